This is an optimization exercise on Yosys and OpenROAD, whose aim is small area and a short achievable clock period, not a production implementation. Where RTL was checked, it was by simulation tests only, not by an equivalence proof against the original. Order is by start time. A run may have started before the one above it ended, and the first run may already hold edits. Not every run is shown, and edits may drop behaviour that the tests do not exercise. The RTL of runs 2 and 7 to 10 was laid out without a check of its function. The clock port is modelled as an ideal driver, which makes a skipped or thinned clock tree look cheaper than it is; a real chip needs a root buffer or a tree. Power is estimated from default activity; no workload was simulated.

==> design/flow/design.v <==
`default_nettype none
package probe_pkg;
	localparam int ADDR_W = 8;
	localparam int DATA_W = 8;
	localparam int DIV_W  = 24;
	localparam int SEL_W  = 8;
	localparam logic [ADDR_W-1:0] REG_PIN_SEL0  = 8'h00;
	localparam logic [ADDR_W-1:0] REG_DATA      = 8'h01;
	localparam logic [ADDR_W-1:0] REG_IDX_RESET = 8'h02;
	localparam logic [ADDR_W-1:0] REG_ARM       = 8'h03;
	localparam logic [ADDR_W-1:0] REG_PIN_SEL1  = 8'h04;
	localparam logic [ADDR_W-1:0] REG_DIV0      = 8'h05;
	localparam logic [ADDR_W-1:0] REG_DIV1      = 8'h08;
	localparam logic [ADDR_W-1:0] REG_DIV2      = 8'h09;
	localparam logic [ADDR_W-1:0] REG_READY     = 8'h0E;
	typedef struct packed {
		logic [ADDR_W-1:0] addr;
		logic              wr;
		logic [DATA_W-1:0] wdata;
	} host_req_t;
	typedef struct packed {
		logic [SEL_W-1:0] pin_sel0;
		logic [SEL_W-1:0] pin_sel1;
		logic [DIV_W-1:0] divider;
	} probe_cfg_t;
	typedef struct packed {
		logic       we;
		logic [7:0] addr;
		logic [7:0] byte0;
		logic [7:0] byte1;
	} cap_wr_t;
endpackage
`default_nettype wire
`timescale 1ns/1ns
`default_nettype none
import probe_pkg::*;
module capture_buffer #(
	parameter int SAMPLE_BYTES = 128
) (
	input  logic                         mai,
	input  probe_pkg::cap_wr_t           wr,
	input  logic [7:0]                   rd_index,
	output logic [probe_pkg::DATA_W-1:0] rd_byte
);
	localparam int IDX_W = $clog2(SAMPLE_BYTES);
	logic [DATA_W-1:0] mem0 [SAMPLE_BYTES];
	logic [DATA_W-1:0] mem1 [SAMPLE_BYTES];
	logic [IDX_W-1:0] wr_entry;
	logic [IDX_W-1:0] rd_entry;
	logic             rd_chan;
	assign wr_entry = wr.addr[IDX_W-1:0];
	assign rd_entry = rd_index[IDX_W-1:0];
	assign rd_chan  = rd_index[7];
	always_ff @(posedge mai) begin
		if (wr.we) begin
			mem0[wr_entry] <= wr.byte0;
			mem1[wr_entry] <= wr.byte1;
		end
	end
	always_ff @(posedge mai) begin
		if (rd_chan) begin
			rd_byte <= mem1[rd_entry];
		end else begin
			rd_byte <= mem0[rd_entry];
		end
	end
endmodule
`default_nettype wire
`timescale 1ns/1ns
`default_nettype none
import probe_pkg::*;
module pin_sampler #(
	parameter int PROBE_WIDTH  = 16,
	parameter int SAMPLE_BYTES = 128
) (
	input  logic                  mai,
	input  logic                  voltage_idx_reset,
	input  probe_pkg::probe_cfg_t cfg,
	input  logic                  arm,
	input  logic [PROBE_WIDTH-1:0] probe_pins,
	output probe_pkg::cap_wr_t    wr,
	output logic                  ready
);
	localparam int         PIN_SPACE = 2 ** SEL_W;
	localparam logic [7:0] LAST_BYTE = 8'(SAMPLE_BYTES - 1);
	logic [PIN_SPACE-1:0] pins_ext;
	logic                 pin0;
	logic                 pin1;
	logic             capturing;
	logic [DIV_W-1:0] div_cnt;
	logic [2:0]       bit_cnt;
	logic [7:0]       byte_addr;
	logic             tick;
	logic             store;
	logic [7:0] shift0;
	logic [7:0] shift1;
	logic       wr_we;
	logic [7:0] wr_addr;
	logic [7:0] wr_byte0;
	logic [7:0] wr_byte1;
	assign pins_ext = PIN_SPACE'(probe_pins);
	assign pin0     = pins_ext[cfg.pin_sel0];
	assign pin1     = pins_ext[cfg.pin_sel1];
	assign tick  = capturing && (div_cnt >= cfg.divider);
	assign store = tick && (bit_cnt == 3'd7);
	always_ff @(posedge mai) begin
		if (voltage_idx_reset) begin
			capturing <= 1'b0;
			ready     <= 1'b0;
			div_cnt   <= '0;
			bit_cnt   <= '0;
			byte_addr <= '0;
			wr_we     <= 1'b0;
		end else if (arm) begin
			capturing <= 1'b1;
			ready     <= 1'b0;
			div_cnt   <= '0;
			bit_cnt   <= '0;
			byte_addr <= '0;
			wr_we     <= 1'b0;
		end else begin
			wr_we <= store;
			if (capturing) begin
				div_cnt <= tick ? '0 : div_cnt + 1'b1;
			end
			if (tick) begin
				bit_cnt <= bit_cnt + 3'd1;
			end
			if (store) begin
				byte_addr <= byte_addr + 8'd1;
				if (byte_addr == LAST_BYTE) begin
					capturing <= 1'b0;
					ready     <= 1'b1;
				end
			end
		end
	end
	always_ff @(posedge mai) begin
		if (tick) begin
			shift0 <= {shift0[6:0], pin0};
			shift1 <= {shift1[6:0], pin1};
		end
		if (store) begin
			wr_addr  <= byte_addr;
			wr_byte0 <= {shift0[6:0], pin0};
			wr_byte1 <= {shift1[6:0], pin1};
		end
	end
	assign wr = {wr_we, wr_addr, wr_byte0, wr_byte1};
endmodule
`default_nettype wire
`timescale 1ns/1ns
`default_nettype none
import probe_pkg::*;
module probe_regs (
	input  logic                         mai,
	input  logic                         voltage_idx_reset,
	input  logic                         req,
	input  probe_pkg::host_req_t         host_in,
	output logic                         ack,
	output logic [probe_pkg::DATA_W-1:0] rdata,
	output probe_pkg::probe_cfg_t        cfg,
	output logic                         arm,
	input  logic                         ready,
	output logic [7:0]                   rd_index,
	input  logic [probe_pkg::DATA_W-1:0] rd_byte
);
	typedef enum logic [2:0] {
		ST_IDLE,
		ST_WAIT1,
		ST_WAIT2,
		ST_ACK,
		ST_DROP
	} hs_state_t;
	hs_state_t         state;
	logic              access;
	logic              is_wr;
	logic              is_rd;
	logic [DATA_W-1:0] rd_mux;
	assign access = (state == ST_WAIT2);
	assign is_wr  = access && host_in.wr;
	assign is_rd  = access && !host_in.wr;
	assign ack    = (state == ST_ACK) || (state == ST_DROP);
	assign arm    = is_wr && (host_in.addr == REG_ARM);
	always_ff @(posedge mai) begin
		if (voltage_idx_reset) begin
			state <= ST_IDLE;
		end else begin
			case (state)
				ST_IDLE:  if (req) state <= ST_WAIT1;
				ST_WAIT1: state <= ST_WAIT2;
				ST_WAIT2: state <= ST_ACK;
				ST_ACK:   if (!req) state <= ST_DROP;
				ST_DROP:  state <= ST_IDLE;
				default:  state <= ST_IDLE;
			endcase
		end
	end
	always_ff @(posedge mai) begin
		if (voltage_idx_reset) begin
			cfg.pin_sel0 <= '0;
			cfg.pin_sel1 <= SEL_W'(2);
			cfg.divider  <= '0;
		end else if (is_wr) begin
			case (host_in.addr)
				REG_PIN_SEL0: cfg.pin_sel0 <= host_in.wdata;
				REG_PIN_SEL1: cfg.pin_sel1 <= host_in.wdata;
				REG_DIV0:     cfg.divider[7:0] <= host_in.wdata;
				REG_DIV1:     cfg.divider[15:8] <= host_in.wdata;
				REG_DIV2:     cfg.divider[23:16] <= host_in.wdata;
				default:      ;
			endcase
		end
	end
	always_ff @(posedge mai) begin
		if (voltage_idx_reset) begin
			rd_index <= '0;
		end else if (is_wr && (host_in.addr == REG_IDX_RESET)) begin
			rd_index <= '0;
		end else if (is_rd && (host_in.addr == REG_DATA)) begin
			rd_index <= rd_index + 8'd1;
		end
	end
	always_comb begin
		case (host_in.addr)
			REG_PIN_SEL0: rd_mux = cfg.pin_sel0;
			REG_PIN_SEL1: rd_mux = cfg.pin_sel1;
			REG_DIV0:     rd_mux = cfg.divider[7:0];
			REG_DIV1:     rd_mux = cfg.divider[15:8];
			REG_DIV2:     rd_mux = cfg.divider[23:16];
			REG_READY:    rd_mux = {{(DATA_W - 1){1'b0}}, ready};
			REG_DATA:     rd_mux = rd_byte;
			default:      rd_mux = '0;
		endcase
	end
	always_ff @(posedge mai) begin
		if (voltage_idx_reset) begin
			rdata <= '0;
		end else if (is_rd) begin
			rdata <= rd_mux;
		end
	end
endmodule
`default_nettype wire
`timescale 1ns/1ns
`default_nettype none
import probe_pkg::*;
module probe_top #(
	parameter int PROBE_WIDTH  = 16,
	parameter int SAMPLE_BYTES = 128
) (
	input  logic                         mai,
	input  logic                         voltage_idx_reset,
	input  logic                         req,
	input  probe_pkg::host_req_t         host_in,
	output logic                         ack,
	output logic [probe_pkg::DATA_W-1:0] rdata,
	input  logic [PROBE_WIDTH-1:0]       probe_pins
);
	probe_pkg::probe_cfg_t cfg;
	logic              arm;
	logic              ready;
	probe_pkg::cap_wr_t cap_wr;
	logic [7:0]        rd_index;
	logic [DATA_W-1:0] rd_byte;
	probe_regs u_regs (
		.mai               (mai),
		.voltage_idx_reset (voltage_idx_reset),
		.req               (req),
		.host_in           (host_in),
		.ack               (ack),
		.rdata             (rdata),
		.cfg               (cfg),
		.arm               (arm),
		.ready             (ready),
		.rd_index          (rd_index),
		.rd_byte           (rd_byte)
	);
	pin_sampler #(
		.PROBE_WIDTH  (PROBE_WIDTH),
		.SAMPLE_BYTES (SAMPLE_BYTES)
	) u_sampler (
		.mai               (mai),
		.voltage_idx_reset (voltage_idx_reset),
		.cfg               (cfg),
		.arm               (arm),
		.probe_pins        (probe_pins),
		.wr                (cap_wr),
		.ready             (ready)
	);
	capture_buffer #(
		.SAMPLE_BYTES (SAMPLE_BYTES)
	) u_buffer (
		.mai      (mai),
		.wr       (cap_wr),
		.rd_index (rd_index),
		.rd_byte  (rd_byte)
	);
endmodule
`default_nettype wire
==> design/flow/run.sh <==
#!/bin/bash
# synth_recipe.tcl (not shown) runs the flow's synth.tcl, then flattens the netlist and writes it again
# the make line also repeats each setting of config.mk as NAME=value (left out here)
make -C /OpenROAD-flow-scripts/flow DESIGN_CONFIG=/design/flow/config.mk WORK_HOME=/design/flow/orfs CLKGATE_MAP_FILE= SYNTH_SCRIPT=/design/flow/synth_recipe.tcl finish
==> design/flow/config.mk <==
export PLATFORM = sky130hd
export DESIGN_NAME = probe_top
export DESIGN_NICKNAME = probe_top
export VERILOG_FILES = /design/flow/design.v
export SDC_FILE = /design/flow/constraint.sdc
export NUM_CORES = 4
export LEC_CHECK = 0
export CAP_MARGIN = 20
export CORE_MARGIN = 2
export CORE_UTILIZATION = 40
export SLEW_MARGIN = 20
==> design/flow/constraint.sdc <==
create_clock -name core_clock -period 3.75 [get_ports {mai}]
set_input_delay 0.7500 -clock core_clock [delete_from_list [all_inputs] [get_ports {mai}]]
set_output_delay 0.7500 -clock core_clock [all_outputs]
set_load 0.01 [all_outputs]
==> impl_metrics.toml, run 1 <==
[clock_tree]
clk_latency_ps = 860
cts_tree = "done"
cts_buffers = 211
cts_resized = 0
cts_buffer_depth = 3
hold_buffers = 0
cts-htree-levels = 4
clkTransAtPathRegs_ps = 60
root_buffer = "clkbuf_16"
post_cts_buffers = 0
clock_sinks = 2197

[drt]
routed_wl_um = 208000
ant_nets = 0
wire_per_inst_um = 27.9
dr.pass1.iters = 10
drt_iter0_markers = 4668
routed-via-count = 42200
routed_via_density = 5.66
drc = 0

[logic_synthesis]
avgSynthCellArea_um2 = 20.6
synth_area_um2 = 84500
synth_cell_types = 69
ys.flop_type = "edfxtp_1"
synth_edf_count = 2085
synth_area_leaders = "edfxtp_1 (74%), mux4_2 (13%), dfxtp_1 (2.7%)"
ys_warn_count = 3
synth_area_leader_cell = "edfxtp_1"
ys_ff_latch = 2197
synth_nets = 4167
ys_seq_area_share_pct = 76.7
netlist.area_leader.share_pct = 74.1
synth_cells = 4102
async_reset_ff_share_pct = 0

[timing]
slew_viol_final = 0
period_needed_ps = 3440
tightest_slew_ps = 1140
fmax_mhz = 291
timing.final.crit_share_pct = 91.7
rsz0062_at_grt = "no"
finalHoldViolations = 0
finalSetupTns_ps = 0
fin_skew_ps = 72.4
hold_ws_ps = 395
setup_viol = 0
max_slew_margin_pct = 24.0

[grt]
grt_pass1_vias = 42000
grt.overflow.total = 0
grtUsageTotal_pct = 19.1
grt_pass1_wl_um = 300000
antenna_found_initial = 4
grt_start_max_net_pins = 129

[worst_setup_path]
slowest_stage = "dfxtp_4"
crit_top_cell = "buf_4"
critPathMaxFanout = 35
crit_path_start_kind = "register"
critPathKind = "register to register"
ff2ff_path_depth = 8
critPathArrivalTime_ps = 4170
r2r_end = "u_buffer.rd_byte[7]"
rrSetupSlack_ps = 310
crit_required_ps = 4480
max_stage_delay_ps = 830
worstPathCellList = "buf_12, buf_4, mux4_2, a22oi_1, a21oi_1, o41ai_1, buf_4, nor3_1"
endpoint_kind = "register"

[die]
start_util_pct = 40.3
die_area_um2 = 215000
rows = 168
die_h_um = 464
die_w_um = 464
ios = 45
coreArea_um2 = 210000

[hold_path]
whs_endpoint = "u_sampler.byte_addr[6]"
hp-class = "primary input to register"
holdPathStages = 4
hp-start = "voltage_idx_reset"

[final_layout]
fin_nets = 4527
drive_gt1_share_pct = 24.7
n_fill_cell = 17600
syn_to_final_growth_pct = 15.2

[placed_design]
hpwl_um = 125000
place.gp.congestion = 0.841
portBuffers = 44

[job]
maxCapViolations = 0

[outcome]
status = "finished clean"
==> cells in the final DEF, fill, tap and decap left out, types with 16 or more instances in the layout <==
master	synthesis	routed
a211oi_1	32	32
a21oi_1	125	125
a22o_1	17	17
a22oi_1	125	125
a31oi_1	16	16
buf_12	0	43
buf_4	45	285
bufinv_16	0	21
clkbuf_1	105	56
clkbuf_16	0	215
clkdlybuf4s50_1	0	43
clkinv_1	0	37
clkinv_2	0	38
dfxtp_1	112	109
edfxtp_1	2085	2085
ha_1	29	29
inv_1	30	30
mux2i_1	96	96
mux4_2	482	482
nand2_1	86	86
nand2b_1	17	17
nand3_1	79	79
nand4_1	17	17
nor2_1	197	191
nor3_1	31	29
nor4_1	18	18
o221ai_1	16	16
o22ai_1	80	80
xnor2_1	16	16
==> routing by layer <==
layer  share of wire (%)  track usage [%]  vias to the layer above
met4                 2.7             5.35                        2
met3                 6.2             2.97                      316
met1                  43             27.1                    22500
met5              0.0063                0                        -
met2                  48             30.6                     1455
li1                    -                -                    17900
==> per-stage QoR <==
step                      cells  worst slack, ps  instance area [um^2]  utilization, %
after floorplan            4102              567                 84500               -
after global placement     7053              262                 90400            43.1
after detailed placement   7053              263                 90400            43.1
after CTS                  7444              246                 97300            46.4
after global routing       7446             32.7                 97300            46.4
final                      7448              311                 97300            46.4
==> synth_stat cells (all sizes together) (16+ instances only) <==
| cell | number |
|---|---|
| xnor2 | 16 |
| nor4 | 22 |
| nand3 | 79 |
| nor2 | 198 |
| a22o | 17 |
| a21oi | 125 |
| dfxtp | 112 |
| a211oi | 32 |
| mux2i | 96 |
| edfxtp | 2085 |
| nand2 | 86 |
| buf | 121 |
| nand4 | 17 |
| inv | 30 |
| a22oi | 125 |
| ha | 29 |
| clkbuf | 106 |
| mux4 | 482 |
| a31oi | 16 |
| o221ai | 16 |
| nor3 | 32 |
| o22ai | 80 |
| nand2b | 17 |
==> flip-flops by register name (all words and copies together), names as in the netlist, 3 cells and up, named ones only <==
register / count
u_regs.rdata: 8
u_regs.rd_index: 8
u_sampler.shift1: 7
u_sampler.shift0: 7
u_sampler.wr_byte0: 8
u_regs.state: 3
u_sampler.wr_addr: 7
u_sampler.wr_byte1: 8
u_buffer.rd_byte: 8
u_sampler.div_cnt: 24
u_regs.cfg: 40
u_sampler.bit_cnt: 3
u_buffer.mem1: 1024
u_sampler.byte_addr: 8
u_buffer.mem0: 1024
==> area by class of cell <==
type                            instances  area, um^2  share of cell area (%)
Sequential cell                      2197       64900                    66.6
Multi-Input combinational cell       1648       18400                    19.0
Clock buffer                          278        5690                    5.84
Tap cell                             2805        3510                    3.61
Timing Repair Buffer                  374        3470                    3.57
Clock inverter                        113        1220                    1.25
Inverter                               30         113                   0.116
Antenna cell                            3        7.51                 0.00771
==> critical path, delay by kind of cell, from the launching register on <==
family	cells	cell delay (ps)
AND/OR/NAND/NOR	1	50
buffers and inverters	3	950
flip-flops	1	830
multiplexers	1	580
AO/OA/AOI/OAI	3	840
==> how the worst max path moves through the flow <==
stage                         from                   end  slack, ps  cells after the start
floorplan           u_regs.cfg[21]  u_sampler.wr_addr[0]        570                      9
detailed placement        register   u_buffer.rd_byte[7]        260                      8
CTS                       register   u_buffer.rd_byte[7]        250                      8
global placement          register   u_buffer.rd_byte[7]        260                      8
global route              register   u_buffer.rd_byte[7]         30                      8
finish                    register   u_buffer.rd_byte[7]        310                      8
==> cell families after synthesis <==
| logic type | synth area share [%] |
|---|---|
| adders and majority gates | 0.429 |
| muxes | 14.0 |
| xor gates and xnor gates | 0.311 |
| DFF | 76.7 |
| and+or+nand+nor | 3.04 |
| AOI/OAI and AO/OA | 3.96 |
| buffers and inverters | 1.52 |
Power of run 1 is not shown: the default activity estimate is doubtful for this run.
==> run 2, diff against run 1 <==
==> design/flow/design.v (replaced) <==
`default_nettype none
package probe_pkg;
	localparam int ADDR_W = 8;
	localparam int DATA_W = 8;
	localparam int DIV_W  = 24;
	localparam int SEL_W  = 8;
	localparam logic [ADDR_W-1:0] REG_PIN_SEL0  = 8'h00;
	localparam logic [ADDR_W-1:0] REG_DATA      = 8'h01;
	localparam logic [ADDR_W-1:0] REG_IDX_RESET = 8'h02;
	localparam logic [ADDR_W-1:0] REG_ARM       = 8'h03;
	localparam logic [ADDR_W-1:0] REG_PIN_SEL1  = 8'h04;
	localparam logic [ADDR_W-1:0] REG_DIV0      = 8'h05;
	localparam logic [ADDR_W-1:0] REG_DIV1      = 8'h08;
	localparam logic [ADDR_W-1:0] REG_DIV2      = 8'h09;
	localparam logic [ADDR_W-1:0] REG_READY     = 8'h0E;
endpackage
`default_nettype wire
`timescale 1ns/1ns
`default_nettype none
module capture_buffer (
	input  logic       mai,
	input  logic       voltage_idx_reset,
	input  logic       arm,
	input  logic       store,
	input  logic [7:0] byte0,
	input  logic [7:0] byte1,
	input  logic       idx_rst,
	input  logic       data_rd,
	output logic [7:0] rd_byte
);
	logic [7:0] phi;     
	logic [7:0] rpos;    
	logic [7:0] wp;      
	logic       pend;
	logic [7:0] wb0, wb1;
	logic       write_now;
	logic [7:0] ring [256];
	logic [7:0] wd_lo, wd_hi;
	logic       match;
	assign write_now = pend && (wp[2:0] == 3'd6);
	assign wd_lo = wp[7] ? wb1 : wb0;
	assign wd_hi = wp[7] ? wb0 : wb1;
	assign match = pend && (rpos[6:0] == wp[6:0]);
	always_ff @(posedge mai) begin
		if (voltage_idx_reset) begin
			phi  <= '0;
			rpos <= '0;
			wp   <= '0;
			pend <= 1'b0;
		end else begin
			phi  <= phi + 8'd1;
			rpos <= idx_rst ? (phi + 8'd1) : (rpos + (data_rd ? 8'd2 : 8'd1));
			if (arm) begin
				wp   <= phi + 8'd1;
				pend <= 1'b0;
			end else begin
				wp <= wp + (write_now ? 8'd2 : 8'd1);
				if (store) pend <= 1'b1;
				else if (write_now) pend <= 1'b0;
			end
		end
	end
	always_ff @(posedge mai) begin
		if (store) begin
			wb0 <= byte0;
			wb1 <= byte1;
		end
	end
	for (genvar p = 0; p < 256; p++) begin : g_ring
		if ((p % 8) == 7) begin : g_head
			always_ff @(posedge mai) begin
				if (write_now && (wp[6:3] == 4'((p / 8) % 16)))
					ring[p] <= (p >= 128) ? wd_hi : wd_lo;
				else
					ring[p] <= ring[(p + 255) % 256];
			end
		end else begin : g_plain
			always_ff @(posedge mai) begin
				ring[p] <= ring[(p + 255) % 256];
			end
		end
	end
	always_ff @(posedge mai) begin
		if (match)
			rd_byte <= (rpos[7] ^ wp[7]) ? wb1 : wb0;
		else if (rpos[1:0] == 2'd3)
			rd_byte <= ring[{rpos[7:2], 2'b11}];
	end
endmodule
`default_nettype wire
`timescale 1ns/1ns
`default_nettype none
module pin_sampler (
	input  logic        mai,
	input  logic        voltage_idx_reset,
	input  logic [7:0]  pin_sel0,
	input  logic [7:0]  pin_sel1,
	input  logic [23:0] div,
	input  logic        arm,
	input  logic [15:0] probe_pins,
	output logic        store,
	output logic [7:0]  byte0,
	output logic [7:0]  byte1,
	output logic        ready
);
	logic        capturing;
	logic        ge;
	logic [23:0] cnt;
	logic [9:0]  k;
	logic [6:0]  sh0, sh1;
	logic        pin0, pin1;
	logic        tick;
	assign pin0 = (pin_sel0[7:4] == 4'd0) && probe_pins[pin_sel0[3:0]];
	assign pin1 = (pin_sel1[7:4] == 4'd0) && probe_pins[pin_sel1[3:0]];
	assign tick  = capturing && ge;
	assign store = tick && (k[2:0] == 3'd7);
	assign byte0 = {sh0, pin0};
	assign byte1 = {sh1, pin1};
	always_ff @(posedge mai) begin
		if (voltage_idx_reset) begin
			capturing <= 1'b0;
			ready     <= 1'b0;
			k         <= '0;
		end else if (arm) begin
			capturing <= 1'b1;
			ready     <= 1'b0;
			k         <= '0;
		end else if (tick) begin
			k <= k + 10'd1;
			if (k == 10'd1023) begin
				capturing <= 1'b0;
				ready     <= 1'b1;
			end
		end
	end
	always_ff @(posedge mai) begin
		if (arm || tick) begin
			cnt <= '0;
			ge  <= (div == 24'd0);
		end else begin
			cnt <= cnt + 24'd1;
			ge  <= ({1'b0, cnt} + 25'd1) >= {1'b0, div};
		end
	end
	always_ff @(posedge mai) begin
		if (tick) begin
			sh0 <= {sh0[5:0], pin0};
			sh1 <= {sh1[5:0], pin1};
		end
	end
endmodule
`default_nettype wire
`timescale 1ns/1ns
`default_nettype none
import probe_pkg::*;
module probe_regs (
	input  logic        mai,
	input  logic        voltage_idx_reset,
	input  logic        req,
	input  logic [16:0] host_in,
	output logic        ack,
	output logic [7:0]  rdata,
	output logic [7:0]  pin_sel0,
	output logic [7:0]  pin_sel1,
	output logic [23:0] div,
	output logic        arm,
	output logic        idx_rst,
	output logic        data_rd,
	input  logic        ready,
	input  logic [7:0]  rd_byte
);
	logic       w1, w2, a;
	logic       idle;
	logic [7:0] addr;
	logic       wr;
	logic [7:0] wdata;
	logic [7:0] rd_mux;
	assign addr  = host_in[16:9];
	assign wr    = host_in[8];
	assign wdata = host_in[7:0];
	assign idle  = !w1 && !w2 && !ack;
	assign arm     = w2 && wr && (addr == REG_ARM);
	assign idx_rst = w2 && wr && (addr == REG_IDX_RESET);
	assign data_rd = w2 && !wr && (addr == REG_DATA);
	always_ff @(posedge mai) begin
		if (voltage_idx_reset) begin
			w1  <= 1'b0;
			w2  <= 1'b0;
			a   <= 1'b0;
			ack <= 1'b0;
		end else begin
			w1  <= idle && req;
			w2  <= w1;
			a   <= w2 || (a && req);
			ack <= w2 || a;
		end
	end
	always_ff @(posedge mai) begin
		if (voltage_idx_reset) begin
			pin_sel0 <= '0;
			pin_sel1 <= 8'd2;
			div      <= '0;
		end else begin
			if (w2 && wr && (addr == REG_PIN_SEL0)) pin_sel0 <= wdata;
			if (w2 && wr && (addr == REG_PIN_SEL1)) pin_sel1 <= wdata;
			if (w1 && wr && (addr == REG_DIV0)) div[7:0]   <= wdata;
			if (w1 && wr && (addr == REG_DIV1)) div[15:8]  <= wdata;
			if (w1 && wr && (addr == REG_DIV2)) div[23:16] <= wdata;
		end
	end
	always_comb begin
		case (addr)
			REG_PIN_SEL0: rd_mux = pin_sel0;
			REG_PIN_SEL1: rd_mux = pin_sel1;
			REG_DIV0:     rd_mux = div[7:0];
			REG_DIV1:     rd_mux = div[15:8];
			REG_DIV2:     rd_mux = div[23:16];
			REG_READY:    rd_mux = {7'd0, ready};
			REG_DATA:     rd_mux = rd_byte;
			default:      rd_mux = '0;
		endcase
	end
	always_ff @(posedge mai) begin
		if (voltage_idx_reset) begin
			rdata <= '0;
		end else if (w2 && !wr) begin
			rdata <= rd_mux;
		end
	end
endmodule
`default_nettype wire
`timescale 1ns/1ns
`default_nettype none
module probe_top #(
	parameter int PROBE_WIDTH  = 16,
	parameter int SAMPLE_BYTES = 128
) (
	input  logic                   mai,
	input  logic                   voltage_idx_reset,
	input  logic                   req,
	input  logic [16:0]            host_in,
	output logic                   ack,
	output logic [7:0]             rdata,
	input  logic [PROBE_WIDTH-1:0] probe_pins
);
	logic [7:0]  pin_sel0, pin_sel1;
	logic [23:0] div;
	logic        arm, idx_rst, data_rd;
	logic        ready;
	logic        store;
	logic [7:0]  byte0, byte1;
	logic [7:0]  rd_byte;
	probe_regs u_regs (
		.mai               (mai),
		.voltage_idx_reset (voltage_idx_reset),
		.req               (req),
		.host_in           (host_in),
		.ack               (ack),
		.rdata             (rdata),
		.pin_sel0          (pin_sel0),
		.pin_sel1          (pin_sel1),
		.div               (div),
		.arm               (arm),
		.idx_rst           (idx_rst),
		.data_rd           (data_rd),
		.ready             (ready),
		.rd_byte           (rd_byte)
	);
	pin_sampler u_sampler (
		.mai               (mai),
		.voltage_idx_reset (voltage_idx_reset),
		.pin_sel0          (pin_sel0),
		.pin_sel1          (pin_sel1),
		.div               (div),
		.arm               (arm),
		.probe_pins        (probe_pins),
		.store             (store),
		.byte0             (byte0),
		.byte1             (byte1),
		.ready             (ready)
	);
	capture_buffer u_buffer (
		.mai               (mai),
		.voltage_idx_reset (voltage_idx_reset),
		.arm               (arm),
		.store             (store),
		.byte0             (byte0),
		.byte1             (byte1),
		.idx_rst           (idx_rst),
		.data_rd           (data_rd),
		.rd_byte           (rd_byte)
	);
endmodule
`default_nettype wire
==> impl_metrics.toml, run 2 <==
[worst_setup_path]
max_stage_delay_ps = 480
crit_path_start_kind = "register"
critPathMaxFanout = 4
endpoint_kind = "register"
critPathKind = "register to register"
worstPathCellList = "ha_1, nand2_1, nor4_1, buf_4, nand2_1, nor3_1, xnor2_1, ha_1, nand3_1, or3_1, a2111oi_0, o41a_1"
crit_required_ps = 4520
slowest_stage = "a2111oi_0"
critPathArrivalTime_ps = 4060

[clock_tree]
cts_tree = "done"
clock_sinks = 2200
post_cts_buffers = 0
cts-htree-levels = 4
cts_buffer_depth = 3
clkTransAtPathRegs_ps = 70
root_buffer = "clkbuf_16"
hold_buffers = 0
clk_latency_ps = 840
cts_resized = 0
cts_buffers = 195

[logic_synthesis]
avgSynthCellArea_um2 = 13.5
ys.flop_type = "dfxtp_1"
ys_ff_latch = 2200
netlist.area_leader.share_pct = 77.8
synth_nets = 4196
synth_area_um2 = 55600
synth_area_leader_cell = "dfxtp_1"
ys_seq_area_share_pct = 79.9
ys_warn_count = 4
synth_edf_count = 38
ys_top_cells_by_count = "dfxtp_1 (2,162), nor2_1 (360), a21oi_1 (248)"
synth_cells = 4127
async_reset_ff_share_pct = 0
yosysMostFrequentCell = "dfxtp_1"
synth_area_leaders = "dfxtp_1 (78%), nor2_1 (2.4%), a21oi_1 (2.2%)"
synth_cell_types = 63

[final_layout]
n_fill_cell = 11800
final_cell_mix = "dfxtp_1 (2,160), nor2_1 (347), a21oi_1 (248)"
syn_to_final_growth_pct = 18.3
seqCellArea_um2 = 44400
largest_register = "u_buffer.ring"
largest_reg_flops = 2048
final_common_cell = "dfxtp_1"
fin_nets = 4366
top_regs = "u_buffer.ring: 2048 flops, u_regs.div: 24 flops, u_sampler.cnt: 24 flops"
drive_gt1_share_pct = 11.6
multiInputGateArea_um2 = 10500

[timing]
max_slew_margin_pct = 27.3
fmax_mhz = 303
finalSetupTns_ps = 0
finalHoldViolations = 0
period_needed_ps = 3300
tightest_slew_ps = 1090
fin_skew_ps = 61.8
rsz0062_at_grt = "no"
timing.final.crit_share_pct = 88.0
slew_viol_final = 0
setup_viol = 0

[grt]
antenna_found_initial = 7
grt_pass1_vias = 30200
grt_pass1_wl_um = 206000
grtUsageTotal_pct = 20.0
grt.overflow.total = 0
grt_start_max_net_pins = 41

[die]
die_h_um = 377
rows = 136
ios = 45
die_area_um2 = 142000
start_util_pct = 40.4
coreArea_um2 = 138000
die_w_um = 377

[power_and_ir_drop]
ir_worst_vdd_mv = 0.397
power_mw = 44.7
leakagePower_nw = 26.2
powerDensity_nw_per_um2 = 680

[drt]
routed_wl_um = 143000
dr.pass1.iters = 5
drc = 0
ant_nets = 0
drt_iter0_markers = 3124
routed_via_density = 5.00
wire_per_inst_um = 22.9
routed-via-count = 31200

[hold_path]
hp-class = "register to register"

[placed_design]
portBuffers = 44
place.gp.congestion = 0.885
hpwl_um = 95700

[outcome]
status = "finished clean"

[job]
maxCapViolations = 0
-- run 2: final cells by class --
cell class | count | share of cell area (%)
tap | 1794 | 3.41
multi-input combinational | 1689 | 16.0
timing repair buffer | 175 | 2.45
antenna | 4 | 0.0152
clock buffer | 264 | 8.39
inverter | 36 | 0.205
clock inverter | 89 | 2.03
sequential | 2200 | 67.5
-- run 2: per-layer routing --
layer	vias up	track usage, %	wire, um
met5	-	0	16
li1	14400	-	-
met4	2	8.04	5250
met2	1284	29.8	61400
met1	15200	28.2	65500
met3	314	4.30	11100
-- run 2: worst paths after layout --
check,from,to,slack (ps),cells past startpoint
min reg2reg,u_buffer.ring[242][1],u_buffer.ring[243][1],270,0
max reg2reg,u_sampler.cnt[0],u_sampler.ge,450,12
max,u_sampler.cnt[0],u_sampler.ge,450,12
min,u_buffer.ring[242][1],u_buffer.ring[243][1],270,0
-- run 2: per-stage QoR --
stage	setup WS, ps	cells	cell area (um^2)	utilization, %	hold WS (ps)
4_1_cts	420	6247	65800	47.8	269
6_report	451	6251	65800	47.8	269
2_1_floorplan	715	4127	55600	-	310
3_3_place_gp	174	5893	58900	42.8	310
3_5_place_dp	141	5894	59000	42.8	312
5_1_grt	29.6	6248	65800	47.8	271
-- run 2: where the power goes --
group,internal [mW],total (mW),switching (mW)
clock network,11.9,20.7,8.81
registers,23.5,23.6,0.0861
logic,0.223,0.477,0.253
total,35.6,44.7,9.15
-- run 2: kinds of logic (layout without fill, tap and decap cells) --
family / Yosys count / after routing / synth area share, %
DFF: 2200 / 2200 / 79.9
and+or+nand+nor: 1053 / 1053 / 9.87
AOI/OAI and AO/OA: 473 / 473 / 5.35
buffers and inverters: 238 / 564 / 1.70
muxes: 74 / 74 / 1.56
xor gates and xnor gates: 56 / 56 / 0.882
adders and majority gates: 33 / 33 / 0.756
other: 0 / 4 / 0
-- run 2: worst max-delay path: cells and delay by family (launching register included) --
family,cells,cell delay [ps]
xor gates and xnor gates,1,120
adders and majority gates,2,540
AOI/OAI and AO/OA,2,700
and+or+nand+nor,6,1310
DFF,1,370
buffers and inverters,1,190
==> run 3, diff against run 2 <==
--- a/design/flow/design.v
+++ b/design/flow/design.v
@@ -24,12 +24,12 @@
 	input  logic       store,
 	input  logic [7:0] byte0,
 	input  logic [7:0] byte1,
-	input  logic       idx_rst,
-	input  logic       data_rd,
+	input  logic       idx_rst_e,
+	input  logic       data_rd_e,
 	output logic [7:0] rd_byte
 );
 	logic [7:0] phi;     
-	logic [7:0] rpos;    
+	logic [7:0] rq;      
 	logic [7:0] wp;      
 	logic       pend;
 	logic [7:0] wb0, wb1;
@@ -37,19 +37,29 @@
 	logic [7:0] ring [256];
 	logic [7:0] wd_lo, wd_hi;
 	logic       match;
+	logic [7:0] s1 [4];
+	logic [7:0] s1_d [4];
+	logic [1:0] gsel;
+	logic       s1v;
+	logic [7:0] rq_n;
+	logic [15:0] tsel;    
+	logic        al;      
+	logic [15:0] hen;     
 	assign write_now = pend && (wp[2:0] == 3'd6);
+	assign rq_n = idx_rst_e ? (phi + 8'd1) : data_rd_e ? (rq + 8'd2) : (rq + 8'd1);
 	assign wd_lo = wp[7] ? wb1 : wb0;
 	assign wd_hi = wp[7] ? wb0 : wb1;
-	assign match = pend && (rpos[6:0] == wp[6:0]);
+	assign match = pend && (rq[6:0] == wp[6:0]);
 	always_ff @(posedge mai) begin
 		if (voltage_idx_reset) begin
 			phi  <= '0;
-			rpos <= '0;
+			rq   <= '0;
 			wp   <= '0;
 			pend <= 1'b0;
+			s1v  <= 1'b0;
 		end else begin
-			phi  <= phi + 8'd1;
-			rpos <= idx_rst ? (phi + 8'd1) : (rpos + (data_rd ? 8'd2 : 8'd1));
+			phi <= phi + 8'd1;
+			rq  <= rq_n;
 			if (arm) begin
 				wp   <= phi + 8'd1;
 				pend <= 1'b0;
@@ -58,6 +68,18 @@
 				if (store) pend <= 1'b1;
 				else if (write_now) pend <= 1'b0;
 			end
+			s1v <= al && !match;
+		end
+	end
+	always_ff @(posedge mai) begin
+		if (voltage_idx_reset) begin
+			tsel <= 16'd1;
+			al   <= 1'b0;
+			hen  <= '0;
+		end else begin
+			tsel <= 16'd1 << rq_n[5:2];
+			al   <= (rq_n[1:0] == 2'd3);
+			hen  <= (!arm && (wp[2:0] == 3'd5) && (pend || store)) ? (16'd1 << wp[6:3]) : 16'd0;
 		end
 	end
 	always_ff @(posedge mai) begin
@@ -69,7 +91,7 @@
 	for (genvar p = 0; p < 256; p++) begin : g_ring
 		if ((p % 8) == 7) begin : g_head
 			always_ff @(posedge mai) begin
-				if (write_now && (wp[6:3] == 4'((p / 8) % 16)))
+				if (hen[(p / 8) % 16])
 					ring[p] <= (p >= 128) ? wd_hi : wd_lo;
 				else
 					ring[p] <= ring[(p + 255) % 256];
@@ -80,11 +102,24 @@
 			end
 		end
 	end
+	for (genvar g = 0; g < 4; g++) begin : g_s1
+		always_comb begin
+			s1_d[g] = '0;
+			for (int k = 0; k < 16; k++)
+				s1_d[g] = s1_d[g] | ({8{tsel[k]}} & ring[64 * g + 4 * k + 3]);
+		end
+		always_ff @(posedge mai) begin
+			s1[g] <= s1_d[g];
+		end
+	end
+	always_ff @(posedge mai) begin
+		gsel <= rq[7:6];
+	end
 	always_ff @(posedge mai) begin
 		if (match)
-			rd_byte <= (rpos[7] ^ wp[7]) ? wb1 : wb0;
-		else if (rpos[1:0] == 2'd3)
-			rd_byte <= ring[{rpos[7:2], 2'b11}];
+			rd_byte <= (rq[7] ^ wp[7]) ? wb1 : wb0;
+		else if (s1v)
+			rd_byte <= s1[gsel];
 	end
 endmodule
 `default_nettype wire
@@ -105,7 +140,7 @@
 );
 	logic        capturing;
 	logic        ge;
-	logic [23:0] cnt;
+	logic [23:0] c;
 	logic [9:0]  k;
 	logic [6:0]  sh0, sh1;
 	logic        pin0, pin1;
@@ -135,11 +170,11 @@
 	end
 	always_ff @(posedge mai) begin
 		if (arm || tick) begin
-			cnt <= '0;
-			ge  <= (div == 24'd0);
+			c  <= 24'd1;
+			ge <= (div == 24'd0);
 		end else begin
-			cnt <= cnt + 24'd1;
-			ge  <= ({1'b0, cnt} + 25'd1) >= {1'b0, div};
+			c  <= c + 24'd1;
+			ge <= (c >= div);
 		end
 	end
 	always_ff @(posedge mai) begin
@@ -164,34 +199,58 @@
 	output logic [7:0]  pin_sel1,
 	output logic [23:0] div,
 	output logic        arm,
-	output logic        idx_rst,
-	output logic        data_rd,
+	output logic        idx_rst_e,
+	output logic        data_rd_e,
 	input  logic        ready,
 	input  logic [7:0]  rd_byte
 );
-	logic       w1, w2, a;
+	logic       w1, w2, a, d;    
 	logic       idle;
 	logic [7:0] addr;
 	logic       wr;
 	logic [7:0] wdata;
-	logic [7:0] rd_mux;
+	logic d_ps0, d_ps1, d_dv0, d_dv1, d_dv2, d_rdy, d_dat, d_idx, d_arm;
+	logic f_ps0, f_ps1, f_dv0, f_dv1, f_dv2, f_rdy, f_dat, f_arm, f_idx, f_wr;
 	assign addr  = host_in[16:9];
 	assign wr    = host_in[8];
 	assign wdata = host_in[7:0];
-	assign idle  = !w1 && !w2 && !ack;
-	assign arm     = w2 && wr && (addr == REG_ARM);
-	assign idx_rst = w2 && wr && (addr == REG_IDX_RESET);
-	assign data_rd = w2 && !wr && (addr == REG_DATA);
+	assign idle  = !w1 && !w2 && !a && !d;
+	assign d_ps0 = (addr == REG_PIN_SEL0);
+	assign d_ps1 = (addr == REG_PIN_SEL1);
+	assign d_dv0 = (addr == REG_DIV0);
+	assign d_dv1 = (addr == REG_DIV1);
+	assign d_dv2 = (addr == REG_DIV2);
+	assign d_rdy = (addr == REG_READY);
+	assign d_dat = (addr == REG_DATA);
+	assign d_idx = (addr == REG_IDX_RESET);
+	assign d_arm = (addr == REG_ARM);
+	assign idx_rst_e = w1 && f_idx;
+	assign data_rd_e = w1 && !f_wr && f_dat;
+	assign arm       = w2 && f_arm;
+	always_ff @(posedge mai) begin
+		f_ps0 <= d_ps0;
+		f_ps1 <= d_ps1;
+		f_dv0 <= d_dv0;
+		f_dv1 <= d_dv1;
+		f_dv2 <= d_dv2;
+		f_rdy <= d_rdy;
+		f_dat <= d_dat;
+		f_arm <= wr && d_arm;
+		f_idx <= wr && d_idx;
+		f_wr  <= wr;
+	end
 	always_ff @(posedge mai) begin
 		if (voltage_idx_reset) begin
 			w1  <= 1'b0;
 			w2  <= 1'b0;
 			a   <= 1'b0;
+			d   <= 1'b0;
 			ack <= 1'b0;
 		end else begin
 			w1  <= idle && req;
 			w2  <= w1;
 			a   <= w2 || (a && req);
+			d   <= a && !req;
 			ack <= w2 || a;
 		end
 	end
@@ -201,30 +260,24 @@
 			pin_sel1 <= 8'd2;
 			div      <= '0;
 		end else begin
-			if (w2 && wr && (addr == REG_PIN_SEL0)) pin_sel0 <= wdata;
-			if (w2 && wr && (addr == REG_PIN_SEL1)) pin_sel1 <= wdata;
-			if (w1 && wr && (addr == REG_DIV0)) div[7:0]   <= wdata;
-			if (w1 && wr && (addr == REG_DIV1)) div[15:8]  <= wdata;
-			if (w1 && wr && (addr == REG_DIV2)) div[23:16] <= wdata;
-		end
-	end
-	always_comb begin
-		case (addr)
-			REG_PIN_SEL0: rd_mux = pin_sel0;
-			REG_PIN_SEL1: rd_mux = pin_sel1;
-			REG_DIV0:     rd_mux = div[7:0];
-			REG_DIV1:     rd_mux = div[15:8];
-			REG_DIV2:     rd_mux = div[23:16];
-			REG_READY:    rd_mux = {7'd0, ready};
-			REG_DATA:     rd_mux = rd_byte;
-			default:      rd_mux = '0;
-		endcase
+			if (w2 && f_wr && f_ps0) pin_sel0 <= wdata;
+			if (w2 && f_wr && f_ps1) pin_sel1 <= wdata;
+			if (w1 && f_wr && f_dv0) div[7:0]   <= wdata;
+			if (w1 && f_wr && f_dv1) div[15:8]  <= wdata;
+			if (w1 && f_wr && f_dv2) div[23:16] <= wdata;
+		end
 	end
 	always_ff @(posedge mai) begin
 		if (voltage_idx_reset) begin
 			rdata <= '0;
-		end else if (w2 && !wr) begin
-			rdata <= rd_mux;
+		end else if (w2 && !f_wr) begin
+			rdata <= ({8{f_ps0}} & pin_sel0)
+			       | ({8{f_ps1}} & pin_sel1)
+			       | ({8{f_dv0}} & div[7:0])
+			       | ({8{f_dv1}} & div[15:8])
+			       | ({8{f_dv2}} & div[23:16])
+			       | ({8{f_rdy}} & {7'd0, ready})
+			       | ({8{f_dat}} & rd_byte);
 		end
 	end
 endmodule
@@ -245,7 +298,7 @@
 );
 	logic [7:0]  pin_sel0, pin_sel1;
 	logic [23:0] div;
-	logic        arm, idx_rst, data_rd;
+	logic        arm, idx_rst_e, data_rd_e;
 	logic        ready;
 	logic        store;
 	logic [7:0]  byte0, byte1;
@@ -261,8 +314,8 @@
 		.pin_sel1          (pin_sel1),
 		.div               (div),
 		.arm               (arm),
-		.idx_rst           (idx_rst),
-		.data_rd           (data_rd),
+		.idx_rst_e         (idx_rst_e),
+		.data_rd_e         (data_rd_e),
 		.ready             (ready),
 		.rd_byte           (rd_byte)
 	);
@@ -286,8 +339,8 @@
 		.store             (store),
 		.byte0             (byte0),
 		.byte1             (byte1),
-		.idx_rst           (idx_rst),
-		.data_rd           (data_rd),
+		.idx_rst_e         (idx_rst_e),
+		.data_rd_e         (data_rd_e),
 		.rd_byte           (rd_byte)
 	);
 endmodule
--- a/design/flow/config.mk
+++ b/design/flow/config.mk
@@ -7,5 +7,8 @@
 export LEC_CHECK = 0
 export CAP_MARGIN = 20
 export CORE_MARGIN = 2
-export CORE_UTILIZATION = 40
+export CORE_UTILIZATION = 65
+export CTS_CLUSTER_DIAMETER = 60
+export CTS_CLUSTER_SIZE = 30
+export SETUP_SLACK_MARGIN = 2.1
 export SLEW_MARGIN = 20
==> impl_metrics.toml, run 3 <==
[grt]
grt.overflow.total = 0
grt_pass1_vias = 28300
grt_pass1_wl_um = 187000
antenna_found_initial = 2
grtUsageTotal_pct = 29.6
grt_start_max_net_pins = 59

[logic_synthesis]
ys.flop_type = "dfxtp_1"
ys_ff_latch = 2279
synth_area_leader_cell = "dfxtp_1"
synth_area_um2 = 55600
synth_edf_count = 38
avgSynthCellArea_um2 = 14.4
async_reset_ff_share_pct = 0
synth_cells = 3864
yosysMostFrequentCell = "dfxtp_1"
synth_cell_types = 55
synth_nets = 3933
ys_seq_area_share_pct = 82.7
netlist.area_leader.share_pct = 80.6
synth_area_leaders = "dfxtp_1 (81%), a21oi_1 (2.6%), nor2_1 (2.5%)"
ys_top_cells_by_count = "dfxtp_1 (2,241), nor2_1 (373), a21oi_1 (293)"
ys_warn_count = 6

[die]
die_h_um = 297
coreArea_um2 = 85000
ios = 45
die_area_um2 = 88000
start_util_pct = 65.5
die_w_um = 297
rows = 107

[placed_design]
place.gp.congestion = 0.862
post-place-ws_ps = 1170
hpwl_um = 68200
dp_cells = 4932
portBuffers = 44

[drt]
drc = 0
wire_per_inst_um = 25.1
routed_via_density = 5.57
drt_iter0_markers = 2448
routed_wl_um = 131000
dr.pass1.iters = 6
routed-via-count = 29000
ant_nets = 0

[timing]
finalHoldViolations = 0
tightest_slew_ps = 1220
period_needed_ps = 1960
timing.final.crit_share_pct = 52.2
max_slew_margin_pct = 18.9
layout_setup_ws_ps = 1790
fmax_mhz = 511
setup_viol = 0
finalSetupTns_ps = 0
rsz0062_at_grt = "yes"
fin_skew_ps = 37.3
slew_viol_final = 0

[final_layout]
syn_to_final_growth_pct = 13.8
fin_nets = 4065
drive_gt1_share_pct = 13.7
final_cell_mix = "dfxtp_1 (2,150), nor2_1 (370), a21oi_1 (286)"
top_regs = "u_buffer.ring: 2048 flops, u_buffer.s1: 32 flops"
final_common_cell = "dfxtp_1"
largest_reg_flops = 2048
utilization_pct = 74.5
largest_register = "u_buffer.ring"
stdcell_count = 5214

[power_and_ir_drop]
powerDensity_nw_per_um2 = 626
p_comb_share_pct = 1.9
seqPwrFrac_pct = 62.1
p_sw_mw = 8.68
ir_worst_vdd_mv = 0.664
swShare_pct = 21.9
intPower_mw = 30.9
leakagePower_nw = 24.7
clkPwrFrac_pct = 36.0

[worst_setup_path]
crit_path_start_kind = "register"
endpoint_kind = "register"
ff2ff_path_depth = 7
critPathMaxFanout = 6
critPathArrivalTime_ps = 2540
rrSetupSlack_ps = 1790
crit_required_ps = 4330
r2r_start = "u_regs.f_wr"
r2r_end = "u_buffer.tsel[6]"
critPathKind = "register to register"

[hold_path]
holdPathStages = 0
hp-start = "u_buffer.ring[244][3]"
hp-class = "register to register"
whs_endpoint = "u_buffer.ring[245][3]"

[clock_tree]
cts_buffer_depth = 3
clkTransAtPathRegs_ps = 100
cts_buffers = 108
cts-htree-levels = 3
clk_latency_ps = 720
clock_sinks = 2279
cts_tree = "done"
root_buffer = "clkbuf_16"
hold_buffers = 0

[outcome]
status = "finished clean"

[job]
maxCapViolations = 0
## run 3: through the flow
step           hold WS [ps]  area (um^2)  total power [mW]
3_3_place_gp            310        57400              25.7
4_1_cts                 319        62400              39.6
3_5_place_dp            312        57400              25.7
2_1_floorplan           310        55800              25.5
5_1_grt                 321        63300              40.7
6_report                317        63300              39.6
## run 3: how the worst max path moves through the flow
stage / from / slack (ps) / cells past startpoint / endpoint
after floorplan: probe_pins[15] / 1710 / 3 / u_buffer.wb0[0]
after global placement: probe_pins[15] / 1230 / 4 / u_buffer.wb0[0]
after detailed placement: probe_pins[8] / 1170 / 4 / u_buffer.wb1[0]
after CTS: u_regs.rdata[4] / 1760 / 1 / rdata[4]
after global routing: u_regs.f_wr / 1770 / 7 / u_buffer.tsel[6]
final: u_regs.f_wr / 1790 / 7 / u_buffer.tsel[6]
## run 3: power groups by stage
stage	logic, mW	registers (mW)	clock network (mW)
final	0.766	24.6	14.2
after global routing	0.844	24.6	15.2
after CTS	0.673	24.6	14.3
after detailed placement	0.541	25.2	0
after global placement	0.513	25.2	0
after floorplan	0.409	25.1	0
## run 3: cell families after synthesis
| group | Yosys count | synth area share, % |
|---|---|---|
| compound gates | 625 | 7.74 |
| xor+xnor | 54 | 0.850 |
| fa+ha+maj | 33 | 0.756 |
| buf+inv | 189 | 1.31 |
| flops | 2279 | 82.7 |
| mux | 79 | 1.83 |
| simple gates | 605 | 4.83 |
## run 3: layout make-up
type	count	area, um^2
Clock buffer	116	2840
Sequential cell	2279	46200
Fill cell	5256	21700
Multi-Input combinational cell	1398	9870
Antenna cell	1	2.50
Clock inverter	67	922
Inverter	35	135
Tap cell	1144	1430
Timing Repair Buffer	174	1870
## run 3: critical path, cell delays in order (launching register included)
cell and delay [ps]:
dfxtp_4 370, and3b_2 400, buf_6 150, nor2_2 50, a21oi_4 200, buf_6 140, a32oi_4 160, nor4_2 370
## run 3: metal layers
layer  part of all wire (%)  track usage, %  vias to the layer above  wire [um]
li1                       -               -                    13400          -
met1                     47            44.5                    14600      61600
met2                     45            45.6                      872      58600
met3                    5.4            3.70                      206       7010
met4                    2.8            7.70                        2       3700
met5                 0.0084               0                        -         11
## run 3: what timing repair did
action / 4_1_cts / 5_1_grt
setup endpoints to repair: 263 / 143
cloned: 2 / 1
gates resized for setup: 198 / 97
setup buffers: 47 / 48
pin swaps: 42 / 31
==> run 4, diff against run 3 <==
--- a/design/flow/config.mk
+++ b/design/flow/config.mk
@@ -10,5 +10,5 @@
 export CORE_UTILIZATION = 65
 export CTS_CLUSTER_DIAMETER = 60
 export CTS_CLUSTER_SIZE = 30
-export SETUP_SLACK_MARGIN = 2.1
+export SETUP_SLACK_MARGIN = 1.9
 export SLEW_MARGIN = 20
==> impl_metrics.toml, run 4 <==
[outcome]
status = "finished clean"

[grt]
grt_start_max_net_pins = 55
grtUsageTotal_pct = 27.2
antenna_found_initial = 3
grt_pass1_vias = 27600
grt_pass1_wl_um = 176000
grt.overflow.total = 0

[logic_synthesis]
synth_area_um2 = 55600
ys_seq_area_share_pct = 82.7
synth-compound-area-share_pct = 7.74
synth_area_leaders = "dfxtp_1 (81%), a21oi_1 (2.6%), nor2_1 (2.5%)"
synth_area_leader_cell = "dfxtp_1"
ys_ff_latch = 2279
synth_cell_types = 55
ys_top_cells_by_count = "dfxtp_1 (2,241), nor2_1 (373), a21oi_1 (293)"
ys_warn_count = 6
netlist.area_leader.share_pct = 80.6
muxShareOfSynthArea_pct = 1.83
synth_nets = 3933
synth_cells = 3864
yosys.area_share.simple_pct = 4.83
ys.flop_type = "dfxtp_1"
synth-adder-area-share_pct = 0.756
avgSynthCellArea_um2 = 14.4
synth_comb_area_leader = "compound AO/OA/AOI/OAI gates"
synth_edf_count = 38
synth_xor_area_share_pct = 0.850
async_reset_ff_share_pct = 0
yosysMostFrequentCell = "dfxtp_1"

[drt]
routed_via_density = 5.48
drc = 0
wire_per_inst_um = 23.3
routed-via-count = 28100
routed_wl_um = 119000
ant_nets = 0
dr.pass1.iters = 6
drt_iter0_markers = 1895

[die]
die_area_um2 = 88000
die_h_um = 297
ios = 45
rows = 107
coreArea_um2 = 85000
start_util_pct = 65.5
die_w_um = 297

[timing]
fmax_mhz = 508
setup_viol = 0
max_slew_margin_pct = 21.9
layout_setup_ws_ps = 1780
tightest_slew_ps = 1170
finalSetupTns_ps = 0
hold_ws_ps = 314
rsz0062_at_grt = "yes"
period_needed_ps = 1970
finalHoldViolations = 0
slew_viol_final = 0
fin_skew_ps = 30.3
timing.final.crit_share_pct = 52.5

[worst_setup_path]
critPathKind = "register to primary output"
path_buf_inv = 1
crit_required_ps = 3000
max_stage_delay_ps = 380
critPathMaxFanout = 2
slowest_stage = "dfxtp_2"
worstPathCellList = "buf_2"
path_delay_family = "flip-flops"
endpoint_kind = "primary output"
critPathArrivalTime_ps = 1220
crit_path_start_kind = "register"

[final_layout]
syn_to_final_growth_pct = 10.2
largest_reg_flops = 2048
final_common_cell = "dfxtp_1"
finalInstanceArea_um2 = 61300
fin_nets = 3984
top_regs = "u_buffer.ring: 2048 flops, u_buffer.s1: 32 flops"
largest_register = "u_buffer.ring"
final_cell_mix = "dfxtp_1 (2,173), nor2_1 (373), a21oi_1 (291)"
antennaDiodeCount = 0
drive_gt1_share_pct = 9.31
n_fill_cell = 5598

[power_and_ir_drop]
clkPwrFrac_pct = 35.0
ir_worst_vdd_mv = 0.484
intPower_mw = 30.4
powerDensity_nw_per_um2 = 632
p_comb_share_pct = 1.6
power_mw = 38.7
swShare_pct = 21.5
leakagePower_nw = 23.9
seqPwrFrac_pct = 63.4
p_sw_mw = 8.34

[placed_design]
post-place-ws_ps = 1220
hpwl_um = 66000
portBuffers = 44
place.gp.congestion = 0.865
postPlaceCellArea_um2 = 57300

[clock_tree]
clkTransAtPathRegs_ps = 100
hold_buffers = 0
cts_buffer_depth = 3
cts-htree-levels = 3
root_buffer = "clkbuf_16"
clk_latency_ps = 720
clock_sinks = 2279
cts_buffers = 104
cts_tree = "done"

[job]
maxCapViolations = 0

[hold_path]
hp-class = "register to register"
-- run 4: changes by cell type in the layout (fill, tap and decap cells not counted), moves of 11 or more --
cell,change
dfxtp_4,-19
nor3_1,+11
buf_6,-11
buf_12,-25
buf_4,-36
dfxtp_1,+23
-- run 4: power groups by stage --
stage	logic, mW	clock network (mW)	registers, mW
after floorplan	0.403	0	25.1
after global placement	0.522	0	25.1
after detailed placement	0.552	0	25.1
after CTS	0.585	13.8	24.6
after global routing	0.689	14.6	24.6
final	0.604	13.6	24.6
-- run 4: area by class of cell --
type	instances	area [um^2]	share of cell area, %
flip-flops and latches	2279	46200	75.3
inverters	35	135	0.220
clock buffers	114	2740	4.46
well taps	1144	1430	2.34
clock inverters	63	803	1.31
multi-input cells	1397	9160	14.9
repair buffers	98	875	1.43
-- run 4: path summary, 6_finish.rpt --
check	start	end	slack, ps	depth (start not counted)
setup / recovery	u_regs.rdata[7]	rdata[7]	1780	1
hold / removal	u_buffer.ring[138][1]	u_buffer.ring[139][1]	310	0
setup reg to reg	u_buffer.wp[0]	u_buffer.wp[6]	1800	9
hold reg to reg	u_buffer.ring[138][1]	u_buffer.ring[139][1]	310	0
-- run 4: what timing repair did --
| item | 4_1_cts | 5_1_grt |
|---|---|---|
| setup buffers | 9 | 8 |
| resized for setup | 93 | 40 |
| gates cloned | 0 | 1 |
| pin swaps | 17 | 10 |
| endpoints found under the setup margin | 91 | 59 |
-- run 4: logic make-up (layout without fill, tap and decap cells) --
| group | Yosys count | in the layout |
|---|---|---|
| buffers and inverters | 189 | 310 |
| AOI/OAI and AO/OA | 625 | 625 |
| xor gates and xnor gates | 54 | 54 |
| adders and majority gates | 33 | 33 |
| DFF | 2279 | 2279 |
| muxes | 79 | 79 |
| and+or+nand+nor | 605 | 606 |
-- run 4: metrics by stage --
stage	utilization, %	instances
finish	72.1	5130
global placement	67.4	4935
global route	72.1	5130
floorplan	-	3864
CTS	71.9	5121
detailed placement	67.4	4935
-- run 4: per-layer routing --
| metal | vias to the layer above | wire length [um] | track usage [%] |
|---|---|---|---|
| li1 | 13200 | - | - |
| met1 | 14100 | 57300 | 40.5 |
| met2 | 614 | 54200 | 42.5 |
| met3 | 167 | 5410 | 3.83 |
| met4 | 2 | 2450 | 6.18 |
| met5 | - | 11 | 0 |
==> run 5, diff against run 4 <==
==> design/flow/flow/run.sh (new file) <==
#!/bin/bash
# The standard layout, except for the clock tree: after CTS, the clock
# port drives four root buffers, one per quarter of the die, and each of
# them drives the leaf clock buffers of its quarter directly (flow/retree.tcl
# replaces the H-tree's root and branch buffers and CTS's dummy loads).
# Every tool's output goes to a log file of its own in this folder.
set -euo pipefail
results=orfs/results/sky130hd/probe_top/base
OPENROAD=openroad
if [[ -x "$FLOW_HOME/../tools/install/OpenROAD/bin/openroad" ]]; then
  OPENROAD="$FLOW_HOME/../tools/install/OpenROAD/bin/openroad"
fi
bash standard.sh cts > standard_to_cts.log 2>&1
"$OPENROAD" -no_init -exit flow/retree_run.tcl > retree.log 2>&1
touch "$results/4_cts.sdc"
bash standard.sh finish > standard_finish.log 2>&1
==> design/flow/flow/retree.tcl (new file) <==
# Rebuild the clock tree of the placed, clock-tree-synthesised design: the
# clock port drives NROOT clkbuf_16, one per region of the die, and each of
# them drives the leaf clock buffers (those that drive flip-flops) of its
# region. The old root and branch buffers and the dummy loads are removed.
# Objects are kept by name: odb handles go stale when other objects are
# destroyed.
proc rt_loads {net} {
  set res {}
  foreach it [$net getITerms] { if {[$it isInputSignal]} { lappend res $it } }
  return $res
}
proc rt_kill {block iname} {
  # give every signal pin its own temporary net, then destroy the cell
  # (destroying a cell with an open output crashes this OpenROAD build)
  set inst [$block findInst $iname]
  set k 0
  set tnames {}
  foreach it [$inst getITerms] {
    if {[$it isInputSignal] || [$it isOutputSignal]} {
      if {[$it getNet] != "NULL"} { $it disconnect }
      set tn "rt_tmp_${iname}_$k"
      odb::dbNet_create $block $tn
      $it connect [$block findNet $tn]
      lappend tnames $tn
      incr k
    }
  }
  odb::dbInst_destroy [$block findInst $iname]
  foreach tn $tnames { odb::dbNet_destroy [$block findNet $tn] }
}
proc retree {nroot} {
  set block [ord::get_db_block]
  set clk [$block findNet mai]
  set level {}
  foreach it [rt_loads $clk] { lappend level [[$it getInst] getName] }
  set internal {}
  set leaves {}
  set dummies {}
  while {[llength $level] > 0} {
    set next {}
    foreach iname $level {
      set inst [$block findInst $iname]
      set xt "NULL"
      foreach it [$inst getITerms] { if {[$it isOutputSignal]} { set xt $it } }
      set out "NULL"
      if {$xt != "NULL"} { set out [$xt getNet] }
      if {$out == "NULL"} { lappend dummies $iname; continue }
      set isleaf 0
      set sub {}
      foreach it [rt_loads $out] {
        set li [$it getInst]
        set m [[$li getMaster] getName]
        if {[string match *clkbuf* $m] || [string match clkload* [$li getName]]} { lappend sub [$li getName] } else { set isleaf 1 }
      }
      if {$isleaf} { lappend leaves $iname } else { lappend internal $iname }
      lappend next {*}$sub
    }
    set level $next
  }
  set dummies [lsort -unique $dummies]
  puts "RETREE internal [llength $internal] leaves [llength $leaves] dummies [llength $dummies]"
  # split the leaves into nroot groups by position (halves in y, then x, ...)
  set pts {}
  foreach l $leaves {
    set b [[$block findInst $l] getBBox]
    lappend pts [list $l [expr {([$b xMin]+[$b xMax])/2}] [expr {([$b yMin]+[$b yMax])/2}]]
  }
  set groups [list $pts]
  set axis 1
  while {[llength $groups] < $nroot} {
    set ng {}
    foreach g $groups {
      set s [lsort -integer -index $axis $g]
      set h [expr {[llength $s]/2}]
      lappend ng [lrange $s 0 [expr {$h-1}]] [lrange $s $h end]
    }
    set groups $ng
    set axis [expr {3 - $axis}]
  }
  foreach d $dummies { rt_kill $block $d }
  # detach the leaves from the old branch nets, remove the old tree
  set master [[ord::get_db] findMaster sky130_fd_sc_hd__clkbuf_16]
  set i 0
  foreach g $groups {
    set sx 0; set sy 0
    foreach p $g { set sx [expr {$sx + [lindex $p 1]}]; set sy [expr {$sy + [lindex $p 2]}] }
    set cx [expr {$sx / [llength $g]}]; set cy [expr {$sy / [llength $g]}]
    odb::dbNet_create $block "clknet_root_$i"
    set net [$block findNet "clknet_root_$i"]
    $net setSigType CLOCK
    odb::dbInst_create $block $master "clkbuf_root_$i"
    set b [$block findInst "clkbuf_root_$i"]
    $b setLocation $cx $cy
    $b setPlacementStatus PLACED
    $b setSourceType TIMING
    [$b findITerm A] connect [$block findNet mai]
    [$b findITerm X] connect [$block findNet "clknet_root_$i"]
    foreach p $g {
      set a [[$block findInst [lindex $p 0]] findITerm A]
      $a disconnect
      $a connect [$block findNet "clknet_root_$i"]
    }
    incr i
  }
  foreach iname $internal {
    set inst [$block findInst $iname]
    set outname [[[$inst findITerm X] getNet] getName]
    rt_kill $block $iname
    set out [$block findNet $outname]
    if {$out != "NULL" && [llength [$out getITerms]] == 0 && [llength [$out getBTerms]] == 0} { odb::dbNet_destroy $out }
  }
}
==> design/flow/flow/retree_run.tcl (new file) <==
# Rebuild the CTS result's clock tree (see retree.tcl), legalise the new
# root buffers and write the design back as the CTS result.
set results orfs/results/sky130hd/probe_top/base
source flow/retree.tcl
read_db $results/4_cts.odb
retree 4
read_liberty $::env(FLOW_HOME)/platforms/sky130hd/lib/sky130_fd_sc_hd__tt_025C_1v80.lib
detailed_placement
check_placement -verbose
write_db $results/4_cts.odb
==> design/flow/standard.sh (new file) <==
#!/bin/bash
# synth_recipe.tcl (not shown) runs the flow's synth.tcl, then flattens the netlist and writes it again
# the make line also repeats each setting of config.mk as NAME=value (left out here)
make -C /OpenROAD-flow-scripts/flow DESIGN_CONFIG=/design/flow/config.mk WORK_HOME=/design/flow/orfs CLKGATE_MAP_FILE= SYNTH_SCRIPT=/design/flow/synth_recipe.tcl "${@:-finish}"
--- a/design/flow/config.mk
+++ b/design/flow/config.mk
@@ -7,8 +7,9 @@
 export LEC_CHECK = 0
 export CAP_MARGIN = 20
 export CORE_MARGIN = 2
-export CORE_UTILIZATION = 65
+export CORE_UTILIZATION = 75
 export CTS_CLUSTER_DIAMETER = 60
 export CTS_CLUSTER_SIZE = 30
+export PLACE_DENSITY = 0.85
 export SETUP_SLACK_MARGIN = 1.9
 export SLEW_MARGIN = 20
removed: design/flow/run.sh
==> impl_metrics.toml, run 5 <==
[placed_design]
place.gp.congestion = 0.885
portBuffers = 44
hpwl_um = 70200

[worst_setup_path]
endpoint_kind = "register"
critPathKind = "register to register"
crit_path_start_kind = "register"
critPathMaxFanout = 5
critPathArrivalTime_ps = 2380
crit_required_ps = 4200

[timing]
fin_skew_ps = 60.3
tightest_slew_ps = 1240
fmax_mhz = 520
setup_viol = 0
rsz0062_at_grt = "yes"
slew_viol_final = 0
finalSetupTns_ps = 0
hold_ws_ps = 305
timing.final.crit_share_pct = 51.3
max_slew_margin_pct = 17.2
finalHoldViolations = 0
period_needed_ps = 1920

[grt]
grt_pass1_vias = 30200
grt.overflow.total = 0
grtUsageTotal_pct = 33.7
antenna_found_initial = 1
grt_pass1_wl_um = 191000
grt_start_max_net_pins = 68

[final_layout]
fin_nets = 3974
drive_gt1_share_pct = 7.79
final_cell_mix = "dfxtp_1 (2,172), nor2_1 (373), a21oi_1 (289)"
syn_to_final_growth_pct = 7.65
largest_reg_flops = 2048
antennaDiodeCount = 0
final_common_cell = "dfxtp_1"
top_regs = "u_buffer.ring: 2048 flops, u_buffer.s1: 32 flops"
largest_register = "u_buffer.ring"

[drt]
routed-via-count = 29600
dr.pass1.iters = 7
routed_via_density = 6.10
drc = 0
routed_wl_um = 131000
drt_iter0_markers = 3008
wire_per_inst_um = 27.0
ant_nets = 0

[logic_synthesis]
synth_xor_area_share_pct = 0.850
synth_cells = 3864
muxShareOfSynthArea_pct = 1.83
synth-compound-area-share_pct = 7.74
synth_area_um2 = 55600
ys_seq_area_share_pct = 82.7
ys_warn_count = 6
synth_comb_area_leader = "compound AO/OA/AOI/OAI gates"
synth-adder-area-share_pct = 0.756
avgSynthCellArea_um2 = 14.4
ys.flop_type = "dfxtp_1"
yosysMostFrequentCell = "dfxtp_1"
synth_area_leader_cell = "dfxtp_1"
ys_top_cells_by_count = "dfxtp_1 (2,241), nor2_1 (373), a21oi_1 (293)"
synth_area_leaders = "dfxtp_1 (81%), a21oi_1 (2.6%), nor2_1 (2.5%)"
synth_cell_types = 55
yosys.area_share.simple_pct = 4.83
synth_edf_count = 38
ys_ff_latch = 2279
async_reset_ff_share_pct = 0
netlist.area_leader.share_pct = 80.6
synth_nets = 3933

[outcome]
status = "finished clean"

[die]
coreArea_um2 = 73200
ios = 45
die_area_um2 = 76400
start_util_pct = 76.0
die_h_um = 276
rows = 99
die_w_um = 276

[clock_tree]
clock_sinks = 2279
hold_buffers = 0
clk_latency_ps = 560
clkTransAtPathRegs_ps = 100

[hold_path]
hp-class = "register to register"

[power_and_ir_drop]
leakagePower_nw = 23.5
powerDensity_nw_per_um2 = 603
ir_worst_vdd_mv = 0.573

[job]
maxCapViolations = 0
-- run 5: cell count changes in the layout (fill, tap and decap cells not counted), sizes merged, moves of 5 or more --
cell           delta
clkinvlp          -6
dlymetal6s2s     +16
clkbuf           -26
clkinv           -24
clkdlybuf4s50    -16
buf               +5
inv              -32
-- run 5: layer usage --
metal  global-route usage [%]  vias up  routed length [um]
met4                     13.6        0                6540
met5                        0        -                   0
met2                     55.4     1359               61700
met3                     6.19      419               11000
met1                     44.7    14800               51900
li1                         -    13100                   -
-- run 5: worst paths after layout --
path	from	endpoint	slack, ps	cells after the start
worst min-delay path	u_buffer.ring[234][6]	u_buffer.ring[235][6]	300	0
worst min register to register	u_buffer.ring[234][6]	u_buffer.ring[235][6]	300	0
worst max register to register	u_buffer.phi[2]	u_buffer.tsel[0]	1830	6
worst max-delay path	u_buffer.phi[2]	u_buffer.tsel[0]	1830	6
-- run 5: area by class of cell --
class,count,area [um^2]
Sequential cell,2279,46200
Fill cell,3565,13300
Tap cell,959,1200
Inverter,35,134
Multi-Input combinational cell,1397,9230
Clock buffer,88,2200
Timing Repair Buffer,103,966
-- run 5: timing repair --
| item | CTS | global route |
|---|---|---|
| pin swaps | 14 | 17 |
| endpoints found under the setup margin | 207 | 53 |
| resized for setup | 104 | 65 |
| hold endpoints to repair | 0 | 0 |
| cloned | 1 | 0 |
| setup buffers | 10 | 11 |
-- run 5: critical path, cell delays in order (launching register included) --
cell	delay, ps
dfxtp_1	500
and3_1	270
nand3_1	130
xor2_2	400
a211o_2	320
inv_2	70
a211oi_2	140
-- run 5: cells by family (layout without fill, tap and decap cells) --
kind of cell | Yosys count | after routing
mux | 79 | 79
simple gates | 605 | 605
buf+inv | 189 | 226
fa+ha+maj | 33 | 33
xor+xnor | 54 | 54
compound gates | 625 | 626
flops | 2279 | 2279
-- run 5: per-stage QoR --
step	util (%)	instances	setup WS (ps)	total power [mW]	area, um^2
floorplan	-	3864	1710	25.5	55700
global placement	78.0	4750	1230	25.7	57100
detailed placement	78.0	4750	1210	25.7	57100
CTS	82.2	4896	1720	37.6	60200
global route	81.8	4861	1780	37.0	59900
finish	81.8	4861	1830	36.1	59900
-- run 5: where the power goes --
part | internal, mW | total (mW) | switching [mW]
sequential | 24.4 | 24.6 | 0.210
combinational | 0.287 | 0.642 | 0.355
clock | 4.16 | 10.9 | 6.71
total | 28.8 | 36.1 | 7.28
==> run 6, diff against run 5 <==
==> design/flow/run.sh (new file) <==
#!/bin/bash
# synth_recipe.tcl (not shown) runs the flow's synth.tcl, then flattens the netlist and writes it again
# the make line also repeats each setting of config.mk as NAME=value (left out here)
make -C /OpenROAD-flow-scripts/flow DESIGN_CONFIG=/design/flow/config.mk WORK_HOME=/design/flow/orfs CLKGATE_MAP_FILE= SYNTH_SCRIPT=/design/flow/synth_recipe.tcl finish
removed: design/flow/flow/run.sh
removed: design/flow/flow/retree.tcl
removed: design/flow/flow/retree_run.tcl
removed: design/flow/standard.sh
==> impl_metrics.toml, run 6 <==
[logic_synthesis]
ys_seq_area_share_pct = 82.7
ys_top_cells_by_count = "dfxtp_1 (2,241), nor2_1 (373), a21oi_1 (293)"
synth_area_leader_cell = "dfxtp_1"
synth_nets = 3933
async_reset_ff_share_pct = 0
synth_area_leaders = "dfxtp_1 (81%), a21oi_1 (2.6%), nor2_1 (2.5%)"
ys_warn_count = 6
synth_cells = 3864
netlist.area_leader.share_pct = 80.6
avgSynthCellArea_um2 = 14.4
synth_area_um2 = 55600
ys_ff_latch = 2279
synth_cell_types = 55
yosysMostFrequentCell = "dfxtp_1"
ys.flop_type = "dfxtp_1"
synth_edf_count = 38

[timing]
fmax_mhz = 519
period_needed_ps = 1930
setup_viol = 0
max_slew_margin_pct = 17.4
fin_skew_ps = 36.2
slew_viol_final = 0
tightest_slew_ps = 1240
finalHoldViolations = 0
timing.final.crit_share_pct = 51.4
layout_setup_ws_ps = 1820
rsz0062_at_grt = "yes"
finalSetupTns_ps = 0

[grt]
grtUsageTotal_pct = 33.9
grt_pass1_vias = 30200
grt_pass1_wl_um = 191000
antenna_found_initial = 2
grt_start_max_net_pins = 68
grt.overflow.total = 0

[worst_setup_path]
endpoint_kind = "register"
max_stage_delay_ps = 400
rrSetupSlack_ps = 1820
critPathKind = "register to register"
crit_required_ps = 4350
worstPathCellList = "and3b_2, mux2i_2, xnor2_2, mux2_4, nor4_2"
critPathArrivalTime_ps = 2530
slowest_stage = "and3b_2"
critPathMaxFanout = 8
crit_path_start_kind = "register"

[power_and_ir_drop]
power_mw = 37.7
powerDensity_nw_per_um2 = 622
ir_worst_vdd_mv = 0.486
leakagePower_nw = 23.7

[drt]
wire_per_inst_um = 26.9
dr.pass1.iters = 6
drc = 0
drt_iter0_markers = 3216
routed_wl_um = 132000
ant_nets = 0
routed_via_density = 6.07
routed-via-count = 29800

[clock_tree]
clk_latency_ps = 700
clock_sinks = 2279
cts_buffer_depth = 3
clkTransAtPathRegs_ps = 110
cts_tree = "done"
cts-htree-levels = 3
root_buffer = "clkbuf_16"
cts_buffers = 93
hold_buffers = 0

[placed_design]
place.gp.congestion = 0.885
post-place-ws_ps = 1210
hpwl_um = 70200
portBuffers = 44

[final_layout]
antennaDiodeCount = 0
utilization_pct = 82.8
final_common_cell = "dfxtp_1"
largest_register = "u_buffer.ring"
drive_gt1_share_pct = 8.74
largest_reg_flops = 2048
syn_to_final_growth_pct = 8.90
fin_nets = 3978
final_cell_mix = "dfxtp_1 (2,176), nor2_1 (373), a21oi_1 (289)"
top_regs = "u_buffer.ring: 2048 flops, u_buffer.s1: 32 flops"

[die]
coreArea_um2 = 73200
start_util_pct = 76.0
die_w_um = 276
ios = 45
rows = 99
die_area_um2 = 76400
die_h_um = 276

[hold_path]
hp-class = "register to register"

[job]
maxCapViolations = 0

[outcome]
status = "finished clean"
run 6: path summary, 6_finish.rpt:
kind	cells past startpoint	to	startpoint
min	0	u_buffer.ring[194][7]	u_buffer.ring[193][7]
max	5	u_buffer.tsel[4]	u_regs.f_wr
max reg2reg	5	u_buffer.tsel[4]	u_regs.f_wr
min reg2reg	0	u_buffer.ring[194][7]	u_buffer.ring[193][7]
run 6: what timing repair did:
action,in CTS,in global routing
cloned,1,1
setup endpoints to repair,207,61
endpoints found under the hold margin,0,0
resized for setup,104,55
setup buffers,10,10
pin swaps,14,21
run 6: cells by family (layout without fill, tap and decap cells):
logic type	after synthesis	in the layout	share of synthesized area, %
flip-flops	2279	2279	82.7
AO/OA/AOI/OAI	625	626	7.74
AND/OR/NAND/NOR	605	605	4.83
buffers and inverters	189	272	1.31
multiplexers	79	80	1.83
XOR/XNOR	54	54	0.850
adder cells (fa/ha/maj)	33	33	0.756
run 6: report_power, final:
| part | internal, mW | switching, mW | total (mW) |
|---|---|---|---|
| combinational | 0.288 | 0.359 | 0.647 |
| sequential | 24.4 | 0.212 | 24.6 |
| clock | 5.10 | 7.35 | 12.5 |
run 6: final cells by class:
cell class              count  area (um^2)
clock buffers             104         2460
inverters                  35          131
repair buffers            102          926
fillers                  3466        12600
clock inverters            31          403
multi-input cells        1398         9320
flip-flops and latches   2279        46200
well taps                 959         1200
run 6: per-layer routing:
metal  routed length (um)  share of wire (%)  vias to the layer above  GRT usage, %
met5                    0                  0                        -             0
met4                 6660                5.0                        0          15.3
met3                10900                8.2                      407          5.74
met2                62100                 47                     1374          55.3
met1                52500                 40                    14800          45.0
li1                     -                  -                    13200             -
run 6: critical path, delay by kind of cell (launching register included):
kind / cells / cell delay, ps
xor gates and xnor gates: 1 / 130
DFF: 1 / 390
muxes: 2 / 640
and+or+nand+nor: 2 / 660
run 6: metrics by stage:
step                      std cells  cell area [um^2]  hold slack (ps)
after detailed placement       4750             57100              312
final                          4908             60600              320
after global placement         4750             57100              310
after floorplan                3864             55700              310
after CTS                      4896             60200              326
after global routing           4908             60600              331
==> run 7, diff against run 6 <==
--- a/design/flow/design.v
+++ b/design/flow/design.v
@@ -28,7 +28,7 @@
 	input  logic       data_rd_e,
 	output logic [7:0] rd_byte
 );
-	logic [7:0] phi;     
+	logic [7:0] phn;     
 	logic [7:0] rq;      
 	logic [7:0] wp;      
 	logic       pend;
@@ -46,25 +46,25 @@
 	logic        al;      
 	logic [15:0] hen;     
 	assign write_now = pend && (wp[2:0] == 3'd6);
-	assign rq_n = idx_rst_e ? (phi + 8'd1) : data_rd_e ? (rq + 8'd2) : (rq + 8'd1);
+	assign rq_n = idx_rst_e ? phn : data_rd_e ? (rq + 8'd2) : (rq + 8'd1);
 	assign wd_lo = wp[7] ? wb1 : wb0;
 	assign wd_hi = wp[7] ? wb0 : wb1;
 	assign match = pend && (rq[6:0] == wp[6:0]);
 	always_ff @(posedge mai) begin
 		if (voltage_idx_reset) begin
-			phi  <= '0;
+			phn  <= 8'd1;
 			rq   <= '0;
 			wp   <= '0;
 			pend <= 1'b0;
 			s1v  <= 1'b0;
 		end else begin
-			phi <= phi + 8'd1;
+			phn <= phn + 8'd1;
 			rq  <= rq_n;
 			if (arm) begin
-				wp   <= phi + 8'd1;
+				wp   <= phn;
 				pend <= 1'b0;
 			end else begin
-				wp <= wp + (write_now ? 8'd2 : 8'd1);
+				wp <= write_now ? {wp[7:3] + 5'd1, 3'd0} : (wp + 8'd1);
 				if (store) pend <= 1'b1;
 				else if (write_now) pend <= 1'b0;
 			end
@@ -77,8 +77,16 @@
 			al   <= 1'b0;
 			hen  <= '0;
 		end else begin
-			tsel <= 16'd1 << rq_n[5:2];
-			al   <= (rq_n[1:0] == 2'd3);
+			if (idx_rst_e) begin
+				tsel <= 16'd1 << phn[5:2];
+				al   <= (phn[1:0] == 2'd3);
+			end else if (data_rd_e) begin
+				tsel <= rq[1] ? {tsel[14:0], tsel[15]} : tsel;
+				al   <= (rq[1:0] == 2'd1);
+			end else begin
+				tsel <= (rq[1:0] == 2'd3) ? {tsel[14:0], tsel[15]} : tsel;
+				al   <= (rq[1:0] == 2'd2);
+			end
 			hen  <= (!arm && (wp[2:0] == 3'd5) && (pend || store)) ? (16'd1 << wp[6:3]) : 16'd0;
 		end
 	end
@@ -128,8 +136,8 @@
 module pin_sampler (
 	input  logic        mai,
 	input  logic        voltage_idx_reset,
-	input  logic [7:0]  pin_sel0,
-	input  logic [7:0]  pin_sel1,
+	input  logic [15:0] pin_oh0,
+	input  logic [15:0] pin_oh1,
 	input  logic [23:0] div,
 	input  logic        arm,
 	input  logic [15:0] probe_pins,
@@ -145,8 +153,8 @@
 	logic [6:0]  sh0, sh1;
 	logic        pin0, pin1;
 	logic        tick;
-	assign pin0 = (pin_sel0[7:4] == 4'd0) && probe_pins[pin_sel0[3:0]];
-	assign pin1 = (pin_sel1[7:4] == 4'd0) && probe_pins[pin_sel1[3:0]];
+	assign pin0 = |(pin_oh0 & probe_pins);
+	assign pin1 = |(pin_oh1 & probe_pins);
 	assign tick  = capturing && ge;
 	assign store = tick && (k[2:0] == 3'd7);
 	assign byte0 = {sh0, pin0};
@@ -197,6 +205,8 @@
 	output logic [7:0]  rdata,
 	output logic [7:0]  pin_sel0,
 	output logic [7:0]  pin_sel1,
+	output logic [15:0] pin_oh0,
+	output logic [15:0] pin_oh1,
 	output logic [23:0] div,
 	output logic        arm,
 	output logic        idx_rst_e,
@@ -214,6 +224,8 @@
 	assign addr  = host_in[16:9];
 	assign wr    = host_in[8];
 	assign wdata = host_in[7:0];
+	logic [15:0] wdata_oh;
+	assign wdata_oh = (wdata[7:4] == 4'd0) ? (16'd1 << wdata[3:0]) : 16'd0;
 	assign idle  = !w1 && !w2 && !a && !d;
 	assign d_ps0 = (addr == REG_PIN_SEL0);
 	assign d_ps1 = (addr == REG_PIN_SEL1);
@@ -258,10 +270,18 @@
 		if (voltage_idx_reset) begin
 			pin_sel0 <= '0;
 			pin_sel1 <= 8'd2;
+			pin_oh0  <= 16'd1;
+			pin_oh1  <= 16'd4;
 			div      <= '0;
 		end else begin
-			if (w2 && f_wr && f_ps0) pin_sel0 <= wdata;
-			if (w2 && f_wr && f_ps1) pin_sel1 <= wdata;
+			if (w2 && f_wr && f_ps0) begin
+				pin_sel0 <= wdata;
+				pin_oh0  <= wdata_oh;
+			end
+			if (w2 && f_wr && f_ps1) begin
+				pin_sel1 <= wdata;
+				pin_oh1  <= wdata_oh;
+			end
 			if (w1 && f_wr && f_dv0) div[7:0]   <= wdata;
 			if (w1 && f_wr && f_dv1) div[15:8]  <= wdata;
 			if (w1 && f_wr && f_dv2) div[23:16] <= wdata;
@@ -297,6 +317,7 @@
 	input  logic [PROBE_WIDTH-1:0] probe_pins
 );
 	logic [7:0]  pin_sel0, pin_sel1;
+	logic [15:0] pin_oh0, pin_oh1;
 	logic [23:0] div;
 	logic        arm, idx_rst_e, data_rd_e;
 	logic        ready;
@@ -312,6 +333,8 @@
 		.rdata             (rdata),
 		.pin_sel0          (pin_sel0),
 		.pin_sel1          (pin_sel1),
+		.pin_oh0           (pin_oh0),
+		.pin_oh1           (pin_oh1),
 		.div               (div),
 		.arm               (arm),
 		.idx_rst_e         (idx_rst_e),
@@ -322,8 +345,8 @@
 	pin_sampler u_sampler (
 		.mai               (mai),
 		.voltage_idx_reset (voltage_idx_reset),
-		.pin_sel0          (pin_sel0),
-		.pin_sel1          (pin_sel1),
+		.pin_oh0           (pin_oh0),
+		.pin_oh1           (pin_oh1),
 		.div               (div),
 		.arm               (arm),
 		.probe_pins        (probe_pins),
==> design/flow/flow/run.sh (new file) <==
#!/bin/bash
# The standard layout, except for the clock tree: after CTS, the clock
# port drives four root buffers, one per quarter of the die, and each of
# them drives the leaf clock buffers of its quarter directly (flow/retree.tcl
# replaces the H-tree's root and branch buffers and CTS's dummy loads).
# Every tool's output goes to a log file of its own in this folder.
set -euo pipefail
results=orfs/results/sky130hd/probe_top/base
OPENROAD=openroad
if [[ -x "$FLOW_HOME/../tools/install/OpenROAD/bin/openroad" ]]; then
  OPENROAD="$FLOW_HOME/../tools/install/OpenROAD/bin/openroad"
fi
bash standard.sh cts > standard_to_cts.log 2>&1
"$OPENROAD" -no_init -exit flow/retree_run.tcl > retree.log 2>&1
touch "$results/4_cts.sdc"
bash standard.sh finish > standard_finish.log 2>&1
==> design/flow/flow/retree.tcl: back to that of run 5 <==
==> design/flow/flow/retree_run.tcl (new file) <==
# Rebuild the CTS result's clock tree (see retree.tcl), legalise the new
# root buffers and write the design back as the CTS result.
set results orfs/results/sky130hd/probe_top/base
source flow/retree.tcl
read_db $results/4_cts.odb
retree 4
read_liberty $::env(FLOW_HOME)/platforms/sky130hd/lib/sky130_fd_sc_hd__tt_025C_1v80.lib
detailed_placement
check_placement -verbose
write_db $results/4_cts.odb
==> design/flow/standard.sh (new file) <==
#!/bin/bash
# synth_recipe.tcl (not shown) runs the flow's synth.tcl, then flattens the netlist and writes it again
# the make line also repeats each setting of config.mk as NAME=value (left out here)
make -C /OpenROAD-flow-scripts/flow DESIGN_CONFIG=/design/flow/config.mk WORK_HOME=/design/flow/orfs CLKGATE_MAP_FILE= SYNTH_SCRIPT=/design/flow/synth_recipe.tcl "${@:-finish}"
--- a/design/flow/config.mk
+++ b/design/flow/config.mk
@@ -8,8 +8,8 @@
 export CAP_MARGIN = 20
 export CORE_MARGIN = 2
 export CORE_UTILIZATION = 75
-export CTS_CLUSTER_DIAMETER = 60
-export CTS_CLUSTER_SIZE = 30
+export CTS_CLUSTER_DIAMETER = 50
+export CTS_CLUSTER_SIZE = 25
 export PLACE_DENSITY = 0.85
-export SETUP_SLACK_MARGIN = 1.9
+export SETUP_SLACK_MARGIN = 2.15
 export SLEW_MARGIN = 20
removed: design/flow/run.sh
==> impl_metrics.toml, run 7 <==
[worst_setup_path]
r2r_start = "u_buffer.rq[7]"
crit_path_start_kind = "register"
path_buf_inv = 1
worstPathCellList = "xnor2_4, buf_12, mux2i_1, a21oi_1"
critPathArrivalTime_ps = 2390
slowest_stage = "mux2i_1"
critPathMaxFanout = 8
crit_path_start = "u_buffer.rq[7]"
critPathKind = "register to register"
crit_required_ps = 4090
endpoint_kind = "register"
path_delay_family = "multiplexers"
max_stage_delay_ps = 610

[logic_synthesis]
synth_area_leader_cell = "dfxtp_1"
avgSynthCellArea_um2 = 14.0
synth_cells = 4095
ys_top_cells_by_count = "dfxtp_1 (2,273), nor2_1 (397), a21oi_1 (337)"
async_reset_ff_share_pct = 0
yosysMostFrequentCell = "dfxtp_1"
ys.flop_type = "dfxtp_1"
ys_seq_area_share_pct = 81.6
synth_cell_types = 52
ys_ff_latch = 2311
synth_area_um2 = 57200
netlist.area_leader.share_pct = 79.6
synth_area_leaders = "dfxtp_1 (80%), a21oi_1 (3.0%), nor2_1 (2.6%)"
ys_warn_count = 6
synth_edf_count = 38
synth_nets = 4172

[power_and_ir_drop]
power_mw = 38.8
ir_worst_vdd_mv = 0.573
powerDensity_nw_per_um2 = 608
leakagePower_nw = 24.9

[timing]
max_slew_margin_pct = 19.9
fmax_mhz = 489
hold_ws_ps = 287
tightest_slew_ps = 1200
rsz0062_at_grt = "yes"
finalSetupTns_ps = 0
finalHoldViolations = 0
timing.final.crit_share_pct = 54.6
slew_viol_final = 0
fin_skew_ps = 55.8
period_needed_ps = 2050
setup_viol = 0

[grt]
grt.overflow.total = 0
grt_start_max_net_pins = 72
grt_pass1_wl_um = 217000
grt_pass1_vias = 33800
antenna_found_initial = 4
grtUsageTotal_pct = 37.7

[clock_tree]
clock_sinks = 2311
clk_latency_ps = 630
hold_buffers = 0
clkTransAtPathRegs_ps = 90

[drt]
drc = 0
ant_nets = 0
routed_via_density = 6.43
drt_iter0_markers = 4175
routed_wl_um = 155000
dr.pass1.iters = 7
wire_per_inst_um = 29.8
routed-via-count = 33400

[placed_design]
portBuffers = 44
hpwl_um = 73000
place.gp.congestion = 0.891

[die]
die_area_um2 = 78400
die_h_um = 280
ios = 45
coreArea_um2 = 75700
start_util_pct = 75.5
rows = 101
die_w_um = 280

[final_layout]
final_cell_mix = "dfxtp_1 (2,174), nor2_1 (391), a21oi_1 (324)"
seqCellArea_um2 = 46900
multiInputGateArea_um2 = 10600
top_regs = "u_buffer.ring: 2048 flops, u_buffer.s1: 32 flops"
largest_register = "u_buffer.ring"
fin_nets = 4285
largest_reg_flops = 2048
final_common_cell = "dfxtp_1"
drive_gt1_share_pct = 12.7
utilization_pct = 84.4
n_fill_cell = 3192
syn_to_final_growth_pct = 11.8

[hold_path]
hp-class = "register to register"
hp-start = "u_buffer.ring[129][6]"

[job]
maxCapViolations = 0

[outcome]
status = "finished clean"
run 7: per-stage QoR:
step	std cells	setup slack [ps]	area [um^2]
6_report	5185	1700	63900
5_1_grt	5183	1760	63900
2_1_floorplan	4095	2070	57300
4_1_cts	5253	1780	64300
3_5_place_dp	4968	1140	58600
3_3_place_gp	4968	1180	58600
run 7: layout make-up:
type,count,area share [%]
Sequential cell,2311,73.4
Multi-Input combinational cell,1554,16.6
Clock buffer,121,4.74
Timing Repair Buffer,182,3.11
Tap cell,978,1.92
Inverter,37,0.231
Antenna cell,2,0.00783
run 7: report_power, final:
group,switching [mW],internal [mW],total (mW)
sequential,0.180,24.7,24.9
combinational,0.427,0.393,0.820
clock,7.48,5.63,13.1
run 7: path summary, 6_finish.rpt:
path,cells after the start,to,slack [ps]
min reg2reg,0,u_buffer.ring[130][6],290
max,4,u_buffer.rd_byte[6],1700
max reg2reg,4,u_buffer.rd_byte[6],1700
min,0,u_buffer.ring[130][6],290
run 7: routing by layer:
metal  track usage, %  share of wire (%)
met5                0             0.0052
met4             19.7                6.6
met3             6.74                9.0
met2             61.8                 47
met1             48.4                 38
run 7: cells by family after synthesis:
group / count (synthesis) / synth area share [%]
AOI/OAI and AO/OA: 696 / 8.29
xor gates and xnor gates: 52 / 0.797
adders and majority gates: 41 / 0.897
buffers and inverters: 231 / 1.57
DFF: 2311 / 81.6
muxes: 73 / 1.46
and+or+nand+nor: 691 / 5.38
run 7: worst reg2reg max path: stages, from the launching register on:
cell and delay (ps):
dfxtp_1 560, xnor2_4 190, buf_12 180, mux2i_1 620
a21oi_1 200
run 7: what timing repair did:
item	in CTS	in global routing
resized for setup	220	165
cloned	2	1
pin swaps	24	43
setup buffers	52	39
endpoints found under the setup margin	265	198
==> run 8, diff against run 7 <==
--- a/design/flow/design.v
+++ b/design/flow/design.v
@@ -31,6 +31,8 @@
 	logic [7:0] phn;     
 	logic [7:0] rq;      
 	logic [7:0] wp;      
+	logic [7:0] dq;      
+	logic [7:0] pw;      
 	logic       pend;
 	logic [7:0] wb0, wb1;
 	logic       write_now;
@@ -49,12 +51,14 @@
 	assign rq_n = idx_rst_e ? phn : data_rd_e ? (rq + 8'd2) : (rq + 8'd1);
 	assign wd_lo = wp[7] ? wb1 : wb0;
 	assign wd_hi = wp[7] ? wb0 : wb1;
-	assign match = pend && (rq[6:0] == wp[6:0]);
+	assign match = pend && (dq[6:0] == 7'd0);
 	always_ff @(posedge mai) begin
 		if (voltage_idx_reset) begin
 			phn  <= 8'd1;
 			rq   <= '0;
 			wp   <= '0;
+			dq   <= '0;
+			pw   <= 8'd1;
 			pend <= 1'b0;
 			s1v  <= 1'b0;
 		end else begin
@@ -69,6 +73,15 @@
 				else if (write_now) pend <= 1'b0;
 			end
 			s1v <= al && !match;
+			if (idx_rst_e && arm)
+				dq <= '0;
+			else if (idx_rst_e)
+				dq <= pw - (write_now ? 8'd2 : 8'd1);
+			else if (arm)
+				dq <= dq - pw + (data_rd_e ? 8'd2 : 8'd1);
+			else
+				dq <= dq + {7'd0, data_rd_e} - {7'd0, write_now};
+			pw <= arm ? 8'd1 : (pw - {7'd0, write_now});
 		end
 	end
 	always_ff @(posedge mai) begin
@@ -125,7 +138,7 @@
 	end
 	always_ff @(posedge mai) begin
 		if (match)
-			rd_byte <= (rq[7] ^ wp[7]) ? wb1 : wb0;
+			rd_byte <= dq[7] ? wb1 : wb0;
 		else if (s1v)
 			rd_byte <= s1[gsel];
 	end
--- a/design/flow/config.mk
+++ b/design/flow/config.mk
@@ -9,7 +9,7 @@
 export CORE_MARGIN = 2
 export CORE_UTILIZATION = 75
 export CTS_CLUSTER_DIAMETER = 50
-export CTS_CLUSTER_SIZE = 25
+export CTS_CLUSTER_SIZE = 28
 export PLACE_DENSITY = 0.85
-export SETUP_SLACK_MARGIN = 2.15
+export SETUP_SLACK_MARGIN = 2.0
 export SLEW_MARGIN = 20
==> impl_metrics.toml, run 8 <==
[outcome]
status = "finished clean"

[die]
die_w_um = 284
start_util_pct = 75.8
coreArea_um2 = 77300
die_area_um2 = 80400
rows = 102
die_h_um = 284
ios = 45

[logic_synthesis]
synth_nets = 4388
avgSynthCellArea_um2 = 13.7
yosys.area_share.simple_pct = 5.72
synth_edf_count = 38
ys_top_cells_by_count = "dfxtp_1 (2,289), nor2_1 (413), a21oi_1 (342)"
ys.flop_type = "dfxtp_1"
synth_area_leaders = "dfxtp_1 (78%), a21oi_1 (2.9%), nor2_1 (2.6%)"
yosysMostFrequentCell = "dfxtp_1"
synth_cell_types = 62
synth_cells = 4279
synth_comb_area_leader = "compound AO/OA/AOI/OAI gates"
synth_xor_area_share_pct = 1.02
ys_seq_area_share_pct = 80.2
muxShareOfSynthArea_pct = 1.14
async_reset_ff_share_pct = 0
synth-adder-area-share_pct = 1.61
synth-compound-area-share_pct = 8.62
synth_area_um2 = 58600
netlist.area_leader.share_pct = 78.2
ys_warn_count = 6
ys_ff_latch = 2327
synth_area_leader_cell = "dfxtp_1"

[worst_setup_path]
crit_required_ps = 4240
crit_path_start = "u_regs.f_wr"
critPathMaxFanout = 3
crit_path_start_kind = "register"
r2r_start = "u_regs.f_wr"
critPathArrivalTime_ps = 3030
critPathKind = "register to register"
endpoint_kind = "register"

[power_and_ir_drop]
swShare_pct = 21.1
seqPwrFrac_pct = 64.2
p_comb_share_pct = 2.5
p_sw_mw = 8.28
clkPwrFrac_pct = 33.2
leakagePower_nw = 25.2
intPower_mw = 30.9
ir_worst_vdd_mv = 0.517
powerDensity_nw_per_um2 = 607

[timing]
fin_skew_ps = 50.6
max_slew_margin_pct = 16.0
finalHoldViolations = 0
slew_viol_final = 0
rsz0062_at_grt = "yes"
timing.final.crit_share_pct = 67.6
layout_setup_ws_ps = 1210
tightest_slew_ps = 1260
finalSetupTns_ps = 0
period_needed_ps = 2540
hold_ws_ps = 297
fmax_mhz = 394
setup_viol = 0

[drt]
routed_wl_um = 155000
wire_per_inst_um = 28.6
drt_iter0_markers = 4205
ant_nets = 0
dr.pass1.iters = 10
drc = 0
routed-via-count = 34200
routed_via_density = 6.31

[placed_design]
hpwl_um = 77500
place.gp.congestion = 0.874
postPlaceCellArea_um2 = 60100
post-place-ws_ps = 1010
dp_cells = 5215
portBuffers = 44

[grt]
grt.overflow.total = 0
grt_start_max_net_pins = 86
grt_pass1_wl_um = 223000
antenna_found_initial = 3
grt_pass1_vias = 35200
grtUsageTotal_pct = 37.2

[final_layout]
final_cell_mix = "dfxtp_1 (2,208), nor2_1 (410), a21oi_1 (338)"
largest_reg_flops = 2048
drive_gt1_share_pct = 10.5
stdcell_count = 5411
largest_register = "u_buffer.ring"
syn_to_final_growth_pct = 10.3
top_regs = "u_buffer.ring: 2048 flops, u_buffer.s1: 32 flops"
final_common_cell = "dfxtp_1"
finalInstanceArea_um2 = 64600
fin_nets = 4482

[job]
maxCapViolations = 0

[clock_tree]
hold_buffers = 0
clkTransAtPathRegs_ps = 90
clk_latency_ps = 630
clock_sinks = 2327

[hold_path]
hp-start = "u_buffer.ring[152][4]"
hp-class = "register to register"
==> run 8: cell families (layout without fill, tap and decap cells) <==
family / after synthesis / count (layout)
simple gates: 746 / 746
xor+xnor: 68 / 68
mux: 57 / 57
flops: 2327 / 2327
buf+inv: 263 / 353
fa+ha+maj: 73 / 73
compound gates: 745 / 746
other cells: 0 / 1
==> run 8: cell type report <==
type                            instances  area, um^2
Tap cell                             1040        1300
Antenna cell                            1        2.50
Sequential cell                      2327       47200
Inverter                               62         248
Fill cell                            3441       12700
Clock buffer                          121        3030
Multi-Input combinational cell       1690       11300
Timing Repair Buffer                  170        1610
==> run 8: through the flow <==
| step | util [%] | total power [mW] |
|---|---|---|
| final | 83.5 | 39.2 |
| after floorplan | - | 26.1 |
| after global placement | 77.7 | 26.4 |
| after detailed placement | 77.7 | 26.5 |
| after global routing | 83.5 | 40.1 |
| after CTS | 84.7 | 42.3 |
==> run 8: critical path, stage by stage, from the launching register on <==
cell and delay (ps):
dfxtp_4 350, nand3b_4 220, fa_2 600, inv_2 50, ha_4 220, a211oi_4 240, o21bai_1 90, a21oi_1 180
xnor2_1 130, nand2_1 80, a221oi_2 240
==> run 8: power groups by stage <==
stage	sequential, mW	combinational [mW]	clock (mW)
floorplan	25.5	0.556	0
global placement	25.7	0.703	0
detailed placement	25.7	0.744	0
CTS	25.1	0.874	16.2
global route	25.2	1.06	13.8
finish	25.2	0.996	13.0
==> run 8: path summary, 6_finish.rpt <==
path / end / slack (ps) / cells after the start
max reg2reg: u_buffer.dq[5] / 1210 / 10
min: u_buffer.ring[153][4] / 300 / 0
max: u_buffer.dq[5] / 1210 / 10
min reg2reg: u_buffer.ring[153][4] / 300 / 0
==> run 8: layer usage <==
layer,vias to the layer above,track usage (%),wire [um]
met4,2,17.1,8420
met3,620,6.58,14300
li1,14600,-,-
met2,2070,61.9,73800
met5,-,0,15
met1,16900,48.0,58200
==> run 8: what timing repair did <==
item	4_1_cts	5_1_grt
endpoints found under the setup margin	175	235
pin swaps	40	33
cloned	1	0
gates resized for setup	201	83
setup buffers	40	33
==> run 9, diff against run 8 <==
--- a/design/flow/config.mk
+++ b/design/flow/config.mk
@@ -7,9 +7,8 @@
 export LEC_CHECK = 0
 export CAP_MARGIN = 20
 export CORE_MARGIN = 2
-export CORE_UTILIZATION = 75
-export CTS_CLUSTER_DIAMETER = 50
-export CTS_CLUSTER_SIZE = 28
-export PLACE_DENSITY = 0.85
+export CORE_UTILIZATION = 70
+export CTS_CLUSTER_DIAMETER = 45
+export CTS_CLUSTER_SIZE = 30
 export SETUP_SLACK_MARGIN = 2.0
 export SLEW_MARGIN = 20
==> impl_metrics.toml, run 9 <==
[die]
rows = 106
die_area_um2 = 86000
coreArea_um2 = 83300
die_w_um = 293
start_util_pct = 70.3
ios = 45
die_h_um = 293

[worst_setup_path]
rrSetupSlack_ps = 1260
critPathKind = "register to register"
ff2ff_path_depth = 15
crit_required_ps = 4220
r2r_start = "u_buffer.wp[0]"
crit_path_start_kind = "register"
critPathArrivalTime_ps = 2960
endpoint_kind = "register"
critPathMaxFanout = 3
r2r_end = "u_buffer.dq[6]"

[drt]
routed_via_density = 5.74
wire_per_inst_um = 24.0
routed-via-count = 31300
ant_nets = 0
routed_wl_um = 131000
drc = 0
drt_iter0_markers = 2548
dr.pass1.iters = 9

[clock_tree]
hold_buffers = 0
clock_sinks = 2327
clk_latency_ps = 650
clkTransAtPathRegs_ps = 90

[final_layout]
largest_reg_flops = 2048
fin_nets = 4478
top_regs = "u_buffer.ring: 2048 flops, u_buffer.s1: 32 flops"
drive_gt1_share_pct = 10.2
largest_register = "u_buffer.ring"
stdcell_count = 5447
n_fill_cell = 5009
final_common_cell = "dfxtp_1"
final_cell_mix = "dfxtp_1 (2,210), nor2_1 (411), a21oi_1 (335)"
syn_to_final_growth_pct = 10.4

[power_and_ir_drop]
leakagePower_nw = 25.2
intPower_mw = 31.4
p_comb_share_pct = 2.3
power_mw = 39.4
p_sw_mw = 8.01
clkPwrFrac_pct = 33.8
seqPwrFrac_pct = 63.9
ir_worst_vdd_mv = 0.613
powerDensity_nw_per_um2 = 609
swShare_pct = 20.3

[timing]
tightest_slew_ps = 1220
layout_setup_ws_ps = 1260
rsz0062_at_grt = "yes"
fin_skew_ps = 55.6
max_slew_margin_pct = 18.4
setup_viol = 0
finalSetupTns_ps = 0
fmax_mhz = 402
slew_viol_final = 0
period_needed_ps = 2490
finalHoldViolations = 0
timing.final.crit_share_pct = 66.4

[grt]
grt_pass1_wl_um = 191000
grt.overflow.total = 0
grtUsageTotal_pct = 30.0
antenna_found_initial = 3
grt_start_max_net_pins = 63
grt_pass1_vias = 30600

[logic_synthesis]
avgSynthCellArea_um2 = 13.7
async_reset_ff_share_pct = 0
ys_seq_area_share_pct = 80.2
synth_cell_types = 62
ys_warn_count = 6
synth_area_um2 = 58600
synth_cells = 4279
synth_area_leaders = "dfxtp_1 (78%), a21oi_1 (2.9%), nor2_1 (2.6%)"
synth_edf_count = 38
ys_ff_latch = 2327
synth_nets = 4388
ys.flop_type = "dfxtp_1"
synth_area_leader_cell = "dfxtp_1"
yosysMostFrequentCell = "dfxtp_1"
netlist.area_leader.share_pct = 78.2
ys_top_cells_by_count = "dfxtp_1 (2,289), nor2_1 (413), a21oi_1 (342)"

[hold_path]
hp-start = "u_buffer.ring[112][0]"
hp-class = "register to register"
holdPathStages = 0
whs_endpoint = "u_buffer.ring[113][0]"

[placed_design]
place.gp.congestion = 0.860
hpwl_um = 74500
dp_cells = 5261
post-place-ws_ps = 1000
portBuffers = 44

[job]
maxCapViolations = 0

[outcome]
status = "finished clean"
run 9: cell counts after synthesis:
No cell type changed its count.
run 9: critical path: stages (launching register included):
cell	delay, ps
dfxtp_4	350
inv_2	40
ha_4	160
nand3_4	70
clkinv_4	70
ha_4	260
inv_2	30
ha_4	150
inv_2	50
fa_2	220
nor2b_4	60
o221ai_4	170
a21oi_2	90
or3_1	350
a31oi_1	190
o22ai_1	100
run 9: how the worst max path moves through the flow:
| stage | startpoint | endpoint | slack [ps] | cells past startpoint |
|---|---|---|---|---|
| floorplan | u_buffer.wp[0] | u_buffer.dq[6] | 1350 | 15 |
| global placement | u_regs.f_dat | u_buffer.dq[5] | 1040 | 10 |
| detailed placement | u_regs.f_dat | u_buffer.dq[5] | 1000 | 10 |
| CTS | u_regs.f_wr | u_buffer.dq[5] | 1250 | 10 |
| global route | u_regs.f_wr | u_buffer.dq[7] | 1160 | 10 |
| finish | u_buffer.wp[0] | u_buffer.dq[6] | 1260 | 15 |
run 9: cell families after synthesis:
family | share of synthesized area, %
xor gates and xnor gates | 1.02
and+or+nand+nor | 5.72
buffers and inverters | 1.73
AOI/OAI and AO/OA | 8.62
DFF | 80.2
muxes | 1.14
adders and majority gates | 1.61
run 9: routing by layer:
metal  vias to the layer above  track usage [%]  routed length, um
li1                      14600                -                  -
met1                     15500             42.7              58700
met2                       931             47.8              60100
met3                       253             5.05               8340
met4                         4             8.85               3780
met5                         -                0                 23
run 9: final cells by class:
class | count | area (um^2) | share of cell area (%)
clock buffer | 132 | 3300 | 5.10
tap | 1080 | 1350 | 2.09
antenna | 1 | 2.50 | 0.00387
inverter | 62 | 243 | 0.375
timing repair buffer | 156 | 1450 | 2.24
sequential | 2327 | 47100 | 72.8
multi-input combinational | 1689 | 11200 | 17.3
run 9: repair_timing:
item,4_1_cts,5_1_grt
resized for setup,170,83
pin swaps,32,57
setup buffers,29,21
endpoints found under the setup margin,156,129
gates cloned,2,1
run 9: metrics by stage:
stage	area [um^2]	hold slack [ps]	utilization [%]
6_report	64700	275	77.7
5_1_grt	64700	283	77.7
4_1_cts	66000	295	79.2
3_5_place_dp	60300	312	72.3
3_3_place_gp	60200	310	72.3
2_1_floorplan	58700	310	-
run 9: power by group through the flow:
| stage | clock, mW | combinational [mW] | sequential (mW) |
|---|---|---|---|
| CTS | 17.3 | 0.840 | 25.1 |
| global placement | 0 | 0.742 | 25.7 |
| finish | 13.3 | 0.906 | 25.2 |
| floorplan | 0 | 0.556 | 25.5 |
| detailed placement | 0 | 0.762 | 25.7 |
| global route | 14.3 | 0.988 | 25.2 |
==> run 10, diff against run 9 <==
--- a/design/flow/design.v
+++ b/design/flow/design.v
@@ -31,8 +31,6 @@
 	logic [7:0] phn;     
 	logic [7:0] rq;      
 	logic [7:0] wp;      
-	logic [7:0] dq;      
-	logic [7:0] pw;      
 	logic       pend;
 	logic [7:0] wb0, wb1;
 	logic       write_now;
@@ -51,14 +49,12 @@
 	assign rq_n = idx_rst_e ? phn : data_rd_e ? (rq + 8'd2) : (rq + 8'd1);
 	assign wd_lo = wp[7] ? wb1 : wb0;
 	assign wd_hi = wp[7] ? wb0 : wb1;
-	assign match = pend && (dq[6:0] == 7'd0);
+	assign match = pend && (rq[6:0] == wp[6:0]);
 	always_ff @(posedge mai) begin
 		if (voltage_idx_reset) begin
 			phn  <= 8'd1;
 			rq   <= '0;
 			wp   <= '0;
-			dq   <= '0;
-			pw   <= 8'd1;
 			pend <= 1'b0;
 			s1v  <= 1'b0;
 		end else begin
@@ -73,15 +69,6 @@
 				else if (write_now) pend <= 1'b0;
 			end
 			s1v <= al && !match;
-			if (idx_rst_e && arm)
-				dq <= '0;
-			else if (idx_rst_e)
-				dq <= pw - (write_now ? 8'd2 : 8'd1);
-			else if (arm)
-				dq <= dq - pw + (data_rd_e ? 8'd2 : 8'd1);
-			else
-				dq <= dq + {7'd0, data_rd_e} - {7'd0, write_now};
-			pw <= arm ? 8'd1 : (pw - {7'd0, write_now});
 		end
 	end
 	always_ff @(posedge mai) begin
@@ -138,7 +125,7 @@
 	end
 	always_ff @(posedge mai) begin
 		if (match)
-			rd_byte <= dq[7] ? wb1 : wb0;
+			rd_byte <= (rq[7] ^ wp[7]) ? wb1 : wb0;
 		else if (s1v)
 			rd_byte <= s1[gsel];
 	end
--- a/design/flow/config.mk
+++ b/design/flow/config.mk
@@ -7,8 +7,9 @@
 export LEC_CHECK = 0
 export CAP_MARGIN = 20
 export CORE_MARGIN = 2
-export CORE_UTILIZATION = 70
-export CTS_CLUSTER_DIAMETER = 45
-export CTS_CLUSTER_SIZE = 30
+export CORE_UTILIZATION = 75
+export CTS_CLUSTER_DIAMETER = 50
+export CTS_CLUSTER_SIZE = 28
+export PLACE_DENSITY = 0.85
 export SETUP_SLACK_MARGIN = 2.0
 export SLEW_MARGIN = 20
==> impl_metrics.toml, run 10 <==
[worst_setup_path]
path_buf_inv = 3
crit_top_cell = "buf_6"
critPathKind = "register to register"
worstPathCellList = "ha_2, inv_1, a21oi_4, buf_6, buf_6, mux2i_2, o22a_1, nor2_1"
path_delay_family = "compound AO/OA/AOI/OAI gates"
slowest_stage = "dfxtp_2"
endpoint_kind = "register"
crit_path_start_kind = "register"
critPathArrivalTime_ps = 2330
crit_required_ps = 4220
critPathMaxFanout = 6
max_stage_delay_ps = 410

[logic_synthesis]
avgSynthCellArea_um2 = 14.0
synth_cell_types = 52
ys_ff_latch = 2311
ys_top_cells_by_count = "dfxtp_1 (2,273), nor2_1 (397), a21oi_1 (337)"
ys_seq_area_share_pct = 81.6
ys_warn_count = 6
netlist.area_leader.share_pct = 79.6
ys.flop_type = "dfxtp_1"
synth_area_leader_cell = "dfxtp_1"
synth_nets = 4172
async_reset_ff_share_pct = 0
yosysMostFrequentCell = "dfxtp_1"
synth_edf_count = 38
synth_area_um2 = 57200
synth_area_leaders = "dfxtp_1 (80%), a21oi_1 (3.0%), nor2_1 (2.6%)"
synth_cells = 4095

[timing]
max_slew_margin_pct = 17.3
finalSetupTns_ps = 0
setup_viol = 0
hold_ws_ps = 302
fin_skew_ps = 44.3
period_needed_ps = 1860
rsz0062_at_grt = "yes"
fmax_mhz = 538
tightest_slew_ps = 1240
layout_setup_ws_ps = 1890
finalHoldViolations = 0
timing.final.crit_share_pct = 49.6
slew_viol_final = 0

[drt]
ant_nets = 0
routed_wl_um = 148000
drc = 0
dr.pass1.iters = 6
routed_via_density = 6.34
routed-via-count = 32600
drt_iter0_markers = 3817
wire_per_inst_um = 28.8

[placed_design]
post-place-ws_ps = 1110
portBuffers = 44
place.gp.congestion = 0.897
hpwl_um = 73300

[power_and_ir_drop]
p_sw_mw = 7.91
clkPwrFrac_pct = 34.0
powerDensity_nw_per_um2 = 619
leakagePower_nw = 24.4
p_comb_share_pct = 1.7
ir_worst_vdd_mv = 0.638
swShare_pct = 20.5
intPower_mw = 30.7
seqPwrFrac_pct = 64.3
power_mw = 38.7

[outcome]
status = "finished clean"

[grt]
grtUsageTotal_pct = 37.1
grt.overflow.total = 0
grt_pass1_vias = 33500
grt_start_max_net_pins = 100
grt_pass1_wl_um = 214000
antenna_found_initial = 1

[final_layout]
syn_to_final_growth_pct = 9.31
utilization_pct = 82.5
n_fill_cell = 3396
largest_reg_flops = 2048
largest_register = "u_buffer.ring"
fin_nets = 4238
final_common_cell = "dfxtp_1"
drive_gt1_share_pct = 8.54
final_cell_mix = "dfxtp_1 (2,206), nor2_1 (396), a21oi_1 (335)"
top_regs = "u_buffer.ring: 2048 flops, u_buffer.s1: 32 flops"

[die]
start_util_pct = 75.5
ios = 45
die_w_um = 280
coreArea_um2 = 75700
rows = 101
die_h_um = 280
die_area_um2 = 78400

[clock_tree]
clk_latency_ps = 630
clkTransAtPathRegs_ps = 100
hold_buffers = 0
clock_sinks = 2311

[hold_path]
hp-class = "register to register"

[job]
maxCapViolations = 0
run 10: repair_timing:
item	4_1_cts	5_1_grt
resized for setup	117	71
pin swaps	4	8
setup buffers	25	13
endpoints found under the setup margin	141	123
run 10: power by group through the flow:
stage          clock, mW  sequential [mW]  combinational, mW
3_5_place_dp           0             25.4              0.551
4_1_cts             16.6             24.8              0.592
5_1_grt             13.9             24.9              0.727
6_report            13.2             24.8              0.655
2_1_floorplan          0             25.3              0.418
3_3_place_gp           0             25.4              0.516
run 10: cells by family (layout without fill, tap and decap cells):
kind of cell    Yosys count  count (layout)  synth area share (%)
buf+inv                 231             294                  1.57
other cells               0               4                     0
flops                  2311            2311                  81.6
xor+xnor                 52              52                 0.797
compound gates          696             696                  8.29
fa+ha+maj                41              41                 0.897
mux                      73              73                  1.46
simple gates            691             691                  5.38
run 10: layout make-up:
cell class / count / area [um^2] / share of cell area, %
Antenna cell: 4 / 10.0 / 0.0160
Clock buffer: 124 / 3100 / 4.97
Tap cell: 978 / 1220 / 1.96
Sequential cell: 2311 / 46800 / 74.9
Timing Repair Buffer: 133 / 1250 / 2.00
Multi-Input combinational cell: 1553 / 9960 / 15.9
Inverter: 37 / 144 / 0.230
run 10: final timing paths:
kind	startpoint	endpoint	slack, ps	cells after the start
max	u_buffer.rq[1]	u_buffer.tsel[11]	1890	8
min	u_buffer.ring[178][2]	u_buffer.ring[179][2]	300	0
max reg2reg	u_buffer.rq[1]	u_buffer.tsel[11]	1890	8
min reg2reg	u_buffer.ring[178][2]	u_buffer.ring[179][2]	300	0
run 10: metrics by stage:
step / instances / instance area [um^2]
floorplan: 4095 / 57200
global placement: 4972 / 58500
detailed placement: 4973 / 58500
CTS: 5249 / 63600
global route: 5136 / 62500
finish: 5140 / 62500
run 10: worst register-to-register path: cells and delay by family, from the launching register on:
kind | cells | cell delay (ps)
AOI/OAI and AO/OA | 2 | 430
DFF | 1 | 410
buffers and inverters | 3 | 360
muxes | 1 | 240
adders and majority gates | 1 | 230
and+or+nand+nor | 1 | 60
run 10: layer usage:
metal	up-vias	share of wire, %	track usage (%)
met5	-	0.0088	0
met4	2	5.4	18.6
met3	536	8.8	6.71
met2	1867	47	60.4
met1	16200	38	48.2
li1	13900	-	-
==> run 11, diff against run 10 <==
--- a/design/flow/design.v
+++ b/design/flow/design.v
@@ -136,8 +136,8 @@
 module pin_sampler (
 	input  logic        mai,
 	input  logic        voltage_idx_reset,
-	input  logic [15:0] pin_oh0,
-	input  logic [15:0] pin_oh1,
+	input  logic [7:0]  pin_sel0,
+	input  logic [7:0]  pin_sel1,
 	input  logic [23:0] div,
 	input  logic        arm,
 	input  logic [15:0] probe_pins,
@@ -153,8 +153,8 @@
 	logic [6:0]  sh0, sh1;
 	logic        pin0, pin1;
 	logic        tick;
-	assign pin0 = |(pin_oh0 & probe_pins);
-	assign pin1 = |(pin_oh1 & probe_pins);
+	assign pin0 = (pin_sel0[7:4] == 4'd0) && probe_pins[pin_sel0[3:0]];
+	assign pin1 = (pin_sel1[7:4] == 4'd0) && probe_pins[pin_sel1[3:0]];
 	assign tick  = capturing && ge;
 	assign store = tick && (k[2:0] == 3'd7);
 	assign byte0 = {sh0, pin0};
@@ -205,8 +205,6 @@
 	output logic [7:0]  rdata,
 	output logic [7:0]  pin_sel0,
 	output logic [7:0]  pin_sel1,
-	output logic [15:0] pin_oh0,
-	output logic [15:0] pin_oh1,
 	output logic [23:0] div,
 	output logic        arm,
 	output logic        idx_rst_e,
@@ -224,8 +222,6 @@
 	assign addr  = host_in[16:9];
 	assign wr    = host_in[8];
 	assign wdata = host_in[7:0];
-	logic [15:0] wdata_oh;
-	assign wdata_oh = (wdata[7:4] == 4'd0) ? (16'd1 << wdata[3:0]) : 16'd0;
 	assign idle  = !w1 && !w2 && !a && !d;
 	assign d_ps0 = (addr == REG_PIN_SEL0);
 	assign d_ps1 = (addr == REG_PIN_SEL1);
@@ -270,18 +266,10 @@
 		if (voltage_idx_reset) begin
 			pin_sel0 <= '0;
 			pin_sel1 <= 8'd2;
-			pin_oh0  <= 16'd1;
-			pin_oh1  <= 16'd4;
 			div      <= '0;
 		end else begin
-			if (w2 && f_wr && f_ps0) begin
-				pin_sel0 <= wdata;
-				pin_oh0  <= wdata_oh;
-			end
-			if (w2 && f_wr && f_ps1) begin
-				pin_sel1 <= wdata;
-				pin_oh1  <= wdata_oh;
-			end
+			if (w2 && f_wr && f_ps0) pin_sel0 <= wdata;
+			if (w2 && f_wr && f_ps1) pin_sel1 <= wdata;
 			if (w1 && f_wr && f_dv0) div[7:0]   <= wdata;
 			if (w1 && f_wr && f_dv1) div[15:8]  <= wdata;
 			if (w1 && f_wr && f_dv2) div[23:16] <= wdata;
@@ -317,7 +305,6 @@
 	input  logic [PROBE_WIDTH-1:0] probe_pins
 );
 	logic [7:0]  pin_sel0, pin_sel1;
-	logic [15:0] pin_oh0, pin_oh1;
 	logic [23:0] div;
 	logic        arm, idx_rst_e, data_rd_e;
 	logic        ready;
@@ -333,8 +320,6 @@
 		.rdata             (rdata),
 		.pin_sel0          (pin_sel0),
 		.pin_sel1          (pin_sel1),
-		.pin_oh0           (pin_oh0),
-		.pin_oh1           (pin_oh1),
 		.div               (div),
 		.arm               (arm),
 		.idx_rst_e         (idx_rst_e),
@@ -345,8 +330,8 @@
 	pin_sampler u_sampler (
 		.mai               (mai),
 		.voltage_idx_reset (voltage_idx_reset),
-		.pin_oh0           (pin_oh0),
-		.pin_oh1           (pin_oh1),
+		.pin_sel0          (pin_sel0),
+		.pin_sel1          (pin_sel1),
 		.div               (div),
 		.arm               (arm),
 		.probe_pins        (probe_pins),
--- a/design/flow/flow/retree.tcl
+++ b/design/flow/flow/retree.tcl
@@ -110,3 +110,74 @@
     if {$out != "NULL" && [llength [$out getITerms]] == 0 && [llength [$out getBTerms]] == 0} { odb::dbNet_destroy $out }
   }
 }
+
+# Split every leaf clock buffer whose flip-flop clock pins see a slew above
+# max_slew (ns, from placement parasitics): a new clkbuf_16 on the same root
+# net takes the half of its sinks on one side. Needs liberty, SDC and
+# propagated clocks loaded.
+proc rt_split_slow_leaves {max_slew} {
+  set block [ord::get_db_block]
+  estimate_parasitics -placement
+  set slow {}
+  foreach inst [$block getInsts] {
+    set m [[$inst getMaster] getName]
+    if {![string match *clkbuf* $m]} { continue }
+    set out [[$inst findITerm X] getNet]
+    if {$out == "NULL"} { continue }
+    set worst 0
+    set sinks {}
+    foreach it [$out getITerms] {
+      if {![$it isInputSignal]} { continue }
+      set li [$it getInst]
+      if {[string match *clkbuf* [[$li getMaster] getName]]} { set sinks {}; break }
+      set pin [get_pins "[$li getName]/[[$it getMTerm] getName]"]
+      set s [get_property $pin slew_max_rise]
+      if {$s > $worst} { set worst $s }
+      lappend sinks [$li getName]
+    }
+    if {[llength $sinks] > 1 && $worst > $max_slew} { lappend slow [list [$inst getName] $sinks $worst] }
+  }
+  set master [[ord::get_db] findMaster sky130_fd_sc_hd__clkbuf_16]
+  set k 0
+  foreach s $slow {
+    lassign $s lname sinks worst
+    set leaf [$block findInst $lname]
+    set innet [[$leaf findITerm A] getNet]
+    set pts {}
+    foreach sn $sinks {
+      set b [[$block findInst $sn] getBBox]
+      lappend pts [list $sn [expr {([$b xMin]+[$b xMax])/2}] [expr {([$b yMin]+[$b yMax])/2}]]
+    }
+    set lb [$leaf getBBox]
+    set xs [lsort -integer [lmap p $pts {lindex $p 1}]]
+    set ys [lsort -integer [lmap p $pts {lindex $p 2}]]
+    set axis [expr {([lindex $xs end] - [lindex $xs 0]) >= ([lindex $ys end] - [lindex $ys 0]) ? 1 : 2}]
+    set pts [lsort -integer -index $axis $pts]
+    set half [lrange $pts [expr {[llength $pts]/2}] end]
+    set sx 0; set sy 0
+    foreach p $half { set sx [expr {$sx + [lindex $p 1]}]; set sy [expr {$sy + [lindex $p 2]}] }
+    set nn "clknet_split_$k"
+    odb::dbNet_create $block $nn
+    [$block findNet $nn] setSigType CLOCK
+    odb::dbInst_create $block $master "clkbuf_split_$k"
+    set b [$block findInst "clkbuf_split_$k"]
+    $b setLocation [expr {$sx / [llength $half]}] [expr {$sy / [llength $half]}]
+    $b setPlacementStatus PLACED
+    $b setSourceType TIMING
+    [$b findITerm A] connect $innet
+    [$b findITerm X] connect [$block findNet $nn]
+    foreach p $half {
+      set sn [lindex $p 0]
+      foreach it [[$block findInst $sn] getITerms] {
+        if {[$it getNet] != "NULL" && [[$it getNet] getName] == [[[$leaf findITerm X] getNet] getName] && [$it isInputSignal]} {
+          $it disconnect
+          $it connect [$block findNet $nn]
+        }
+      }
+    }
+    puts "RETREE split $lname ([llength $sinks] sinks, slew [format %.3f $worst]) into clkbuf_split_$k"
+    incr k
+  }
+  puts "RETREE split [llength $slow] leaves"
+  return [llength $slow]
+}
==> design/flow/flow/retree_run.tcl (replaced) <==
# Rebuild the CTS result's clock tree (see retree.tcl), split any leaf clock
# buffer whose clock pins see too slow a slew, legalise the new buffers and
# write the design back as the CTS result.
set results orfs/results/sky130hd/probe_top/base
source flow/retree.tcl
read_db $results/4_cts.odb
retree 4
read_liberty $::env(FLOW_HOME)/platforms/sky130hd/lib/sky130_fd_sc_hd__tt_025C_1v80.lib
read_sdc $results/4_cts.sdc
source $::env(FLOW_HOME)/platforms/sky130hd/setRC.tcl
set_propagated_clock [all_clocks]
rt_split_slow_leaves 0.112
detailed_placement
check_placement -verbose
estimate_parasitics -placement
report_clock_latency
write_db $results/4_cts.odb
--- a/design/flow/config.mk
+++ b/design/flow/config.mk
@@ -8,8 +8,8 @@
 export CAP_MARGIN = 20
 export CORE_MARGIN = 2
 export CORE_UTILIZATION = 75
-export CTS_CLUSTER_DIAMETER = 50
-export CTS_CLUSTER_SIZE = 28
+export CTS_CLUSTER_DIAMETER = 60
+export CTS_CLUSTER_SIZE = 30
 export PLACE_DENSITY = 0.85
 export SETUP_SLACK_MARGIN = 2.0
 export SLEW_MARGIN = 20
==> impl_metrics.toml, run 11 <==
[clock_tree]
clkTransAtPathRegs_ps = 110
clk_latency_ps = 590
clock_sinks = 2279

[worst_setup_path]
critPathMaxFanout = 10
critPathArrivalTime_ps = 2180
worstPathCellList = "xnor2_2, mux2i_1, o21ai_0"
ff2ff_path_depth = 3
slowest_stage = "xnor2_2"
critPathKind = "register to register"
crit_path_start_kind = "register"
path_delay_family = "XOR/XNOR gates"
r2r_start = "u_buffer.wp[7]"
r2r_end = "u_buffer.rd_byte[3]"
rrSetupSlack_ps = 1870
endpoint_kind = "register"
max_stage_delay_ps = 700
path_buf_inv = 0
crit_required_ps = 4050

[grt]
grt_start_max_net_pins = 96
grt_pass1_vias = 30300
grtUsageTotal_pct = 32.7
grt.overflow.total = 0
grt_pass1_wl_um = 188000
antenna_found_initial = 2

[timing]
setup_viol = 0
fmax_mhz = 533
period_needed_ps = 1880
timing.final.crit_share_pct = 50.1
fin_skew_ps = 62.4
slew_viol_final = 0
max_slew_margin_pct = 19.5
finalSetupTns_ps = 0
rsz0062_at_grt = "yes"
tightest_slew_ps = 1210
finalHoldViolations = 0

[die]
ios = 45
die_area_um2 = 76900
die_h_um = 277
rows = 100
die_w_um = 277
coreArea_um2 = 74200
start_util_pct = 75.5

[drt]
routed-via-count = 30000
routed_via_density = 6.10
dr.pass1.iters = 9
drc = 0
ant_nets = 0
drt_iter0_markers = 3260
routed_wl_um = 129000
wire_per_inst_um = 26.3

[final_layout]
syn_to_final_growth_pct = 7.44
drive_gt1_share_pct = 7.29
fin_nets = 4030
final_cell_mix = "dfxtp_1 (2,177), nor2_1 (370), a21oi_1 (285)"
largest_register = "u_buffer.ring"
finalInstanceArea_um2 = 60200
largest_reg_flops = 2048
top_regs = "u_buffer.ring: 2048 flops, u_buffer.s1: 32 flops"
final_common_cell = "dfxtp_1"

[placed_design]
portBuffers = 44
place.gp.congestion = 0.876
postPlaceCellArea_um2 = 57400
hpwl_um = 70800

[power_and_ir_drop]
powerDensity_nw_per_um2 = 603
ir_worst_vdd_mv = 0.533
power_mw = 36.3
leakagePower_nw = 23.7

[logic_synthesis]
ys_top_cells_by_count = "dfxtp_1 (2,241), nor2_1 (371), a21oi_1 (286)"
netlist.area_leader.share_pct = 80.0
async_reset_ff_share_pct = 0
synth-compound-area-share_pct = 8.04
synth_edf_count = 38
ys.flop_type = "dfxtp_1"
avgSynthCellArea_um2 = 14.3
synth_area_leader_cell = "dfxtp_1"
ys_seq_area_share_pct = 82.1
synth_area_um2 = 56100
synth_cells = 3928
synth_comb_area_leader = "compound AO/OA/AOI/OAI gates"
synth_cell_types = 54
synth-adder-area-share_pct = 0.915
muxShareOfSynthArea_pct = 1.78
synth_area_leaders = "dfxtp_1 (80%), a21oi_1 (2.6%), nor2_1 (2.5%)"
ys_ff_latch = 2279
synth_xor_area_share_pct = 0.763
yosys.area_share.simple_pct = 4.93
synth_nets = 4005
ys_warn_count = 6
yosysMostFrequentCell = "dfxtp_1"

[job]
maxCapViolations = 0

[outcome]
status = "finished clean"

[hold_path]
whs_endpoint = "u_buffer.ring[202][7]"
hp-start = "u_buffer.ring[201][7]"
holdPathStages = 0
hp-class = "register to register"
==> run 11: cell count changes in the layout (fill, tap and decap cells not counted), sizes merged, moves of 7 or more <==
cell	change
a21oi	-52
dfxtp	-32
nand2	-20
buf	-27
nor2	-26
nor4	-8
a22o	-7
nor3	-17
mux4	+10
a22oi	+9
a221oi	-8
o21ai	+9
clkdlybuf4s50	-11
clkbuf	-34
==> run 11: worst max-delay path by stage <==
stage	depth (start not counted)	slack [ps]	startpoint	to
2_1_floorplan	3	1710	probe_pins[15]	u_buffer.wb0[0]
3_3_place_gp	4	1230	probe_pins[12]	u_buffer.wb0[0]
3_5_place_dp	4	1200	probe_pins[15]	u_buffer.wb1[0]
4_1_cts	1	1800	u_regs.rdata[1]	rdata[1]
5_1_grt	3	1900	u_buffer.wp[7]	u_buffer.rd_byte[3]
6_report	3	1870	u_buffer.wp[7]	u_buffer.rd_byte[3]
==> run 11: logic make-up (layout without fill, tap and decap cells) <==
| family | Yosys count | after routing |
|---|---|---|
| AND/OR/NAND/NOR | 614 | 616 |
| multiplexers | 77 | 77 |
| adder cells (fa/ha/maj) | 41 | 41 |
| buffers and inverters | 217 | 237 |
| XOR/XNOR | 48 | 48 |
| other | 0 | 2 |
| AO/OA/AOI/OAI | 652 | 652 |
| flip-flops | 2279 | 2279 |
==> run 11: timing repair <==
action,in CTS,in global routing
resized for setup,116,50
hold buffers,0,0
cloned,2,0
setup buffers,9,11
pin swaps,3,7
setup endpoints to repair,254,91
==> run 11: routing by layer <==
metal | wire [um] | track usage (%) | up-vias
met5 | 14 | 0 | -
met4 | 6970 | 15.0 | 2
met3 | 10700 | 5.23 | 433
met2 | 59900 | 52.7 | 1451
met1 | 51600 | 44.2 | 14800
li1 | - | - | 13300
==> run 11: stage by stage <==
step	utilization, %	std cells	setup WS [ps]	hold WS (ps)
global placement	77.4	4807	1230	310
CTS	81.6	4957	1800	322
floorplan	-	3928	1710	310
global route	81.2	4919	1900	298
detailed placement	77.4	4807	1200	312
finish	81.2	4921	1870	297
==> run 11: report_power, final <==
group / total (mW) / internal [mW] / switching, mW / leakage, nW
sequential: 24.6 / 24.4 / 0.263 / 18.4
combinational: 0.710 / 0.300 / 0.410 / 4.17
clock: 11.0 / 4.25 / 6.75 / 1.11
total: 36.3 / 28.9 / 7.43 / 23.7
==> run 11: final cells by class <==
| type | count | area [um^2] |
|---|---|---|
| multi-input combinational | 1434 | 9410 |
| antenna | 2 | 5.00 |
| timing repair buffer | 106 | 1050 |
| inverter | 41 | 158 |
| fill | 3580 | 14000 |
| tap | 969 | 1210 |
| clock buffer | 90 | 2250 |
| sequential | 2279 | 46100 |
==> run 12, diff against run 11 <==
==> design/flow/flow/retree.tcl: back to that of run 5 <==
==> design/flow/flow/retree_run.tcl (replaced) <==
# Rebuild the CTS result's clock tree (see retree.tcl), legalise the new
# root buffers and write the design back as the CTS result.
set results orfs/results/sky130hd/probe_top/base
source flow/retree.tcl
read_db $results/4_cts.odb
retree 4
read_liberty $::env(FLOW_HOME)/platforms/sky130hd/lib/sky130_fd_sc_hd__tt_025C_1v80.lib
detailed_placement
check_placement -verbose
write_db $results/4_cts.odb
--- a/design/flow/config.mk
+++ b/design/flow/config.mk
@@ -8,8 +8,8 @@
 export CAP_MARGIN = 20
 export CORE_MARGIN = 2
 export CORE_UTILIZATION = 75
-export CTS_CLUSTER_DIAMETER = 60
-export CTS_CLUSTER_SIZE = 30
+export CTS_CLUSTER_DIAMETER = 50
+export CTS_CLUSTER_SIZE = 28
 export PLACE_DENSITY = 0.85
 export SETUP_SLACK_MARGIN = 2.0
 export SLEW_MARGIN = 20
==> impl_metrics.toml, run 12 <==
[grt]
grtUsageTotal_pct = 35.3
grt_start_max_net_pins = 96
grt_pass1_vias = 31800
antenna_found_initial = 2
grt_pass1_wl_um = 201000
grt.overflow.total = 0

[drt]
routed-via-count = 30900
dr.pass1.iters = 7
wire_per_inst_um = 28.1
ant_nets = 0
routed_wl_um = 140000
drt_iter0_markers = 3521
drc = 0
routed_via_density = 6.22

[placed_design]
portBuffers = 44
post-place-ws_ps = 1200
hpwl_um = 70800
place.gp.congestion = 0.876
dp_cells = 4807
postPlaceCellArea_um2 = 57400

[timing]
rsz0062_at_grt = "yes"
max_slew_margin_pct = 16.7
finalSetupTns_ps = 0
slew_viol_final = 0
tightest_slew_ps = 1250
fmax_mhz = 552
setup_viol = 0
layout_setup_ws_ps = 1940
fin_skew_ps = 73.8
period_needed_ps = 1810
timing.final.crit_share_pct = 48.3
finalHoldViolations = 0
hold_ws_ps = 278

[worst_setup_path]
critPathArrivalTime_ps = 1060
crit_required_ps = 3000
cp_num_cells = 1
critPathMaxFanout = 1
max_stage_delay_ps = 330
crit_path_start_kind = "register"
slowest_stage = "dfxtp_2"
critPathKind = "register to primary output"
ff2ff_path_depth = 3
critPathCapture = "ack"
rrSetupSlack_ps = 1950
endpoint_kind = "primary output"
path_delay_family = "flip-flops"
r2r_end = "u_buffer.wb1[0]"
path_buf_inv = 1
worstPathCellList = "buf_6"
r2r_start = "u_regs.pin_sel1[0]"
crit_path_start = "u_regs.ack"

[die]
die_w_um = 277
die_h_um = 277
rows = 100
start_util_pct = 75.5
ios = 45
coreArea_um2 = 74200
die_area_um2 = 76900

[logic_synthesis]
ys_ff_latch = 2279
ys.flop_type = "dfxtp_1"
synth_nets = 4005
avgSynthCellArea_um2 = 14.3
yosysMostFrequentCell = "dfxtp_1"
synth_edf_count = 38
async_reset_ff_share_pct = 0
synth_area_leaders = "dfxtp_1 (80%), a21oi_1 (2.6%), nor2_1 (2.5%)"
ys_seq_area_share_pct = 82.1
netlist.area_leader.share_pct = 80.0
ys_warn_count = 6
synth_area_leader_cell = "dfxtp_1"
synth_cells = 3928
synth_cell_types = 54
synth_area_um2 = 56100
ys_top_cells_by_count = "dfxtp_1 (2,241), nor2_1 (371), a21oi_1 (286)"

[final_layout]
final_common_cell = "dfxtp_1"
largest_register = "u_buffer.ring"
largest_reg_flops = 2048
syn_to_final_growth_pct = 9.04
fin_nets = 4072
stdcell_count = 4963
utilization_pct = 82.4
drive_gt1_share_pct = 8.57
top_regs = "u_buffer.ring: 2048 flops, u_buffer.s1: 32 flops"
n_fill_cell = 3344
finalInstanceArea_um2 = 61100
final_cell_mix = "dfxtp_1 (2,175), nor2_1 (370), a21oi_1 (285)"

[power_and_ir_drop]
powerDensity_nw_per_um2 = 620
p_sw_mw = 7.82
ir_worst_vdd_mv = 0.568
swShare_pct = 20.6
p_comb_share_pct = 1.9
leakagePower_nw = 24.1
clkPwrFrac_pct = 33.1
seqPwrFrac_pct = 64.9
intPower_mw = 30.1
power_mw = 37.9

[clock_tree]
clk_latency_ps = 630
clock_sinks = 2279
clkTransAtPathRegs_ps = 100

[job]
maxCapViolations = 0

[outcome]
status = "finished clean"

[hold_path]
hp-class = "register to register"
hp-start = "u_buffer.ring[186][4]"
run 12: cell counts after synthesis:
No cell type changed its count.
run 12: per-layer routing:
layer	vias to the layer above	track usage, %	part of all wire, %
met5	-	0	0
met1	15400	46.0	38
met2	1653	57.7	47
li1	13400	-	-
met3	493	7.12	9.2
met4	0	15.7	5.3
run 12: cell type report:
class                      count  area (um^2)  area share, %
antenna                        2         5.00        0.00819
clock buffer                 117         2930           4.79
inverter                      41          158          0.258
multi-input combinational   1434         9490           15.5
sequential                  2279        46200           75.5
tap                          969         1210           1.98
timing repair buffer         121         1180           1.93
run 12: worst min-delay path by stage:
stage / depth (start not counted) / end
global route: 0 / u_buffer.ring[187][4]
global placement: 0 / u_buffer.ring[142][1]
detailed placement: 0 / u_buffer.ring[181][6]
finish: 0 / u_buffer.ring[187][4]
CTS: 0 / u_buffer.ring[235][2]
floorplan: 0 / u_buffer.ring[101][0]
run 12: cells by family after synthesis:
logic type / Yosys count / share of synthesized area [%]
buffers and inverters: 217 / 1.50
multiplexers: 77 / 1.78
adder cells (fa/ha/maj): 41 / 0.915
AO/OA/AOI/OAI: 652 / 8.04
flip-flops: 2279 / 82.1
AND/OR/NAND/NOR: 614 / 4.93
XOR/XNOR: 48 / 0.763
run 12: power groups by stage:
stage | combinational (mW) | sequential (mW) | clock, mW
detailed placement | 0.620 | 25.2 | 0
floorplan | 0.459 | 25.0 | 0
global placement | 0.590 | 25.2 | 0
global route | 0.803 | 24.6 | 13.3
CTS | 0.665 | 24.6 | 16.0
finish | 0.738 | 24.6 | 12.6
run 12: what timing repair did:
action	4_1_cts	5_1_grt
pin swaps	6	12
hold buffers	0	0
setup buffers	12	21
gates cloned	4	0
gates resized for setup	117	71
endpoints found under the setup margin	255	168
==> run 13, diff against run 12 <==
==> design/flow/flow/retree.tcl: back to that of run 11 <==
==> design/flow/flow/retree_run.tcl (replaced) <==
# Rebuild the CTS result's clock tree (see retree.tcl), split any leaf clock
# buffer whose clock pins see too slow a slew, legalise the new buffers and
# write the design back as the CTS result.
set results orfs/results/sky130hd/probe_top/base
source flow/retree.tcl
read_db $results/4_cts.odb
retree 4
read_liberty $::env(FLOW_HOME)/platforms/sky130hd/lib/sky130_fd_sc_hd__tt_025C_1v80.lib
read_sdc $results/4_cts.sdc
source $::env(FLOW_HOME)/platforms/sky130hd/setRC.tcl
set_propagated_clock [all_clocks]
rt_split_slow_leaves 0.112
detailed_placement
check_placement -verbose
estimate_parasitics -placement
report_clock_latency
write_db $results/4_cts.odb
--- a/design/flow/config.mk
+++ b/design/flow/config.mk
@@ -11,5 +11,5 @@
 export CTS_CLUSTER_DIAMETER = 50
 export CTS_CLUSTER_SIZE = 28
 export PLACE_DENSITY = 0.85
-export SETUP_SLACK_MARGIN = 2.0
+export SETUP_SLACK_MARGIN = 1.95
 export SLEW_MARGIN = 20
==> impl_metrics.toml, run 13 <==
[final_layout]
largest_register = "u_buffer.ring"
seqCellArea_um2 = 46100
utilization_pct = 81.9
fin_nets = 4054
syn_to_final_growth_pct = 8.46
drive_gt1_share_pct = 7.57
top_regs = "u_buffer.ring: 2048 flops, u_buffer.s1: 32 flops"
multiInputGateArea_um2 = 9400
largest_reg_flops = 2048
final_cell_mix = "dfxtp_1 (2,183), nor2_1 (370), a21oi_1 (285)"
final_common_cell = "dfxtp_1"
n_fill_cell = 3410

[power_and_ir_drop]
powerDensity_nw_per_um2 = 621
leakagePower_nw = 24.0
ir_worst_vdd_mv = 0.570

[clock_tree]
clkTransAtPathRegs_ps = 100
clock_sinks = 2279
clk_latency_ps = 620
hold_buffers = 0

[logic_synthesis]
yosysMostFrequentCell = "dfxtp_1"
synth_area_leader_cell = "dfxtp_1"
synth_cell_types = 54
ys_top_cells_by_count = "dfxtp_1 (2,241), nor2_1 (371), a21oi_1 (286)"
synth_nets = 4005
ys_ff_latch = 2279
ys_seq_area_share_pct = 82.1
async_reset_ff_share_pct = 0
ys.flop_type = "dfxtp_1"
synth_area_leaders = "dfxtp_1 (80%), a21oi_1 (2.6%), nor2_1 (2.5%)"
synth_area_um2 = 56100
synth_cells = 3928
ys_warn_count = 6
avgSynthCellArea_um2 = 14.3
synth_edf_count = 38
netlist.area_leader.share_pct = 80.0

[die]
ios = 45
die_w_um = 277
die_area_um2 = 76900
coreArea_um2 = 74200
rows = 100
die_h_um = 277
start_util_pct = 75.5

[worst_setup_path]
crit_path_start = "u_buffer.tsel[11]"
endpoint_kind = "register"
critPathKind = "register to register"
worstPathCellList = "buf_4, a22o_1, a221oi_1, nand4_1"
slowest_stage = "dfxtp_4"
max_stage_delay_ps = 550
ff2ff_path_depth = 4
critPathMaxFanout = 24
critPathArrivalTime_ps = 2290
rrSetupSlack_ps = 1910
r2r_end = "u_buffer.s1[0][1]"
crit_path_start_kind = "register"
critPathCapture = "u_buffer.s1[0][1]"
crit_required_ps = 4200
r2r_start = "u_buffer.tsel[11]"

[grt]
grt_start_max_net_pins = 96
grtUsageTotal_pct = 34.4
grt_pass1_vias = 31400
grt.overflow.total = 0
antenna_found_initial = 3
grt_pass1_wl_um = 197000

[drt]
ant_nets = 0
routed_wl_um = 134000
drt_iter0_markers = 3457
drc = 0
routed-via-count = 30500
routed_via_density = 6.17
dr.pass1.iters = 7
wire_per_inst_um = 27.1

[timing]
fmax_mhz = 543
finalHoldViolations = 0
rsz0062_at_grt = "yes"
setup_viol = 0
period_needed_ps = 1840
slew_viol_final = 0
max_slew_margin_pct = 19.3
finalSetupTns_ps = 0
tightest_slew_ps = 1210
timing.final.crit_share_pct = 49.1
fin_skew_ps = 59.2
layout_setup_ws_ps = 1910

[outcome]
status = "finished clean"

[placed_design]
place.gp.congestion = 0.876
post-place-ws_ps = 1200
portBuffers = 44
hpwl_um = 70800

[job]
maxCapViolations = 0

[hold_path]
hp-class = "register to register"
holdPathStages = 0
[run 13: cell counts after synthesis]
No cell type changed its count.
[run 13: how the worst min path moves through the flow]
| stage | slack, ps | startpoint | endpoint |
|---|---|---|---|
| 3_5_place_dp | 310 | u_buffer.ring[180][6] | u_buffer.ring[181][6] |
| 6_report | 290 | u_buffer.ring[186][4] | u_buffer.ring[187][4] |
| 3_3_place_gp | 310 | u_buffer.ring[141][1] | u_buffer.ring[142][1] |
| 4_1_cts | 310 | u_buffer.ring[234][2] | u_buffer.ring[235][2] |
| 5_1_grt | 280 | u_buffer.ring[186][4] | u_buffer.ring[187][4] |
| 2_1_floorplan | 310 | u_buffer.ring[100][0] | u_buffer.ring[101][0] |
[run 13: per-layer routing]
| metal | wire [um] | GRT usage, % | vias to the layer above |
|---|---|---|---|
| li1 | - | - | 13300 |
| met1 | 53000 | 45.5 | 15100 |
| met2 | 63800 | 56.6 | 1587 |
| met3 | 11300 | 6.26 | 430 |
| met4 | 6100 | 14.1 | 2 |
| met5 | 13 | 0 | - |
[run 13: power breakdown]
part / total [mW] / internal (mW) / switching, mW
clock: 12.5 / 5.44 / 7.04
combinational: 0.676 / 0.290 / 0.386
sequential: 24.6 / 24.3 / 0.278
[run 13: repair_timing]
action | 4_1_cts | 5_1_grt
resized for setup | 99 | 53
setup buffers | 8 | 7
endpoints found under the setup margin | 209 | 77
gates cloned | 2 | 2
pin swaps | 3 | 2
[run 13: per-stage QoR]
step	cell area [um^2]	hold slack, ps	instances	total power, mW
3_5_place_dp	57400	312	4807	25.8
4_1_cts	62100	308	5049	41.3
5_1_grt	60800	284	4943	38.7
6_report	60800	289	4944	37.8
3_3_place_gp	57400	310	4807	25.8
2_1_floorplan	56100	310	3928	25.5
[run 13: cell type report]
cell class	count	area share [%]
Sequential cell	2279	75.9
Timing Repair Buffer	103	1.60
Clock buffer	117	4.82
Antenna cell	1	0.00412
Inverter	41	0.259
Multi-Input combinational cell	1434	15.5
Tap cell	969	1.99
[run 13: worst max-delay path, delay by kind of cell (launching register included)]
family | cells | cell delay [ps]
buf+inv | 1 | 330
compound gates | 2 | 610
flops | 1 | 550
simple gates | 1 | 190
[run 13: cells by family after synthesis]
group                      Yosys count  share of synthesized area [%]
AOI/OAI and AO/OA                  652                           8.04
and+or+nand+nor                    614                           4.93
DFF                               2279                           82.1
muxes                               77                           1.78
xor gates and xnor gates            48                          0.763
buffers and inverters              217                           1.50
adders and majority gates           41                          0.915

==> afterwards: timing with drivers on the ports <==
No port has a modelled driver above. Below, the same layouts with a new extraction and two added sets of constraints.
Step 1 (the two cells are an assumption about what drives the block):
set clk [get_ports {mai}]
set_driving_cell -lib_cell sky130_fd_sc_hd__clkbuf_16 $clk
set_driving_cell -lib_cell sky130_fd_sc_hd__buf_2 [delete_from_list [all_inputs] $clk]
Step 2 adds t to the input delays and takes it off the output delays; t is the mean of the earliest and latest rising clock arrival at the registers after step 1. Input paths then give back, and output paths get back, about the clock's delay inside the block.
Slacks: no drivers / after step 1 / after step 2; pairs: no drivers / after step 1.
| run | t (ns) | setup WS [ns] | worst data-port slew with drivers (ns) |
|---|---|---|---|
| run 1 | 0.912 | 0.311 / 0.311 / 0.311 | 0.04 |
| run 2 | 0.875 | 0.451 / 0.451 / 0.143 | 0.08 |
| run 3 | 0.776 | 1.793 / 1.727 / 1.178 | 0.05 |
| run 4 | 0.766 | 1.781 / 1.714 / 1.215 | 0.05 |
| run 5 | 0.682 | 1.826 / 1.826 / 1.353 | 0.04 |
| run 6 | 0.757 | 1.822 / 1.771 / 1.209 | 0.05 |
| run 7 | 0.760 | 1.704 / 1.704 / 1.533 | 0.04 |
| run 8 | 0.748 | 1.215 / 1.215 / 1.215 | 0.05 |
| run 9 | 0.774 | 1.261 / 1.260 / 1.260 | 0.05 |
| run 10 | 0.762 | 1.890 / 1.778 / 1.507 | 0.04 |
| run 11 | 0.692 | 1.873 / 1.822 / 1.394 | 0.06 |
| run 12 | 0.738 | 1.939 / 1.792 / 1.404 | 0.06 |
| run 13 | 0.735 | 1.908 / 1.791 / 1.411 | 0.06 |
After both steps setup and hold are still met in every run listed. For run 3, which loses most, drivers alone change the setup slack by -0.066 ns; drivers and shift together by -0.615 ns.
